From an optimization exercise on the open Yosys and OpenROAD flow, aimed at small area, a short achievable clock period and few clock cycles per item; shortcuts taken in it are not production practice. RTL that was checked went through simulation tests only; none was proved equivalent to the original. Order is by start time. A run may have started before the one above it ended, and the first run may already hold edits. Some runs may be left out. An edit can pass the tests and still lose a function that they never use. For runs 3 to 5, only the layout was checked, not whether the RTL still works. Power figures rest on the tool's default switching activity, not on a simulated workload.

File: design.v
package srtf_pkg;
  localparam int MAX_JOBS = 16;
  localparam int IDX_W    = $clog2(MAX_JOBS);
  localparam int CNT_W    = $clog2(MAX_JOBS + 1);
  localparam int TIME_W   = 16;
  localparam int PC_W     = 5;
  localparam int SUM_W    = 32;
  localparam logic [TIME_W-1:0] TIME_MAX     = '1;
  localparam logic [PC_W-1:0]   PC_RESET     = PC_W'(16);
  localparam logic [PC_W-1:0]   DONE_MAX     = '1;
  localparam logic OP_LOAD = 1'b0;
  localparam logic OP_TICK = 1'b1;
  typedef struct packed {
    logic              operation;
    logic [3:0]        slot;
    logic [TIME_W-1:0] arrival_time;
    logic [TIME_W-1:0] burst_length;
  } in_item_t;
  typedef struct packed {
    logic              ran;
    logic [3:0]        running_slot;
    logic              completed;
    logic [TIME_W-1:0] end_time;
    logic [TIME_W-1:0] wait_time;
    logic [TIME_W-1:0] turnaround_time;
    logic              all_done;
    logic [SUM_W-1:0]  total_wait;
    logic [SUM_W-1:0]  total_turnaround;
  } out_item_t;
  typedef struct packed {
    logic [TIME_W-1:0] arrival;
    logic [TIME_W-1:0] burst;
    logic [TIME_W-1:0] remaining;
  } entry_t;
  typedef struct packed {
    logic   present;
    entry_t entry;
  } rd_resp_t;
  typedef struct packed {
    logic              have;
    logic [TIME_W-1:0] best;
    logic [IDX_W-1:0]  slot;
  } pick_t;
  typedef enum logic [2:0] {
    ST_IDLE,
    ST_SCAN,
    ST_FETCH,
    ST_UPDATE,
    ST_FINISH
  } state_t;
endpackage
module srtf_table (
  input  logic                          clk,
  input  logic                          rst,
  input  logic                          rd_en,
  input  logic [srtf_pkg::IDX_W-1:0]    rd_addr,
  input  logic                          wr_en,
  input  logic [srtf_pkg::IDX_W-1:0]    wr_addr,
  input  srtf_pkg::entry_t              wr_entry,
  output srtf_pkg::rd_resp_t            rd_resp
);
  logic [3*srtf_pkg::TIME_W-1:0]    mem [srtf_pkg::MAX_JOBS];
  logic [srtf_pkg::MAX_JOBS-1:0]    loaded;
  srtf_pkg::entry_t                 rd_entry;
  logic                             rd_present;
  assign rd_resp = {rd_present, rd_entry};
  always_ff @(posedge clk) begin
    if (wr_en) begin
      mem[wr_addr] <= wr_entry;
    end
    if (rd_en) begin
      rd_entry <= mem[rd_addr];
    end
  end
  always_ff @(posedge clk) begin
    if (rst) begin
      loaded     <= '0;
      rd_present <= 1'b0;
    end else begin
      if (wr_en) begin
        loaded[wr_addr] <= 1'b1;
      end
      if (rd_en) begin
        rd_present <= loaded[rd_addr];
      end
    end
  end
endmodule
module srtf_pick (
  input  logic                              clk,
  input  logic                              init,
  input  srtf_pkg::pick_t                   init_pick,
  input  logic                              cmp_en,
  input  logic [srtf_pkg::IDX_W-1:0]        cmp_slot,
  input  srtf_pkg::rd_resp_t                rd_resp,
  input  logic [srtf_pkg::TIME_W-1:0]       now,
  output srtf_pkg::pick_t                   sel,
  output srtf_pkg::pick_t                   sel_next
);
  logic [srtf_pkg::TIME_W-1:0] rem;
  logic                        better;
  always_comb begin
    rem      = rd_resp.present ? rd_resp.entry.remaining : '0;
    better   = cmp_en && (rem != '0) && (rd_resp.entry.arrival <= now) &&
               (!sel.have || (rem < sel.best));
    sel_next = sel;
    if (better) begin
      sel_next.have = 1'b1;
      sel_next.best = rem;
      sel_next.slot = cmp_slot;
    end
  end
  always_ff @(posedge clk) begin
    if (init) begin
      sel <= init_pick;
    end else if (cmp_en) begin
      sel <= sel_next;
    end
  end
endmodule
module shortest_remaining_time_scheduler (
  input  logic                          clk,
  input  logic                          rst,
  input  logic                          in_valid,
  output logic                          in_ready,
  input  srtf_pkg::in_item_t            in_data,
  output logic                          out_valid,
  input  logic                          out_ready,
  output srtf_pkg::out_item_t           out_data,
  input  logic                          cfg_valid,
  output logic                          cfg_ready,
  input  logic [srtf_pkg::PC_W-1:0]     cfg_data
);
  localparam int IW = srtf_pkg::IDX_W;
  localparam int TW = srtf_pkg::TIME_W;
  localparam int SW = srtf_pkg::SUM_W;
  srtf_pkg::state_t state, state_next;
  logic [srtf_pkg::PC_W-1:0] process_count;
  logic [TW-1:0]             current_time;
  logic                      held_valid;
  logic [IW-1:0]             held_slot;
  logic [TW-1:0]             held_remaining;
  logic [srtf_pkg::PC_W-1:0] done_count;
  logic [SW-1:0]             wait_sum;
  logic [SW-1:0]             turnaround_sum;
  logic [IW-1:0]             scan_idx;
  logic [IW-1:0]             scan_last;
  logic                      cmp_en;
  logic [IW-1:0]             cmp_slot;
  logic                      res_ran;
  logic [IW-1:0]             res_slot;
  logic                      res_comp;
  logic [TW-1:0]             res_fin;
  logic [TW-1:0]             res_wait;
  logic [TW-1:0]             res_turn;
  logic                      accept;
  logic                      rd_en;
  logic [IW-1:0]             rd_addr;
  logic                      wr_en;
  logic [IW-1:0]             wr_addr;
  srtf_pkg::entry_t          wr_entry;
  logic                      out_free;
  srtf_pkg::rd_resp_t        rd_resp;
  srtf_pkg::pick_t           init_pick;
  srtf_pkg::pick_t           sel;
  srtf_pkg::pick_t           sel_next;
  logic                      load_ok;
  logic                      run_over;
  logic [srtf_pkg::CNT_W-1:0] limit;
  logic [TW-1:0]             pick_rem;
  logic                      pick_run;
  logic [TW-1:0]             time_inc;
  logic [TW:0]               need;
  logic [TW:0]               wait_full;
  logic [TW:0]               turn_full;
  logic [SW:0]               wait_add;
  logic [SW:0]               turn_add;
  logic [SW-1:0]             wait_sum_next;
  logic [SW-1:0]             turn_sum_next;
  assign in_ready  = (state == srtf_pkg::ST_IDLE);
  assign cfg_ready = 1'b1;
  assign accept    = in_valid && in_ready;
  assign out_free  = !out_valid || out_ready;
  srtf_table u_table (
    .clk      (clk),
    .rst      (rst),
    .rd_en    (rd_en),
    .rd_addr  (rd_addr),
    .wr_en    (wr_en),
    .wr_addr  (wr_addr),
    .wr_entry (wr_entry),
    .rd_resp  (rd_resp)
  );
  srtf_pick u_pick (
    .clk       (clk),
    .init      (accept),
    .init_pick (init_pick),
    .cmp_en    (cmp_en),
    .cmp_slot  (cmp_slot),
    .rd_resp   (rd_resp),
    .now       (current_time),
    .sel       (sel),
    .sel_next  (sel_next)
  );
  always_comb begin
    load_ok  = 32'(in_data.slot) < 32'(srtf_pkg::MAX_JOBS);
    run_over = 32'(done_count) >= 32'(process_count);
    if (32'(process_count) < 32'(srtf_pkg::MAX_JOBS)) begin
      limit = srtf_pkg::CNT_W'(process_count);
    end else begin
      limit = srtf_pkg::CNT_W'(srtf_pkg::MAX_JOBS);
    end
    init_pick.have = held_valid;
    init_pick.best = held_remaining;
    init_pick.slot = held_valid ? held_slot : '0;
    pick_rem  = rd_resp.present ? rd_resp.entry.remaining : '0;
    pick_run  = sel.have && (pick_rem != '0);
    time_inc  = (current_time == srtf_pkg::TIME_MAX) ? current_time
                                                     : current_time + 1'b1;
    need      = {1'b0, rd_resp.entry.arrival} + {1'b0, rd_resp.entry.burst};
    wait_full = ({1'b0, time_inc} >= need) ? {1'b0, time_inc} - need : '0;
    turn_full = (time_inc >= rd_resp.entry.arrival) ?
                {1'b0, time_inc - rd_resp.entry.arrival} : '0;
    wait_add      = {1'b0, wait_sum} + (SW + 1)'(res_wait);
    turn_add      = {1'b0, turnaround_sum} + (SW + 1)'(res_turn);
    wait_sum_next = wait_add[SW] ? '1 : wait_add[SW-1:0];
    turn_sum_next = turn_add[SW] ? '1 : turn_add[SW-1:0];
    if (!res_comp) begin
      wait_sum_next = wait_sum;
      turn_sum_next = turnaround_sum;
    end
  end
  always_comb begin
    state_next        = state;
    rd_en             = 1'b0;
    rd_addr           = scan_idx;
    wr_en             = 1'b0;
    wr_addr           = IW'(in_data.slot);
    wr_entry.arrival  = in_data.arrival_time;
    wr_entry.burst    = in_data.burst_length;
    wr_entry.remaining = in_data.burst_length;
    case (state)
      srtf_pkg::ST_IDLE: begin
        if (accept) begin
          if (in_data.operation == srtf_pkg::OP_LOAD) begin
            wr_en      = load_ok;
            state_next = srtf_pkg::ST_FINISH;
          end else if (run_over) begin
            state_next = srtf_pkg::ST_FINISH;
          end else begin
            state_next = srtf_pkg::ST_SCAN;
          end
        end
      end
      srtf_pkg::ST_SCAN: begin
        rd_en = 1'b1;
        if (scan_idx == scan_last) begin
          state_next = srtf_pkg::ST_FETCH;
        end
      end
      srtf_pkg::ST_FETCH: begin
        rd_en      = 1'b1;
        rd_addr    = sel_next.slot;
        state_next = srtf_pkg::ST_UPDATE;
      end
      srtf_pkg::ST_UPDATE: begin
        wr_en              = pick_run;
        wr_addr            = sel.slot;
        wr_entry.arrival   = rd_resp.entry.arrival;
        wr_entry.burst     = rd_resp.entry.burst;
        wr_entry.remaining = pick_rem - 1'b1;
        state_next         = srtf_pkg::ST_FINISH;
      end
      srtf_pkg::ST_FINISH: begin
        if (out_free) begin
          state_next = srtf_pkg::ST_IDLE;
        end
      end
      default: begin
        state_next = srtf_pkg::ST_IDLE;
      end
    endcase
  end
  always_ff @(posedge clk) begin
    if (rst) begin
      state <= srtf_pkg::ST_IDLE;
    end else begin
      state <= state_next;
    end
  end
  always_ff @(posedge clk) begin
    if (rst) begin
      process_count <= srtf_pkg::PC_RESET;
    end else if (cfg_valid && cfg_ready) begin
      process_count <= cfg_data;
    end
  end
  always_ff @(posedge clk) begin
    if (accept) begin
      scan_idx  <= '0;
      scan_last <= IW'(limit - 1'b1);
    end else if (state == srtf_pkg::ST_SCAN && scan_idx != scan_last) begin
      scan_idx <= scan_idx + 1'b1;
    end
    cmp_slot <= scan_idx;
  end
  always_ff @(posedge clk) begin
    if (rst) begin
      cmp_en         <= 1'b0;
      current_time   <= '0;
      held_valid     <= 1'b0;
      held_slot      <= '0;
      held_remaining <= '0;
      done_count     <= '0;
      wait_sum       <= '0;
      turnaround_sum <= '0;
      res_ran        <= 1'b0;
      res_comp       <= 1'b0;
    end else begin
      cmp_en <= (state == srtf_pkg::ST_SCAN);
      if (accept) begin
        res_ran  <= 1'b0;
        res_comp <= 1'b0;
        res_slot <= '0;
        res_fin  <= '0;
        res_wait <= '0;
        res_turn <= '0;
        if (in_data.operation == srtf_pkg::OP_LOAD && load_ok) begin
          current_time   <= '0;
          done_count     <= '0;
          wait_sum       <= '0;
          turnaround_sum <= '0;
          held_valid     <= 1'b0;
          held_slot      <= '0;
          held_remaining <= '0;
        end
      end
      if (state == srtf_pkg::ST_UPDATE) begin
        current_time <= time_inc;
        if (!pick_run) begin
          held_valid <= 1'b0;
        end else begin
          res_ran  <= 1'b1;
          res_slot <= sel.slot;
          if (pick_rem == TW'(1)) begin
            res_comp       <= 1'b1;
            res_fin        <= time_inc;
            res_wait       <= wait_full[TW-1:0];
            res_turn       <= turn_full[TW-1:0];
            held_valid     <= 1'b0;
            held_slot      <= '0;
            held_remaining <= '0;
            if (done_count != srtf_pkg::DONE_MAX) begin
              done_count <= done_count + 1'b1;
            end
          end else begin
            held_valid     <= 1'b1;
            held_slot      <= sel.slot;
            held_remaining <= pick_rem - 1'b1;
          end
        end
      end
      if (state == srtf_pkg::ST_FINISH && out_free) begin
        wait_sum       <= wait_sum_next;
        turnaround_sum <= turn_sum_next;
      end
    end
  end
  always_ff @(posedge clk) begin
    if (rst) begin
      out_valid <= 1'b0;
    end else if (state == srtf_pkg::ST_FINISH && out_free) begin
      out_valid <= 1'b1;
    end else if (out_ready) begin
      out_valid <= 1'b0;
    end
  end
  always_ff @(posedge clk) begin
    if (state == srtf_pkg::ST_FINISH && out_free) begin
      out_data.ran              <= res_ran;
      out_data.running_slot     <= 4'(res_slot);
      out_data.completed        <= res_comp;
      out_data.end_time         <= res_fin;
      out_data.wait_time        <= res_wait;
      out_data.turnaround_time  <= res_turn;
      out_data.all_done         <= run_over;
      out_data.total_wait       <= wait_sum_next;
      out_data.total_turnaround <= turn_sum_next;
    end
  end
endmodule
File: run.sh
#!/bin/bash
# synth_recipe.tcl (not shown) runs the flow's synth.tcl, then flattens the netlist and writes it again
# the make line also repeats each setting of config.mk as NAME=value (left out here)
make -C /OpenROAD-flow-scripts/flow DESIGN_CONFIG=/design/flow/config.mk WORK_HOME=/design/flow/orfs CLKGATE_MAP_FILE= SYNTH_SCRIPT=/design/flow/synth_recipe.tcl finish
File: config.mk
export PLATFORM = sky130hd
export DESIGN_NAME = shortest_remaining_time_scheduler
export DESIGN_NICKNAME = shortest_remaining_time_scheduler
export VERILOG_FILES = /design/flow/design.v
export SDC_FILE = /design/flow/constraint.sdc
export NUM_CORES = 4
export LEC_CHECK = 0
export CAP_MARGIN = 20
export CORE_MARGIN = 2
export CORE_UTILIZATION = 40
export SLEW_MARGIN = 20
File: constraint.sdc
create_clock -name core_clock -period 10.0 [get_ports {clk}]
set_input_delay 2.0000 -clock core_clock [delete_from_list [all_inputs] [get_ports {clk}]]
set_output_delay 2.0000 -clock core_clock [all_outputs]
set_load 0.01 [all_outputs]
==> flow_metrics.tcl, run 1 <==
set metrics [dict create \
    status "timing/DRC/antenna clean" \
    grt_pass1_wl_um 192000 \
    dieWidth_um 364 \
    seq_area_um2 33300 \
    drtAntennaViolNets 0 \
    cts_resized 0 \
    fin_crit_sh 0.577 \
    area_growth_pct 14.4 \
    wire_per_inst_um 22.5 \
    multi_input_area_um2 17300 \
    yosys_warnings 3 \
    num_io_pins 169 \
    grt_usage 0.193 \
    yosysSeqAreaShare 0.642 \
    slew_headroom 0.228 \
    syn_area_um2 51800 \
    final_cell_mix "edfxtp_1 (1,012), mux2i_1 (737), nand2_1 (261)" \
    clkSinkCount 1155 \
    clk_path_buf_depth 3 \
    start_kind "flip-flop" \
    endpoint_kind "flip-flop" \
    syn_area_per_cell_um2 13.9 \
    synth_seq_cells 1155 \
    peakVddDrop_mv 0.209 \
    powerDensity_nw_per_um2 223 \
    htreeDepth 3 \
    grt_pass1_vias 29939 \
    cap_violations 0 \
    synth_ff_type "edfxtp_1" \
    period_needed_ns 5.77 \
    grt_max_degree 140 \
    cts_root_buf "clkbuf_16" \
    hold_class "reg2reg" \
    cts_tree "done" \
    rsz0062_at_grt "false" \
    antenna_found_initial 0 \
    path_class "reg2reg" \
    core_um2 129000 \
    dr.first_iter.drc_count 2334 \
    slew_violations 0 \
    grt-ovfl-total 0 \
    hpwl_um 80100 \
    ff2ff_setup_slack_ns 4.23 \
    port_buffers 167 \
    first_pass_iters 6 \
    totalWireLength_um 130000 \
    start_util 0.401 \
    async_flop_share 0 \
    leakagePower_nw 22.0 \
    max_freq_mhz 173 \
    tns_ns 0 \
    viasPerCell 5.32 \
    hold_viol_final 0 \
    critPathArrivalTime_ns 6.17 \
    drive_gt1_frac 0.0774 \
    worstPathMaxFanout 139 \
    fin_util 0.459 \
    nets 4105 \
    gp_congestion 0.837 \
    die_h_um 364 \
    crit_required_ns 10.41 \
    final_common_cell "edfxtp_1" \
    die-area_um2 132000 \
    synth_nets 3913 \
    clkTransAtPathRegs_ns 0.06 \
    cts_buffers 120 \
    vias 30694 \
    syn_inst 3733 \
    cts_hold_buf 0 \
    fill_cells 11335 \
    synth_edf_count 1012 \
    finalSetupViolCount 0 \
    worst_pin_slew_ns 1.15 \
    worstSkewPairLatency_ns 0.75 \
    ys_types 79 \
    cts_setup_buffers 0 \
    route.detailed.drc 0 \
    fin_skew_ns 0.0685 \
    core.rowCount 132 \
]
## power by group
part | leakage, nW | total [W] | internal, W | switching [W]
Sequential | 10.4 | 0.00574 | 0.00553 | 0.000206
Clock | 1.86 | 0.00432 | 0.00240 | 0.00192
Combinational | 9.72 | 0.00312 | 0.00131 | 0.00181
Total | 22.0 | 0.0132 | 0.00924 | 0.00394
## sequential cells by signal (all words and copies together), names as in the netlist, 21 cells and up
| register | flops |
|---|---|
| out_data | 119 |
| turnaround_sum | 32 |
| wait_sum | 32 |
| u_pick.sel | 21 |
| u_table.mem | 768 |
| u_table.rd_entry | 48 |
## worst paths after layout
kind,start,to,cells past startpoint
setup / recovery,u_table.rd_present,u_table.rd_entry[33],15
hold / removal,scan_idx[3],cmp_slot[3],0
setup reg to reg,u_table.rd_present,u_table.rd_entry[33],15
hold reg to reg,scan_idx[3],cmp_slot[3],0
## area by class of cell
cell class,count,share of cell area
Inverter,128,0.00828
Clock inverter,85,0.0119
Clock buffer,141,0.0527
Sequential cell,1155,0.561
Multi-Input combinational cell,2287,0.292
Tap cell,1742,0.0368
Antenna cell,1,0.0000423
Timing Repair Buffer,233,0.0369
## kinds of logic after synthesis
logic type                 synth area share
adders and majority gates            0.0329
buffers and inverters                0.0258
and+or+nand+nor                      0.0679
DFF                                   0.642
AOI/OAI and AO/OA                    0.0693
other                             0.0000724
xor gates and xnor gates             0.0169
muxes                                 0.145
## through the flow
stage / setup slack [ns] / power [W] / instances / hold slack (ns) / instance area, um^2
6_report: 4.23 / 0.0132 / 5772 / 0.437 / 59200
5_1_grt: 3.68 / 0.0137 / 5771 / 0.452 / 59200
4_1_cts: 4.31 / 0.0133 / 5771 / 0.438 / 59200
3_5_place_dp: 4.34 / 0.00896 / 5545 / 0.431 / 55400
3_3_place_gp: 4.43 / 0.00894 / 5545 / 0.433 / 55400
2_1_floorplan: 3.30 / 0.00812 / 3733 / 0.386 / 51800
## worst max-delay path, stage by stage, from the launching register on
cell      delay (ns)
dfxtp_1         0.91
nand2_1         0.25
inv_1           0.16
ha_1            0.25
a21o_1          0.19
a211o_1         0.29
o211ai_1        0.12
and4_1          0.30
nand4_1         0.18
a31oi_4         0.41
buf_4           0.36
buf_12          0.69
mux2i_1         0.17
mux2i_1         0.23
mux2i_1         0.10
mux2i_1         0.62
## layer usage
| layer | GRT usage | vias to the layer above | share of wire |
|---|---|---|---|
| met4 | 0.0446 | 0 | 0.020 |
| met2 | 0.327 | 775 | 0.48 |
| met1 | 0.263 | 15259 | 0.45 |
| li1 | - | 14487 | - |
| met5 | 0 | - | 0 |
| met3 | 0.0247 | 173 | 0.044 |
## cells in the mapped netlist (17+ instances only)
library cell | number | area, um^2
nor2_1 | 208 | 781
inv_1 | 126 | 473
a22oi_1 | 22 | 165
nand2_1 | 262 | 983
mux2i_1 | 737 | 7380
nor2b_1 | 18 | 113
buf_2 | 19 | 95.1
xnor2_1 | 73 | 639
a31oi_1 | 22 | 138
xor2_1 | 27 | 236
nand4_1 | 23 | 144
clkbuf_1 | 74 | 278
nand2b_1 | 23 | 144
o31ai_1 | 17 | 128
a21o_1 | 22 | 165
and2_1 | 35 | 219
and3_1 | 18 | 113
buf_4 | 55 | 413
ha_1 | 128 | 1600
nor3_1 | 46 | 230
edfxtp_1 | 1012 | 30400
o21ai_0 | 138 | 691
a21oi_1 | 124 | 621
o22a_1 | 20 | 175
nand3_1 | 68 | 340
a22o_1 | 39 | 342
or3_1 | 23 | 144
dfxtp_1 | 143 | 2860
o21a_1 | 26 | 195
Testbench counts, summed over its fixed seeds: cycles 177,704, items 9,864.
==> inputs of run 2 (changes only) <==
==> design.v (replaced) <==
package srtf_pkg;
  localparam int MAX_JOBS = 16;
  localparam int IDX_W    = $clog2(MAX_JOBS);
  localparam int TIME_W   = 16;
  localparam int PC_W     = 5;
  localparam int SUM_W    = 32;
  localparam logic [PC_W-1:0] PC_RESET = PC_W'(16);
  localparam logic [PC_W-1:0] DONE_MAX = '1;
  typedef struct packed {
    logic              operation;
    logic [3:0]        slot;
    logic [TIME_W-1:0] arrival_time;
    logic [TIME_W-1:0] burst_length;
  } in_item_t;
  typedef struct packed {
    logic              ran;
    logic [3:0]        running_slot;
    logic              completed;
    logic [TIME_W-1:0] end_time;
    logic [TIME_W-1:0] wait_time;
    logic [TIME_W-1:0] turnaround_time;
    logic              all_done;
    logic [SUM_W-1:0]  total_wait;
    logic [SUM_W-1:0]  total_turnaround;
  } out_item_t;
  typedef struct packed {
    logic                ran;
    logic                comp;
    logic                clr;        
    logic                all_done;
    logic [TIME_W-1:0]   t1;
    logic [MAX_JOBS-1:0] oh;         
  } step_t;
  typedef struct packed {
    logic              ran;
    logic [3:0]        slot;
    logic              comp;
    logic              clr;
    logic              all_done;
    logic [TIME_W-1:0] end_time;
    logic [TIME_W-1:0] wait_time;
    logic [TIME_W-1:0] turn_time;
  } times_t;
endpackage
module srtf_table (
  input  logic                                          clk,
  input  logic                                          load_go,
  input  logic [srtf_pkg::IDX_W-1:0]                    load_slot,
  input  logic [srtf_pkg::TIME_W-1:0]                   load_arr,
  input  logic [srtf_pkg::TIME_W-1:0]                   load_burst,
  input  logic [srtf_pkg::TIME_W-1:0]                   now_next,
  output logic [srtf_pkg::MAX_JOBS-1:0]                 arrived,
  input  logic [srtf_pkg::MAX_JOBS-1:0]                 rd_oh,
  output logic [srtf_pkg::TIME_W-1:0]                   rd_arr,
  output logic [srtf_pkg::TIME_W:0]                     rd_need
);
  localparam int N  = srtf_pkg::MAX_JOBS;
  localparam int TW = srtf_pkg::TIME_W;
  logic [N-1:0][TW-1:0] arr;
  logic [N-1:0][TW:0]   need;
  logic [N-1:0][TW-1:0] arr_next;
  logic [TW:0]          load_need;
  assign load_need = {1'b0, load_arr} + {1'b0, load_burst};
  always_comb begin
    for (int j = 0; j < N; j++) begin
      arr_next[j] = (load_go && load_slot == j) ? load_arr : arr[j];
    end
  end
  always_ff @(posedge clk) begin
    for (int j = 0; j < N; j++) begin
      if (load_go && load_slot == j) begin
        arr[j]  <= load_arr;
        need[j] <= load_need;
      end
      arrived[j] <= (arr_next[j] == now_next) | (arrived[j] & ~load_go);
    end
  end
  always_comb begin
    rd_arr  = '0;
    rd_need = '0;
    for (int j = 0; j < N; j++) begin
      rd_arr  = rd_arr  | (arr[j]  & {TW{rd_oh[j]}});
      rd_need = rd_need | (need[j] & {(TW+1){rd_oh[j]}});
    end
  end
endmodule
module srtf_pick (
  input  logic [srtf_pkg::MAX_JOBS-1:0]                       cand,
  input  logic [srtf_pkg::MAX_JOBS*srtf_pkg::MAX_JOBS-1:0]    ord,
  output logic [srtf_pkg::MAX_JOBS-1:0]                       win
);
  localparam int N = srtf_pkg::MAX_JOBS;
  always_comb begin
    for (int j = 0; j < N; j++) begin
      win[j] = cand[j];
      for (int i = 0; i < N; i++) begin
        if (i < j) begin
          win[j] = win[j] & (~cand[i] | ~ord[i*N+j]);
        end else if (i > j) begin
          win[j] = win[j] & (~cand[i] | ord[j*N+i]);
        end
      end
    end
  end
endmodule
module shortest_remaining_time_scheduler (
  input  logic                          clk,
  input  logic                          rst,
  input  logic                          in_valid,
  output logic                          in_ready,
  input  srtf_pkg::in_item_t            in_data,
  output logic                          out_valid,
  input  logic                          out_ready,
  output srtf_pkg::out_item_t           out_data,
  input  logic                          cfg_valid,
  output logic                          cfg_ready,
  input  logic [srtf_pkg::PC_W-1:0]     cfg_data
);
  localparam int N  = srtf_pkg::MAX_JOBS;
  localparam int TW = srtf_pkg::TIME_W;
  localparam int SW = srtf_pkg::SUM_W;
  logic               a_valid;
  srtf_pkg::in_item_t a_item;
  logic               fire;
  assign cfg_ready = 1'b1;
  assign in_ready  = !a_valid || fire;
  always_ff @(posedge clk) begin
    if (rst) begin
      a_valid <= 1'b0;
    end else if (in_ready) begin
      a_valid <= in_valid;
    end
    if (in_ready) begin
      a_item <= in_data;
    end
  end
  logic [srtf_pkg::PC_W-1:0] pc;
  logic [srtf_pkg::PC_W-1:0] done;
  logic [TW-1:0]             now;
  logic                      held_valid;
  logic [N-1:0]              held_oh;       
  logic [TW-1:0]             held_rem;
  logic [N-1:0][TW-1:0]      rem;           
  logic [N-1:0]              alive;         
  logic [N-1:0]              arrived;
  logic [N*N-1:0]            ord;           
  logic                      c_valid, cs_valid, d_valid;
  srtf_pkg::step_t           c_q, cs_q, c_in;
  srtf_pkg::times_t          d_q, d_in;
  logic                      adv;
  assign adv = !out_valid || out_ready;
  logic               a_load, a_tick, run_over, flush;
  logic               load_go, tick_go;
  logic [N-1:0]       lim, cand, win, lt, le, chosen, one, load_dec, wr_row;
  logic [TW-1:0]      xcmp, rem_c, t1, now_next;
  logic               any, preempt, switch_job, run, comp, one_c, release_held;
  logic [srtf_pkg::PC_W-1:0] done_inc;
  assign a_load   = a_valid && !a_item.operation;
  assign a_tick   = a_valid &&  a_item.operation;
  assign run_over = done >= pc;
  assign flush    = a_load && held_valid;
  assign fire     = a_valid && !cs_valid &&
                    !(a_load && (held_valid || (c_valid && c_q.comp)));
  assign load_go  = fire && a_load;
  assign tick_go  = fire && a_tick && !run_over;
  assign xcmp = (a_load && !held_valid) ? a_item.burst_length : held_rem;
  always_comb begin
    for (int j = 0; j < N; j++) begin
      lim[j]      = pc[4] || (4'(j) < pc[3:0]);
      lt[j]       = rem[j] <  xcmp;
      le[j]       = rem[j] <= xcmp;
      one[j]      = rem[j] == TW'(1);
      load_dec[j] = a_item.slot == 4'(j);
    end
  end
  assign cand = alive & arrived & lim & ~held_oh;
  srtf_pick u_pick (
    .cand (cand),
    .ord  (ord),
    .win  (win)
  );
  always_comb begin
    rem_c = '0;
    for (int j = 0; j < N; j++) begin
      rem_c = rem_c | (rem[j] & {TW{win[j]}});
    end
  end
  assign any          = |cand;
  assign preempt      = held_valid && |(cand & lt);
  assign switch_job   = held_valid ? preempt : any;
  assign run          = held_valid || any;
  assign chosen       = switch_job ? win : held_oh;
  assign one_c        = |(win & one);
  assign comp         = run && (switch_job ? one_c : (held_rem == TW'(1)));
  assign release_held = (tick_go && preempt) || flush;
  assign wr_row       = (held_oh & {N{release_held}}) | (load_dec & {N{load_go}});
  assign t1           = (now == '1) ? now : now + 1'b1;
  assign now_next     = load_go ? '0 : (tick_go ? t1 : now);
  assign done_inc     = (done == srtf_pkg::DONE_MAX) ? done : done + 1'b1;
  always_ff @(posedge clk) begin
    if (rst) begin
      pc         <= srtf_pkg::PC_RESET;
      done       <= '0;
      now        <= '0;
      held_valid <= 1'b0;
      held_oh    <= '0;
      alive      <= '0;
    end else begin
      if (cfg_valid) begin
        pc <= cfg_data;
      end
      now <= now_next;
      if (load_go) begin
        done <= '0;
        for (int j = 0; j < N; j++) begin
          if (load_dec[j]) begin
            alive[j] <= a_item.burst_length != '0;
          end
        end
      end else if (tick_go) begin
        if (run) begin
          if (comp) begin
            alive      <= alive & ~chosen;
            held_valid <= 1'b0;
            held_oh    <= '0;
            done       <= done_inc;
          end else begin
            held_valid <= 1'b1;
            held_oh    <= chosen;
          end
        end
      end else if (flush) begin
        held_valid <= 1'b0;
        held_oh    <= '0;
      end
    end
  end
  always_ff @(posedge clk) begin
    if (tick_go && run) begin
      held_rem <= switch_job ? rem_c - 1'b1 : held_rem - 1'b1;
    end
    for (int j = 0; j < N; j++) begin
      if (load_go && load_dec[j]) begin
        rem[j] <= a_item.burst_length;
      end else if (release_held && held_oh[j]) begin
        rem[j] <= held_rem;
      end
    end
    for (int i = 0; i < N; i++) begin
      for (int j = 0; j <= i; j++) begin
        ord[i*N+j] <= 1'b0;
      end
      for (int j = i + 1; j < N; j++) begin
        if (wr_row[j]) begin
          ord[i*N+j] <= le[i];
        end else if (wr_row[i]) begin
          ord[i*N+j] <= ~lt[j];
        end
      end
    end
  end
  always_comb begin
    c_in.ran      = a_tick && !run_over && run;
    c_in.comp     = a_tick && !run_over && comp;
    c_in.clr      = a_load;
    c_in.t1       = t1;
    c_in.oh       = chosen;
    if (a_load) begin
      c_in.all_done = pc == '0;
    end else if (run_over) begin
      c_in.all_done = 1'b1;
    end else begin
      c_in.all_done = comp ? (done_inc >= pc) : 1'b0;
    end
  end
  logic [TW-1:0] rd_arr;
  logic [TW:0]   rd_need;
  logic [3:0]    c_slot;
  srtf_table u_table (
    .clk        (clk),
    .load_go    (load_go),
    .load_slot  (a_item.slot),
    .load_arr   (a_item.arrival_time),
    .load_burst (a_item.burst_length),
    .now_next   (now_next),
    .arrived    (arrived),
    .rd_oh      (c_q.oh),
    .rd_arr     (rd_arr),
    .rd_need    (rd_need)
  );
  always_comb begin
    c_slot = '0;
    for (int j = 0; j < N; j++) begin
      if (c_q.oh[j]) begin
        c_slot = c_slot | 4'(j);
      end
    end
    d_in.ran       = c_q.ran;
    d_in.slot      = c_q.ran ? c_slot : '0;
    d_in.comp      = c_q.comp;
    d_in.clr       = c_q.clr;
    d_in.all_done  = c_q.all_done;
    d_in.end_time  = '0;
    d_in.wait_time = '0;
    d_in.turn_time = '0;
    if (c_q.comp) begin
      d_in.end_time  = c_q.t1;
      d_in.wait_time = ({1'b0, c_q.t1} >= rd_need) ? TW'({1'b0, c_q.t1} - rd_need) : '0;
      d_in.turn_time = (c_q.t1 >= rd_arr) ? c_q.t1 - rd_arr : '0;
    end
  end
  always_ff @(posedge clk) begin
    if (rst) begin
      c_valid  <= 1'b0;
      cs_valid <= 1'b0;
      d_valid  <= 1'b0;
    end else begin
      if (adv) begin
        c_valid  <= cs_valid || fire;
        cs_valid <= 1'b0;
        d_valid  <= c_valid;
      end else if (fire) begin
        cs_valid <= 1'b1;
      end
    end
    if (adv) begin
      c_q <= cs_valid ? cs_q : c_in;
      d_q <= d_in;
    end else if (fire) begin
      cs_q <= c_in;
    end
  end
  logic [SW:0] wait_add, turn_add;
  assign wait_add = {1'b0, out_data.total_wait}       + (SW + 1)'(d_q.wait_time);
  assign turn_add = {1'b0, out_data.total_turnaround} + (SW + 1)'(d_q.turn_time);
  always_ff @(posedge clk) begin
    if (rst) begin
      out_valid <= 1'b0;
    end else if (adv) begin
      out_valid <= d_valid;
    end
    if (rst) begin
      out_data.total_wait       <= '0;
      out_data.total_turnaround <= '0;
    end else if (adv && d_valid) begin
      if (d_q.clr) begin
        out_data.total_wait       <= '0;
        out_data.total_turnaround <= '0;
      end else begin
        out_data.total_wait       <= wait_add[SW] ? '1 : wait_add[SW-1:0];
        out_data.total_turnaround <= turn_add[SW] ? '1 : turn_add[SW-1:0];
      end
    end
    if (adv && d_valid) begin
      out_data.ran             <= d_q.ran;
      out_data.running_slot    <= d_q.slot;
      out_data.completed       <= d_q.comp;
      out_data.end_time        <= d_q.end_time;
      out_data.wait_time       <= d_q.wait_time;
      out_data.turnaround_time <= d_q.turn_time;
      out_data.all_done        <= d_q.all_done;
    end
  end
endmodule
==> run 2 against run 1 <==
Against the previous run: via count is 91% higher; register-to-register slack worse by 2.6 ns; maximum frequency is 31% lower; critical endpoint is now ord[36]; wire length is 150% higher; combinational power is 39% lower; synthesized area is 31% higher; global-route usage is 17 points higher; sequential share of layout area is 12 points lower; non-clock buffer count is 204 higher; die area is 30% higher; final cell count is 60% higher; largest power group unchanged; synthesized cell count is 79% higher.
==> flow_metrics.tcl, run 2 <==
set metrics [dict create \
    fill_cells 15609 \
    hold_viol_final 0 \
    cts_setup_buffers 0 \
    tns_ns 0 \
    grt_usage 0.364 \
    antenna_found_initial 11 \
    fin_ws_ns 1.61 \
    final_cell_mix "nand2_1 (1,403), edfxtp_1 (884), dfxtp_1 (399)" \
    cts_resized 0 \
    worstSkewPairLatency_ns 0.83 \
    core_um2 168000 \
    status "timing/DRC/antenna clean" \
    drtAntennaViolNets 0 \
    placed_area_um2 72800 \
    path_class "reg2reg" \
    clk_path_buf_depth 3 \
    largest_register_ff_count 272 \
    slew_violations 0 \
    totalWireLength_um 322000 \
    synth_edf_count 884 \
    syn_inst 6699 \
    top_register "u_table.need" \
    synth_ff_type "edfxtp_1" \
    cts_buffers 148 \
    nets 7293 \
    multi_input_area_um2 30800 \
    yosys.cell_count.top_type "nand2_1" \
    grt-ovfl-total 0 \
    cts_tree "done" \
    slew_headroom 0.166 \
    grt_pass1_wl_um 441000 \
    hold_class "reg2reg" \
    cts_hold_buf 0 \
    dieWidth_um 415 \
    cp_slowest_cell "mux2i_2" \
    syn_area_per_cell_um2 10.1 \
    clkSinkCount 1284 \
    worst_pin_slew_ns 1.23 \
    synth_area_leader_cell "edfxtp_1" \
    rsz0062_at_grt "false" \
    dr.first_iter.drc_count 8556 \
    syn_area_um2 67600 \
    reg_top3 "u_table.need x272, rem x256, u_table.arr x256" \
    hpwl_um 229000 \
    cp_top_family "compound AO/OA/AOI/OAI gates" \
    ys_types 104 \
    finalSetupViolCount 0 \
    start_util 0.404 \
    clkTransAtPathRegs_ns 0.06 \
    hold-worst-slack_ns 0.404 \
    yosysSeqAreaShare 0.511 \
    slowest_delay_ns 1.03 \
    dp_slack_ns 1.78 \
    wire_per_inst_um 34.9 \
    port_buffers 167 \
    powerDensity_nw_per_um2 179 \
    cap_violations 0 \
    synth_commonest_cells "nand2_1 (1,404), edfxtp_1 (884), dfxtp_1 (400)" \
    period_needed_ns 8.39 \
    seq_area_um2 34600 \
    crit_required_ns 10.66 \
    final_common_cell "nand2_1" \
    leakagePower_nw 31.4 \
    peakVddDrop_mv 0.191 \
    async_flop_share 0 \
    grt_pass1_vias 55116 \
    drive_gt1_frac 0.116 \
    crit_chain "nor3b_2 > buf_4 > mux2i_2 > buf_4 > ha_1 > a21oi_1 > a21oi_1 > a2111oi_0 > o211ai_1 > o2111ai_1 > nor4_1 > o21ai_1 > and2_1 > a21oi_1 > buf_4 > inv_1 > nor4_1 > buf_4 > a21oi_1" \
    synth_nets 7101 \
    htreeDepth 4 \
    cts_root_buf "clkbuf_16" \
    vias 58688 \
    synth_seq_cells 1284 \
    area_growth_pct 15.0 \
    fin_crit_sh 0.839 \
    yosys_warnings 3 \
    synth.top_cell.area_share 0.392 \
    synth.top_cells.by_area "edfxtp_1 (39%), dfxtp_1 (12%), nand2_1 (7.8%), ha_1 (6.5%), xnor2_1 (3.0%)" \
    core.rowCount 150 \
    die_h_um 415 \
    viasPerCell 6.36 \
    worstPathMaxFanout 21 \
    fin_skew_ns 0.0687 \
    gp_congestion 1.08 \
    path_buf_inv 5 \
    endpoint_kind "flip-flop" \
    die-area_um2 172000 \
    num_io_pins 169 \
    grt_max_degree 81 \
    start_kind "flip-flop" \
    critPathArrivalTime_ns 9.05 \
    first_pass_iters 7 \
    max_freq_mhz 119 \
    route.detailed.drc 0 \
    fin_area_um2 77800 \
]
## run 2: per-layer routing
| layer | vias to the layer above | part of all wire | track usage | routed length (um) |
|---|---|---|---|---|
| met4 | 8 | 0.075 | 0.225 | 24100 |
| met1 | 28789 | 0.39 | 0.471 | 125000 |
| met2 | 4072 | 0.43 | 0.543 | 138000 |
| li1 | 24882 | - | - | - |
| met3 | 937 | 0.11 | 0.0945 | 35500 |
| met5 | - | 0.00016 | 0 | 53 |
## run 2: cells by family (layout without fill, tap and decap cells)
| family | count (synthesis) | count (layout) | synth area share |
|---|---|---|---|
| fa+ha+maj | 355 | 355 | 0.0662 |
| xor+xnor | 347 | 347 | 0.0449 |
| other cells | 1 | 9 | 0.0000554 |
| buf+inv | 665 | 982 | 0.0394 |
| compound gates | 1262 | 1262 | 0.131 |
| simple gates | 2581 | 2581 | 0.174 |
| mux | 204 | 204 | 0.0333 |
| flops | 1284 | 1284 | 0.511 |
## run 2: area by class of cell
type / instances / share of cell area
Multi-Input combinational cell: 4750 / 0.396
Clock buffer: 195 / 0.0512
Clock inverter: 80 / 0.0127
Antenna cell: 8 / 0.000257
Inverter: 270 / 0.0130
Sequential cell: 1284 / 0.444
Tap cell: 2204 / 0.0354
Timing Repair Buffer: 437 / 0.0477
## run 2: stage by stage
stage / utilization / total power [W] / cells
2_1_floorplan: - / 0.00745 / 6699
3_3_place_gp: 0.434 / 0.00826 / 8942
3_5_place_dp: 0.434 / 0.00829 / 8943
4_1_cts: 0.464 / 0.0138 / 9218
5_1_grt: 0.464 / 0.0142 / 9224
6_report: 0.464 / 0.0139 / 9228
## run 2: final timing paths
| path | start | end | slack (ns) | cells past startpoint |
|---|---|---|---|---|
| worst max-delay path | held_valid | ord[36] | 1.61 | 19 |
| worst min-delay path | d_q[47] | out_data[112] | 0.40 | 0 |
| worst max register to register | held_valid | ord[36] | 1.61 | 19 |
| worst min register to register | d_q[47] | out_data[112] | 0.40 | 0 |
## run 2: worst register-to-register path, delay by kind of cell (launching register included)
family	cells	cell delay, ns
simple gates	4	1.32
fa+ha+maj	1	0.30
compound gates	8	2.79
mux	1	1.05
flops	1	0.49
buf+inv	5	2.29
## run 2: where the power goes
part | switching [W] | internal [W]
clock network | 0.00240 | 0.00323
registers | 0.000301 | 0.00606
logic | 0.00124 | 0.000661
Testbench counts for the RTL of run 2, summed over its fixed seeds: cycles 9,896, items 9,864.
==> inputs of run 3 (changes only) <==
--- a/design.v
+++ b/design.v
@@ -120,17 +120,26 @@
   localparam int TW = srtf_pkg::TIME_W;
   localparam int SW = srtf_pkg::SUM_W;
-  logic               a_valid;
-  srtf_pkg::in_item_t a_item;
+  logic               a_valid, s_valid, a_take;
+  srtf_pkg::in_item_t a_item, s_item, a_next;
   logic               fire;
   assign cfg_ready = 1'b1;
-  assign in_ready  = !a_valid || fire;
+  assign in_ready  = !s_valid;
+  assign a_take    = fire || !a_valid;
+  assign a_next    = a_take ? (s_valid ? s_item : in_data) : a_item;
   always_ff @(posedge clk) begin
     if (rst) begin
-      a_valid <= 1'b0;
-    end else if (in_ready) begin
-      a_valid <= in_valid;
+      a_valid  <= 1'b0;
+      s_valid  <= 1'b0;
+    end else begin
+      if (a_take) begin
+        a_valid <= s_valid || in_valid;
+        s_valid <= 1'b0;
+      end else if (in_valid && !s_valid) begin
+        s_valid <= 1'b1;
+      end
     end
-    if (in_ready) begin
-      a_item <= in_data;
+    a_item <= a_next;
+    if (!a_take && !s_valid) begin
+      s_item <= in_data;
     end
   end
@@ -145,6 +154,6 @@
   logic [N-1:0]              arrived;
   logic [N*N-1:0]            ord;           
-  logic                      c_valid, cs_valid, d_valid;
-  srtf_pkg::step_t           c_q, cs_q, c_in;
+  logic                      c_valid, d_valid;
+  srtf_pkg::step_t           c_q, c_in;
   srtf_pkg::times_t          d_q, d_in;
   logic                      adv;
@@ -153,6 +162,7 @@
   logic               load_go, tick_go;
   logic [N-1:0]       lim, cand, win, lt, le, chosen, one, load_dec, wr_row;
-  logic [TW-1:0]      xcmp, rem_c, t1, now_next;
+  logic [TW-1:0]      rem_c, t1, now_next, new_rem;
   logic               any, preempt, switch_job, run, comp, one_c, release_held;
+  logic               keep_held;
   logic [srtf_pkg::PC_W-1:0] done_inc;
   assign a_load   = a_valid && !a_item.operation;
@@ -160,14 +170,12 @@
   assign run_over = done >= pc;
   assign flush    = a_load && held_valid;
-  assign fire     = a_valid && !cs_valid &&
-                    !(a_load && (held_valid || (c_valid && c_q.comp)));
+  assign fire     = a_valid && (!c_valid || adv) && !flush;
   assign load_go  = fire && a_load;
   assign tick_go  = fire && a_tick && !run_over;
-  assign xcmp = (a_load && !held_valid) ? a_item.burst_length : held_rem;
   always_comb begin
     for (int j = 0; j < N; j++) begin
       lim[j]      = pc[4] || (4'(j) < pc[3:0]);
-      lt[j]       = rem[j] <  xcmp;
-      le[j]       = rem[j] <= xcmp;
+      lt[j]       = rem[j] <  held_rem;
+      le[j]       = rem[j] <= held_rem;
       one[j]      = rem[j] == TW'(1);
       load_dec[j] = a_item.slot == 4'(j);
@@ -236,7 +244,11 @@
     end
   end
+  assign new_rem   = switch_job ? rem_c - 1'b1 : held_rem - 1'b1;
+  assign keep_held = held_valid && !tick_go && !flush;
   always_ff @(posedge clk) begin
-    if (tick_go && run) begin
-      held_rem <= switch_job ? rem_c - 1'b1 : held_rem - 1'b1;
+    if (tick_go && run && !comp) begin
+      held_rem <= new_rem;
+    end else if (!keep_held) begin
+      held_rem <= a_next.burst_length;
     end
     for (int j = 0; j < N; j++) begin
@@ -312,21 +324,19 @@
   always_ff @(posedge clk) begin
     if (rst) begin
-      c_valid  <= 1'b0;
-      cs_valid <= 1'b0;
-      d_valid  <= 1'b0;
+      c_valid <= 1'b0;
+      d_valid <= 1'b0;
     end else begin
       if (adv) begin
-        c_valid  <= cs_valid || fire;
-        cs_valid <= 1'b0;
-        d_valid  <= c_valid;
+        c_valid <= fire;
+        d_valid <= c_valid;
       end else if (fire) begin
-        cs_valid <= 1'b1;
+        c_valid <= 1'b1;
       end
     end
+    if (fire) begin
+      c_q <= c_in;
+    end
     if (adv) begin
-      c_q <= cs_valid ? cs_q : c_in;
       d_q <= d_in;
-    end else if (fire) begin
-      cs_q <= c_in;
     end
   end
--- a/config.mk
+++ b/config.mk
@@ -9,3 +9,4 @@
 export CORE_MARGIN = 2
 export CORE_UTILIZATION = 40
+export SETUP_SLACK_MARGIN = 5
 export SLEW_MARGIN = 20
==> run 3 against run 2 <==
Against the previous run: still clean; count of clock-buffer cells in the layout shrank 1; setup slack gained 3.3 ns; die area shrank 1.4%; clock skew grew 0.0035 ns; sequential share of layout area shrank 0.083 points; synthesized cell count shrank 4.7%; clock power shrank 2%; first-iteration DRC count grew 6.4%.
==> flow_metrics.tcl, run 3 <==
set metrics [dict create \
    status "timing/DRC/antenna clean" \
    cap_violations 0 \
    hold_viol_final 0 \
    die-area_um2 170000 \
    core_um2 165000 \
    dieWidth_um 412 \
    syn_inst 6383 \
    clk_path_buf_depth 3 \
    hold_class "reg2reg" \
    crit_required_ns 10.54 \
    async_flop_share 0 \
    largest_register_ff_count 272 \
    slew_headroom 0.178 \
    first_pass_iters 7 \
    period_needed_ns 5.10 \
    num_io_pins 169 \
    syn_area_per_cell_um2 10.5 \
    comb_power_share 0.199 \
    seq_area_um2 34400 \
    worst_pin_slew_ns 1.23 \
    grt_max_degree 77 \
    port_buffers 167 \
    synth_ff_type "edfxtp_1" \
    hpwl_um 187000 \
    area_growth_pct 16.4 \
    vias 57021 \
    route.detailed.drc 0 \
    fill_cells 15173 \
    drive_gt1_frac 0.132 \
    peakVddDrop_mv 0.193 \
    numPlacedInstances 8548 \
    grt_pass1_vias 52998 \
    yosys_warnings 3 \
    seq_power_share 0.440 \
    synth_edf_count 869 \
    synth.top_cell.area_share 0.391 \
    grt_usage 0.312 \
    antenna_found_initial 13 \
    syn_area_um2 66700 \
    slew_violations 0 \
    die_h_um 412 \
    worstPathMaxFanout 15 \
    clkTransAtPathRegs_ns 0.06 \
    fin_crit_sh 0.510 \
    rsz0062_at_grt "true" \
    grt-ovfl-total 0 \
    powerDensity_nw_per_um2 196 \
    drtAntennaViolNets 0 \
    dr.first_iter.drc_count 9104 \
    cts_root_buf "clkbuf_16" \
    synth_area_leader_cell "edfxtp_1" \
    swShare 0.309 \
    leakagePower_nw 29.6 \
    grt_pass1_wl_um 383000 \
    p_int_w 0.0105 \
    final_cells 8902 \
    synth_seq_cells 1285 \
    worstSkewPairLatency_ns 0.82 \
    wire_per_inst_um 30.7 \
    yosys.cell_count.top_type "nand2_1" \
    cts_hold_buf 0 \
    gp_congestion 1.04 \
    clkSinkCount 1285 \
    cts_buffers 143 \
    fin_skew_ns 0.0722 \
    p_sw_w 0.00470 \
    htreeDepth 4 \
    critPathArrivalTime_ns 5.64 \
    nets 6995 \
    yosysSeqAreaShare 0.516 \
    final_cell_mix "nand2_1 (1,006), edfxtp_1 (869), dfxtp_1 (409)" \
    reg_top3 "u_table.need x272, rem x256, u_table.arr x256" \
    cts_tree "done" \
    max_freq_mhz 196 \
    viasPerCell 6.41 \
    finalSetupViolCount 0 \
    synth_nets 6785 \
    path_class "reg2reg" \
    multi_input_area_um2 30800 \
    synth.top_cells.by_area "edfxtp_1 (39%), dfxtp_1 (12%), ha_1 (6.6%), nand2_1 (5.7%), xnor2_1 (3.3%)" \
    start_util 0.403 \
    tns_ns 0 \
    synth_commonest_cells "nand2_1 (1,013), edfxtp_1 (869), dfxtp_1 (416)" \
    final_common_cell "nand2_1" \
    endpoint_kind "flip-flop" \
    core.rowCount 149 \
    top_register "u_table.need" \
    p_clk_frac 0.361 \
    start_kind "flip-flop" \
    totalWireLength_um 273000 \
    ys_types 113 \
]
run 3: cell count changes after synthesis, sizes merged, moves of 21 or more:
cell	previous run	this run
nand2	1405	1013
o21ai	182	389
o21a	12	40
xnor2	230	251
inv	264	166
a22oi	216	278
a21oi	299	336
a2111oi	62	27
nor3	274	162
run 3: cell families after synthesis:
kind of cell / share of synthesized area
adders and majority gates: 0.0671
DFF: 0.516
xor gates and xnor gates: 0.0457
other: 0.0000562
muxes: 0.0335
AOI/OAI and AO/OA: 0.155
buffers and inverters: 0.0338
and+or+nand+nor: 0.149
run 3: metal layers:
layer  up-vias  share of wire  wire [um]  GRT usage
li1      24232              -          -          -
met3       866           0.13      36300     0.0834
met4         6          0.059      16000      0.155
met1     27748           0.39     107000      0.426
met5         -        0.00014         39          0
met2      4169           0.42     114000      0.455
run 3: final cells by class:
| class | count | share of cell area |
|---|---|---|
| clock inverters | 68 | 0.00998 |
| multi-input cells | 4545 | 0.396 |
| clock buffers | 194 | 0.0522 |
| well taps | 2189 | 0.0353 |
| diodes | 3 | 0.0000966 |
| repair inverters | 2 | 0.000193 |
| repair buffers | 440 | 0.0528 |
| flip-flops and latches | 1285 | 0.443 |
| inverters | 176 | 0.0100 |
run 3: path summary, 6_finish.rpt:
path,cells past startpoint,slack (ns),endpoint,start
max reg2reg,14,4.90,held_rem[13],pc[1]
min reg2reg,0,0.42,out_data[116],d_q[53]
max,14,4.90,held_rem[13],pc[1]
min,0,0.42,out_data[116],d_q[53]
run 3: worst max-delay path: stages (launching register included):
cell	delay (ns)
dfxtp_2	0.45
nor4_4	0.47
nor2_2	0.17
buf_4	0.22
a222oi_1	0.50
nand3_1	0.58
nor4_1	0.64
a311oi_1	0.15
o2111a_1	0.22
a32o_4	0.44
nor2b_4	0.17
buf_12	0.17
buf_4	0.14
nor2b_1	0.13
a221o_1	0.35
run 3: timing repair:
| action | 4_1_cts | 5_1_grt |
|---|---|---|
| endpoints found under the hold margin | 0 | 0 |
| pin swaps | 13 | 13 |
| gates cloned | 7 | 3 |
| setup buffers | 43 | 34 |
| endpoints found under the setup margin | 864 | 451 |
| gates resized for setup | 121 | 95 |
run 3: power groups by stage:
stage / clock network, W / logic (W) / registers, W
after floorplan: 0 / 0.00181 / 0.00654
after global placement: 0 / 0.00276 / 0.00676
after detailed placement: 0 / 0.00282 / 0.00676
after CTS: 0.00552 / 0.00287 / 0.00665
after global routing: 0.00571 / 0.00320 / 0.00669
final: 0.00549 / 0.00303 / 0.00668
run 3: stage by stage:
stage	hold slack, ns	utilization	power [W]	instance area [um^2]	setup slack (ns)
floorplan	0.400	-	0.00835	66700	5.00
global placement	0.402	0.431	0.00952	71200	2.70
detailed placement	0.406	0.431	0.00958	71300	2.62
CTS	0.420	0.465	0.0150	77000	4.98
global route	0.424	0.470	0.0156	77700	4.94
finish	0.419	0.470	0.0152	77700	4.90
==> inputs of run 4 (changes only) <==
--- a/design.v
+++ b/design.v
@@ -51,4 +51,5 @@
   input  logic [srtf_pkg::TIME_W-1:0]                   now_next,
   output logic [srtf_pkg::MAX_JOBS-1:0]                 arrived,
+  output logic [srtf_pkg::MAX_JOBS-1:0]                 arrived_next,
   input  logic [srtf_pkg::MAX_JOBS-1:0]                 rd_oh,
   output logic [srtf_pkg::TIME_W-1:0]                   rd_arr,
@@ -65,4 +66,5 @@
     for (int j = 0; j < N; j++) begin
       arr_next[j] = (load_go && load_slot == j) ? load_arr : arr[j];
+      arrived_next[j] = (arr_next[j] == now_next) | (arrived[j] & ~load_go);
     end
   end
@@ -73,5 +75,5 @@
         need[j] <= load_need;
       end
-      arrived[j] <= (arr_next[j] == now_next) | (arrived[j] & ~load_go);
+      arrived[j] <= arrived_next[j];
     end
   end
@@ -152,5 +154,8 @@
   logic [N-1:0][TW-1:0]      rem;           
   logic [N-1:0]              alive;         
-  logic [N-1:0]              arrived;
+  logic [N-1:0]              arrived, arrived_next;
+  logic [N-1:0]              alive_next, lim_next;
+  logic [srtf_pkg::PC_W-1:0] pc_next;
+  logic [N-1:0]              base;          
   logic [N*N-1:0]            ord;           
   logic                      c_valid, d_valid;
@@ -161,5 +166,5 @@
   logic               a_load, a_tick, run_over, flush;
   logic               load_go, tick_go;
-  logic [N-1:0]       lim, cand, win, lt, le, chosen, one, load_dec, wr_row;
+  logic [N-1:0]       cand, win, lt, le, chosen, one, load_dec, wr_row;
   logic [TW-1:0]      rem_c, t1, now_next, new_rem;
   logic               any, preempt, switch_job, run, comp, one_c, release_held;
@@ -175,5 +180,5 @@
   always_comb begin
     for (int j = 0; j < N; j++) begin
-      lim[j]      = pc[4] || (4'(j) < pc[3:0]);
+      lim_next[j] = pc_next[4] || (4'(j) < pc_next[3:0]);
       lt[j]       = rem[j] <  held_rem;
       le[j]       = rem[j] <= held_rem;
@@ -182,5 +187,5 @@
     end
   end
-  assign cand = alive & arrived & lim & ~held_oh;
+  assign cand = base & ~held_oh;
   srtf_pick u_pick (
     .cand (cand),
@@ -206,4 +211,17 @@
   assign now_next     = load_go ? '0 : (tick_go ? t1 : now);
   assign done_inc     = (done == srtf_pkg::DONE_MAX) ? done : done + 1'b1;
+  assign pc_next      = cfg_valid ? cfg_data : pc;
+  always_comb begin
+    alive_next = alive;
+    if (load_go) begin
+      for (int j = 0; j < N; j++) begin
+        if (load_dec[j]) begin
+          alive_next[j] = held_rem != '0;
+        end
+      end
+    end else if (tick_go && run && comp) begin
+      alive_next = alive & ~chosen;
+    end
+  end
   always_ff @(posedge clk) begin
     if (rst) begin
@@ -214,20 +232,15 @@
       held_oh    <= '0;
       alive      <= '0;
+      base       <= '0;
     end else begin
-      if (cfg_valid) begin
-        pc <= cfg_data;
-      end
-      now <= now_next;
+      pc    <= pc_next;
+      now   <= now_next;
+      alive <= alive_next;
+      base  <= alive_next & arrived_next & lim_next;
       if (load_go) begin
         done <= '0;
-        for (int j = 0; j < N; j++) begin
-          if (load_dec[j]) begin
-            alive[j] <= a_item.burst_length != '0;
-          end
-        end
       end else if (tick_go) begin
         if (run) begin
           if (comp) begin
-            alive      <= alive & ~chosen;
             held_valid <= 1'b0;
             held_oh    <= '0;
@@ -253,7 +266,5 @@
     end
     for (int j = 0; j < N; j++) begin
-      if (load_go && load_dec[j]) begin
-        rem[j] <= a_item.burst_length;
-      end else if (release_held && held_oh[j]) begin
+      if (wr_row[j]) begin
         rem[j] <= held_rem;
       end
@@ -297,4 +308,5 @@
     .now_next   (now_next),
     .arrived    (arrived),
+    .arrived_next (arrived_next),
     .rd_oh      (c_q.oh),
     .rd_arr     (rd_arr),
==> flow/run.sh (new file) <==
#!/bin/bash
set -uo pipefail
MARGIN=$(cat flow/margin.txt)
sed -E "s/SETUP_SLACK_MARGIN=[0-9.]+/SETUP_SLACK_MARGIN=${MARGIN}/" standard.sh > standard_margin.sh
grep -q "SETUP_SLACK_MARGIN=${MARGIN} " standard_margin.sh || { echo "margin not set" >&2; exit 1; }
bash standard_margin.sh > flow_make.log 2>&1
==> flow/margin.txt (new file) <==
6.5
==> standard.sh (new file) <==
#!/bin/bash
# synth_recipe.tcl (not shown) runs the flow's synth.tcl, then flattens the netlist and writes it again
# the make line also repeats each setting of config.mk as NAME=value (left out here)
make -C /OpenROAD-flow-scripts/flow DESIGN_CONFIG=/design/flow/config.mk WORK_HOME=/design/flow/orfs CLKGATE_MAP_FILE= SYNTH_SCRIPT=/design/flow/synth_recipe.tcl "${@:-finish}"
removed: run.sh
==> run 4 against run 3 <==
Against the previous run: still clean; clock skew down 0.027 ns; count of clock-buffer cells in the layout up 8; first-iteration DRC count up 2.1%; clock power up 4.0%; largest cell class unchanged.
==> flow_metrics.tcl, run 4 <==
set metrics [dict create \
    port_buffers 167 \
    cts_root_buf "clkbuf_16" \
    clkSinkCount 1301 \
    worstSkewPairLatency_ns 0.84 \
    synth_commonest_cells "edfxtp_1 (869), nand2_1 (689), dfxtp_1 (432)" \
    grt_max_degree 64 \
    crit_required_ns 10.65 \
    status "timing/DRC/antenna clean" \
    ys_types 116 \
    gp_congestion 1.03 \
    route.detailed.drc 0 \
    async_flop_share 0 \
    synth_area_leader_cell "edfxtp_1" \
    use_met2 0.505 \
    synth_seq_cells 1301 \
    max_freq_mhz 220 \
    synth.top_cells.by_area "edfxtp_1 (39%), dfxtp_1 (13%), ha_1 (6.6%), nand2_1 (3.9%), xnor2_1 (2.7%)" \
    top_register "u_table.need" \
    first_pass_iters 8 \
    vias 58793 \
    wire_per_inst_um 33.9 \
    drtAntennaViolNets 0 \
    nets 7139 \
    slew_headroom 0.125 \
    path_class "reg2reg" \
    tns_ns 0 \
    syn_inst 5898 \
    yosys.cell_count.top_type "edfxtp_1" \
    largest_register_ff_count 272 \
    reg_top3 "u_table.need x272, rem x256, u_table.arr x256" \
    synthMuxAreaShare 0.0368 \
    synth_compound_gate_area_share 0.146 \
    area_growth_pct 34.7 \
    synthSimpleGateAreaFrac 0.150 \
    cts_hold_buf 0 \
    placed_area_um2 71400 \
    yosys_warnings 3 \
    num_io_pins 169 \
    clkTransAtPathRegs_ns 0.06 \
    start_kind "flip-flop" \
    fin_skew_ns 0.0453 \
    peakVddDrop_mv 0.205 \
    met3_usage 0.107 \
    slew_violations 0 \
    drive_gt1_frac 0.306 \
    clk_path_buf_depth 3 \
    rsz0062_at_grt "true" \
    viasPerCell 6.50 \
    synthAdderAreaFrac 0.0677 \
    hold_viol_final 0 \
    r2r_end "ord[18]" \
    min_delay_path_depth 0 \
    fin_ws_ns 5.45 \
    dieWidth_um 411 \
    synth_ff_type "edfxtp_1" \
    final_common_cell "edfxtp_1" \
    core_um2 165000 \
    totalWireLength_um 307000 \
    use_met1 0.436 \
    synth_comb_area_leader "simple AND/OR/NAND/NOR gates" \
    grt_pass1_vias 55200 \
    hold_class "reg2reg" \
    leakagePower_nw 34.5 \
    grt-busiest-layer "met2" \
    start_util 0.402 \
    finalSetupViolCount 0 \
    worstPathMaxFanout 5 \
    hpwl_um 187000 \
    grt_usage 0.346 \
    period_needed_ns 4.55 \
    die_h_um 411 \
    fin_area_um2 89100 \
    powerDensity_nw_per_um2 190 \
    cts_buffers 149 \
    cap_violations 0 \
    final_cell_mix "edfxtp_1 (869), nand2_1 (541), buf_4 (426)" \
    grt-ovfl-total 0 \
    dp_slack_ns 3.20 \
    synthXorXnorAreaFrac 0.0422 \
    rr_worst_depth 19 \
    worst_pin_slew_ns 1.31 \
    antenna_found_initial 8 \
    hold_end "out_data[108]" \
    dr.first_iter.drc_count 9299 \
    core.rowCount 149 \
    htreeDepth 4 \
    syn_area_per_cell_um2 11.2 \
    synth.top_cell.area_share 0.394 \
    ff2ff_setup_slack_ns 5.45 \
    critPathArrivalTime_ns 5.21 \
    synth_nets 6300 \
    grt_pass1_wl_um 416000 \
    endpoint_kind "flip-flop" \
    r2r-start "held_rem[15]" \
    synth_edf_count 869 \
    hold-worst-slack_ns 0.417 \
    yosysSeqAreaShare 0.525 \
    cts_tree "done" \
    die-area_um2 169000 \
    hold_path.startpoint "d_q[43]" \
    fin_crit_sh 0.455 \
    syn_area_um2 66200 \
]
run 4: cell types whose count changed in the layout (fill, tap and decap cells not counted), sizes merged, moves of 41 or more:
cell / change
o2111ai: +46
a22o: +45
a22oi: -50
nor3: -52
clkdlybuf4s15: +64
nand3b: +75
nand2: -322
buf: +510
xnor2: -50
a21oi: -42
nor3b: +41
o21ai: -253
clkdlybuf4s50: -122
run 4: kinds of logic (layout without fill, tap and decap cells):
logic type	count (synthesis)	after routing
xor+xnor	319	319
buf+inv	483	1433
compound gates	1307	1314
other cells	1	2
simple gates	1911	1917
fa+ha+maj	355	355
flops	1301	1301
mux	221	221
run 4: power breakdown:
part / leakage [nW] / internal [W] / switching, W
clock: 2.47 / 0.00326 / 0.00245
combinational: 20.3 / 0.00177 / 0.00268
sequential: 11.7 / 0.00640 / 0.000347
run 4: layer usage:
layer / up-vias / wire (um)
li1: 24218 / -
met1: 28986 / 113000
met2: 4337 / 128000
met3: 1248 / 38500
met4: 4 / 26400
met5: - / 22
run 4: area by class of cell:
type | count | area [um^2]
Inverter | 178 | 1040
Clock buffer | 202 | 4220
Tap cell | 2189 | 2740
Timing Repair inverter | 18 | 265
Multi-Input combinational cell | 4127 | 33800
Sequential cell | 1301 | 34800
Clock inverter | 73 | 876
Timing Repair Buffer | 962 | 11400
Fill cell | 13694 | 75500
Antenna cell | 1 | 2.50
run 4: worst max-delay path: stages (launching register included):
cell and delay, ns:
edfxtp_1 0.37, buf_12 0.15, clkinvlp_4 0.17, buf_6 0.16, buf_4 0.14, ha_1 0.30
nand2_1 0.06, nor3_1 0.26, a21oi_1 0.14, o22ai_2 0.45, a2bb2oi_1 0.37, and4_4 0.33
buf_6 0.13, a21oi_4 0.07, or2_4 0.29, buf_6 0.14, a31oi_4 0.27, buf_6 0.20
buf_12 0.16, mux2i_2 0.21
run 4: worst max path at each step:
stage / from / cells after the start / endpoint
5_1_grt: held_rem[5] / 18 / base[5]
3_3_place_gp: out_ready / 14 / base[15]
2_1_floorplan: out_ready / 15 / base[3]
3_5_place_dp: out_ready / 9 / rem[61]
4_1_cts: out_ready / 14 / base[15]
6_report: held_rem[15] / 19 / ord[18]
run 4: timing repair:
item / CTS / global route
resized for setup: 1190 / 435
gates cloned: 66 / 17
setup buffers: 390 / 186
setup endpoints to repair: 1504 / 886
pin swaps: 196 / 211
run 4: stage by stage:
step	util	power (W)	instances
2_1_floorplan	-	0.00873	5898
3_3_place_gp	0.433	0.00996	8114
3_5_place_dp	0.434	0.0100	8116
4_1_cts	0.517	0.0164	8847
5_1_grt	0.541	0.0173	9050
6_report	0.541	0.0169	9051
==> inputs of run 5 (changes only) <==
--- a/design.v
+++ b/design.v
@@ -46,10 +46,13 @@
   input  logic                                          clk,
   input  logic                                          load_go,
+  input  logic                                          load_wr,
+  input  logic                                          tick_go,
   input  logic [srtf_pkg::IDX_W-1:0]                    load_slot,
   input  logic [srtf_pkg::TIME_W-1:0]                   load_arr,
   input  logic [srtf_pkg::TIME_W-1:0]                   load_burst,
-  input  logic [srtf_pkg::TIME_W-1:0]                   now_next,
+  input  logic [srtf_pkg::TIME_W-1:0]                   now_cmp,
   output logic [srtf_pkg::MAX_JOBS-1:0]                 arrived,
   output logic [srtf_pkg::MAX_JOBS-1:0]                 arrived_next,
+  output logic [srtf_pkg::MAX_JOBS-1:0]                 arr_eq,
   input  logic [srtf_pkg::MAX_JOBS-1:0]                 rd_oh,
   output logic [srtf_pkg::TIME_W-1:0]                   rd_arr,
@@ -60,16 +63,27 @@
   logic [N-1:0][TW-1:0] arr;
   logic [N-1:0][TW:0]   need;
-  logic [N-1:0][TW-1:0] arr_next;
+  logic                 load_zero;
   logic [TW:0]          load_need;
-  assign load_need = {1'b0, load_arr} + {1'b0, load_burst};
+  logic unused_c;
+  srtf_add #(.W(TW+1)) u_need (
+    .a ({1'b0, load_arr}), .b ({1'b0, load_burst}), .cin (1'b0),
+    .sum (load_need), .cout (unused_c)
+  );
+  assign load_zero = load_arr == '0;
   always_comb begin
     for (int j = 0; j < N; j++) begin
-      arr_next[j] = (load_go && load_slot == j) ? load_arr : arr[j];
-      arrived_next[j] = (arr_next[j] == now_next) | (arrived[j] & ~load_go);
+      arr_eq[j] = arr[j] == now_cmp;
+      if (load_go) begin
+        arrived_next[j] = (load_slot == j) ? load_zero : arr_eq[j];
+      end else if (tick_go) begin
+        arrived_next[j] = arrived[j] | arr_eq[j];
+      end else begin
+        arrived_next[j] = arrived[j];
+      end
     end
   end
   always_ff @(posedge clk) begin
     for (int j = 0; j < N; j++) begin
-      if (load_go && load_slot == j) begin
+      if (load_wr && load_slot == j) begin
         arr[j]  <= load_arr;
         need[j] <= load_need;
@@ -87,4 +101,37 @@
   end
 endmodule
+module srtf_add #(
+  parameter int W = 16
+) (
+  input  logic [W-1:0] a,
+  input  logic [W-1:0] b,
+  input  logic         cin,
+  output logic [W-1:0] sum,
+  output logic         cout
+);
+  logic [W-1:0] g, p, gg, pp;
+  always_comb begin
+    int j;
+    g     = a & b;
+    p     = a ^ b;
+    gg    = g;
+    pp    = p;
+    gg[0] = g[0] | (p[0] & cin);
+    for (int l = 0; (1 << l) < W; l++) begin
+      for (int i = 0; i < W; i++) begin
+        if (((i >> l) & 1) == 1) begin
+          j     = ((i >> l) << l) - 1;
+          gg[i] = gg[i] | (pp[i] & gg[j]);
+          pp[i] = pp[i] & pp[j];
+        end
+      end
+    end
+    sum[0] = p[0] ^ cin;
+    for (int i = 1; i < W; i++) begin
+      sum[i] = p[i] ^ gg[i-1];
+    end
+    cout = gg[W-1];
+  end
+endmodule
 module srtf_pick (
   input  logic [srtf_pkg::MAX_JOBS-1:0]                       cand,
@@ -148,14 +195,14 @@
   logic [srtf_pkg::PC_W-1:0] pc;
   logic [srtf_pkg::PC_W-1:0] done;
-  logic [TW-1:0]             now;
+  logic [TW-1:0]             t1;            
   logic                      held_valid;
   logic [N-1:0]              held_oh;       
-  logic [TW-1:0]             held_rem;
+  logic [TW-1:0]             held_rem;      
+  logic [TW-1:0]             held_act;      
   logic [N-1:0][TW-1:0]      rem;           
   logic [N-1:0]              alive;         
   logic [N-1:0]              arrived, arrived_next;
-  logic [N-1:0]              alive_next, lim_next;
+  logic [N-1:0]              alive_next;
   logic [srtf_pkg::PC_W-1:0] pc_next;
-  logic [N-1:0]              base;          
   logic [N*N-1:0]            ord;           
   logic                      c_valid, d_valid;
@@ -164,10 +211,37 @@
   logic                      adv;
   assign adv = !out_valid || out_ready;
+  function automatic logic [1:0] cmp_lt_le(input logic [TW-1:0] a, input logic [TW-1:0] b);
+    logic [TW-1:0] g, e;
+    logic [TW/2-1:0] g1, e1;
+    logic [TW/4-1:0] g2, e2;
+    logic [TW/8-1:0] g3, e3;
+    logic            g4, e4;
+    g = ~a & b;
+    e = ~(a ^ b);
+    for (int k = 0; k < TW/2; k++) begin
+      g1[k] = g[2*k+1] | (e[2*k+1] & g[2*k]);
+      e1[k] = e[2*k+1] & e[2*k];
+    end
+    for (int k = 0; k < TW/4; k++) begin
+      g2[k] = g1[2*k+1] | (e1[2*k+1] & g1[2*k]);
+      e2[k] = e1[2*k+1] & e1[2*k];
+    end
+    for (int k = 0; k < TW/8; k++) begin
+      g3[k] = g2[2*k+1] | (e2[2*k+1] & g2[2*k]);
+      e3[k] = e2[2*k+1] & e2[2*k];
+    end
+    g4 = g3[1] | (e3[1] & g3[0]);
+    e4 = e3[1] & e3[0];
+    cmp_lt_le = {g4, g4 | e4};
+  endfunction
   logic               a_load, a_tick, run_over, flush;
-  logic               load_go, tick_go;
+  logic               load_go, tick_go, load_wr;
   logic [N-1:0]       cand, win, lt, le, chosen, one, load_dec, wr_row;
-  logic [TW-1:0]      rem_c, t1, now_next, new_rem;
+  logic [TW-1:0]      rem_c, now_cmp, new_rem;
   logic               any, preempt, switch_job, run, comp, one_c, release_held;
   logic               keep_held;
+  logic [N-1:0]       newarr, arr_eq, lim;
+  logic               p_hit, p_chk, recheck;
+  logic [TW-1:0]      cmp_x;
   logic [srtf_pkg::PC_W-1:0] done_inc;
   assign a_load   = a_valid && !a_item.operation;
@@ -175,17 +249,19 @@
   assign run_over = done >= pc;
   assign flush    = a_load && held_valid;
-  assign fire     = a_valid && (!c_valid || adv) && !flush;
+  assign recheck  = a_tick && !run_over && held_valid && p_chk;
+  assign load_wr  = a_load && !held_valid && !(c_valid && c_q.comp);
+  assign fire     = a_valid && (!c_valid || adv) && !flush && !recheck &&
+                    !(a_load && !load_wr);
   assign load_go  = fire && a_load;
   assign tick_go  = fire && a_tick && !run_over;
   always_comb begin
     for (int j = 0; j < N; j++) begin
-      lim_next[j] = pc_next[4] || (4'(j) < pc_next[3:0]);
-      lt[j]       = rem[j] <  held_rem;
-      le[j]       = rem[j] <= held_rem;
+      lim[j]      = pc[4] || (4'(j) < pc[3:0]);
+      {lt[j], le[j]} = cmp_lt_le(rem[j], cmp_x);
       one[j]      = rem[j] == TW'(1);
       load_dec[j] = a_item.slot == 4'(j);
     end
   end
-  assign cand = base & ~held_oh;
+  assign cand = alive & arrived & lim & ~held_oh;
   srtf_pick u_pick (
     .cand (cand),
@@ -200,14 +276,24 @@
   end
   assign any          = |cand;
-  assign preempt      = held_valid && |(cand & lt);
+  assign preempt      = held_valid && !p_chk && p_hit;
+  logic          unused_c1;
+  srtf_add #(.W(TW)) u_dec1 (
+    .a (held_rem), .b ({TW{1'b1}}), .cin (1'b0), .sum (held_act), .cout (unused_c1)
+  );
+  assign cmp_x        = held_valid ? held_act : held_rem;
+  assign newarr       = arr_eq & ~arrived & alive & lim;
   assign switch_job   = held_valid ? preempt : any;
   assign run          = held_valid || any;
   assign chosen       = switch_job ? win : held_oh;
   assign one_c        = |(win & one);
-  assign comp         = run && (switch_job ? one_c : (held_rem == TW'(1)));
-  assign release_held = (tick_go && preempt) || flush;
-  assign wr_row       = (held_oh & {N{release_held}}) | (load_dec & {N{load_go}});
-  assign t1           = (now == '1) ? now : now + 1'b1;
-  assign now_next     = load_go ? '0 : (tick_go ? t1 : now);
+  assign comp         = run && (switch_job ? one_c : (held_rem == TW'(2)));
+  assign release_held = (a_tick && !run_over && preempt) || flush;
+  assign wr_row       = (held_oh & {N{release_held}}) | (load_dec & {N{load_wr}});
+  logic [TW-1:0] t1_inc;
+  logic          t1_ovf;
+  srtf_add #(.W(TW)) u_inc (
+    .a (t1), .b ('0), .cin (1'b1), .sum (t1_inc), .cout (t1_ovf)
+  );
+  assign now_cmp      = a_load ? '0 : t1;
   assign done_inc     = (done == srtf_pkg::DONE_MAX) ? done : done + 1'b1;
   assign pc_next      = cfg_valid ? cfg_data : pc;
@@ -228,14 +314,16 @@
       pc         <= srtf_pkg::PC_RESET;
       done       <= '0;
-      now        <= '0;
+      t1         <= TW'(1);
       held_valid <= 1'b0;
       held_oh    <= '0;
       alive      <= '0;
-      base       <= '0;
     end else begin
       pc    <= pc_next;
-      now   <= now_next;
+      if (load_go) begin
+        t1 <= TW'(1);
+      end else if (tick_go && !t1_ovf) begin
+        t1 <= t1_inc;
+      end
       alive <= alive_next;
-      base  <= alive_next & arrived_next & lim_next;
       if (load_go) begin
         done <= '0;
@@ -257,5 +345,19 @@
     end
   end
-  assign new_rem   = switch_job ? rem_c - 1'b1 : held_rem - 1'b1;
+  always_ff @(posedge clk) begin
+    if (rst || cfg_valid) begin
+      p_chk <= 1'b1;
+    end else if (recheck) begin
+      p_chk <= 1'b0;
+    end else if (tick_go) begin
+      p_chk <= (run && !comp && !switch_job) ? |(newarr & lt) : |newarr;
+    end
+    if (recheck) begin
+      p_hit <= |(cand & lt);
+    end else if (tick_go) begin
+      p_hit <= 1'b0;
+    end
+  end
+  assign new_rem   = switch_job ? rem_c : held_act;
   assign keep_held = held_valid && !tick_go && !flush;
   always_ff @(posedge clk) begin
@@ -267,5 +369,5 @@
     for (int j = 0; j < N; j++) begin
       if (wr_row[j]) begin
-        rem[j] <= held_rem;
+        rem[j] <= held_valid ? held_act : held_rem;
       end
     end
@@ -297,16 +399,26 @@
     end
   end
-  logic [TW-1:0] rd_arr;
-  logic [TW:0]   rd_need;
+  logic [TW-1:0] rd_arr, turn_diff;
+  logic [TW:0]   rd_need, wait_diff;
+  logic          turn_ge, wait_ge;
+  srtf_add #(.W(TW)) u_turn (
+    .a (c_q.t1), .b (~rd_arr), .cin (1'b1), .sum (turn_diff), .cout (turn_ge)
+  );
+  srtf_add #(.W(TW+1)) u_wait (
+    .a ({1'b0, c_q.t1}), .b (~rd_need), .cin (1'b1), .sum (wait_diff), .cout (wait_ge)
+  );
   logic [3:0]    c_slot;
   srtf_table u_table (
     .clk        (clk),
     .load_go    (load_go),
+    .load_wr    (load_wr),
+    .tick_go    (tick_go),
     .load_slot  (a_item.slot),
     .load_arr   (a_item.arrival_time),
     .load_burst (a_item.burst_length),
-    .now_next   (now_next),
+    .now_cmp    (now_cmp),
     .arrived    (arrived),
     .arrived_next (arrived_next),
+    .arr_eq     (arr_eq),
     .rd_oh      (c_q.oh),
     .rd_arr     (rd_arr),
@@ -330,6 +442,6 @@
     if (c_q.comp) begin
       d_in.end_time  = c_q.t1;
-      d_in.wait_time = ({1'b0, c_q.t1} >= rd_need) ? TW'({1'b0, c_q.t1} - rd_need) : '0;
-      d_in.turn_time = (c_q.t1 >= rd_arr) ? c_q.t1 - rd_arr : '0;
+      d_in.wait_time = wait_ge ? wait_diff[TW-1:0] : '0;
+      d_in.turn_time = turn_ge ? turn_diff : '0;
     end
   end
@@ -338,11 +450,9 @@
       c_valid <= 1'b0;
       d_valid <= 1'b0;
-    end else begin
-      if (adv) begin
-        c_valid <= fire;
-        d_valid <= c_valid;
-      end else if (fire) begin
-        c_valid <= 1'b1;
-      end
+    end else if (adv) begin
+      c_valid <= fire;
+      d_valid <= c_valid;
+    end else if (fire) begin
+      c_valid <= 1'b1;
     end
     if (fire) begin
@@ -354,6 +464,12 @@
   end
   logic [SW:0] wait_add, turn_add;
-  assign wait_add = {1'b0, out_data.total_wait}       + (SW + 1)'(d_q.wait_time);
-  assign turn_add = {1'b0, out_data.total_turnaround} + (SW + 1)'(d_q.turn_time);
+  srtf_add #(.W(SW)) u_wsum (
+    .a (out_data.total_wait), .b (SW'(d_q.wait_time)), .cin (1'b0),
+    .sum (wait_add[SW-1:0]), .cout (wait_add[SW])
+  );
+  srtf_add #(.W(SW)) u_tsum (
+    .a (out_data.total_turnaround), .b (SW'(d_q.turn_time)), .cin (1'b0),
+    .sum (turn_add[SW-1:0]), .cout (turn_add[SW])
+  );
   always_ff @(posedge clk) begin
     if (rst) begin
--- a/config.mk
+++ b/config.mk
@@ -8,5 +8,8 @@
 export CAP_MARGIN = 20
 export CORE_MARGIN = 2
-export CORE_UTILIZATION = 40
+export CORE_UTILIZATION = 55
+export CTS_CLUSTER_DIAMETER = 80
+export CTS_CLUSTER_SIZE = 25
 export SETUP_SLACK_MARGIN = 5
 export SLEW_MARGIN = 20
+export TNS_END_PERCENT = 5
==> run 5 against run 4 <==
Against the previous run: highest routed layer unchanged; combinational power down 45%; flip-flop and latch count down 14; sequential power down 6.1%; maximum frequency up 0.15%; largest power group unchanged; critical path depth down 8; clock power down 38%.
==> flow_metrics.tcl, run 5 <==
set metrics [dict create \
    syn_area_per_cell_um2 11.5 \
    cts_hold_buf 0 \
    largest_register_ff_count 272 \
    wire_per_inst_um 35.6 \
    worstSkewPairLatency_ns 0.73 \
    grt_max_degree 64 \
    rr_worst_depth 11 \
    async_flop_share 0 \
    drive_gt1_frac 0.164 \
    cp_top_family "simple AND/OR/NAND/NOR gates" \
    crit_required_ns 10.67 \
    grt_pass1_wl_um 383000 \
    final_cell_mix "edfxtp_1 (1,142), nand2_1 (366), nor2_1 (365)" \
    endpoint_kind "flip-flop" \
    rsz0062_at_grt "true" \
    ys_types 95 \
    hold_viol_final 0 \
    route.detailed.drc 0 \
    port_buffers 167 \
    crit_chain "nand2b_1 > bufinv_16 > buf_16 > nor2_1 > o32ai_1 > nand4_1 > nor2_1 > and4b_1 > a22o_1 > nor4_1 > a31oi_1" \
    yosysSeqAreaShare 0.558 \
    syn_inst 5776 \
    antenna_found_initial 18 \
    synth_seq_cells 1287 \
    start_util 0.555 \
    yosys.cell_count.top_type "edfxtp_1" \
    fill_cells 9070 \
    path_buf_inv 2 \
    grt-ovfl-total 0 \
    fin_util 0.660 \
    max_freq_mhz 220 \
    synth_edf_count 1142 \
    core.rowCount 127 \
    grt_usage 0.432 \
    area_growth_pct 18.9 \
    vias 56285 \
    gp_congestion 1.05 \
    dr.first_iter.drc_count 9285 \
    drtAntennaViolNets 0 \
    period_needed_ns 4.55 \
    totalWireLength_um 278000 \
    cts_tree "done" \
    clk_path_buf_depth 3 \
    synth_ff_type "edfxtp_1" \
    ff2ff_setup_slack_ns 5.45 \
    synth_nets 6195 \
    cts_buffers 71 \
    synth_commonest_cells "edfxtp_1 (1,142), nor2_1 (420), nand2_1 (388)" \
    yosys_warnings 6 \
    htreeDepth 3 \
    clkTransAtPathRegs_ns 0.10 \
    hold_class "reg2reg" \
    min_delay_path_depth 0 \
    synth_area_leader_cell "edfxtp_1" \
    worst_pin_slew_ns 1.24 \
    clkSinkCount 1287 \
    powerDensity_nw_per_um2 156 \
    start_kind "flip-flop" \
    path_depth 11 \
    path_class "reg2reg" \
    fin_crit_sh 0.455 \
    fin_skew_ns 0.0404 \
    leakagePower_nw 29.3 \
    synth.top_cell.area_share 0.515 \
    reg_top3 "u_table.need x272, rem x256, u_table.arr x256" \
    synth.top_cells.by_area "edfxtp_1 (51%), ha_1 (6.6%), dfxtp_1 (4.4%), a22oi_1 (3.0%), nor2_1 (2.4%)" \
    core_um2 120000 \
    die_h_um 352 \
    slew_violations 0 \
    critPathMostFrequentCell "nor2_1" \
    die-area_um2 124000 \
    nets 6563 \
    syn_area_um2 66600 \
    slowest_delay_ns 0.77 \
    status "timing/DRC/antenna clean" \
    critPathArrivalTime_ns 5.22 \
    hpwl_um 184000 \
    dieWidth_um 352 \
    finalSetupViolCount 0 \
    cts_root_buf "clkbuf_16" \
    num_io_pins 169 \
    final_common_cell "edfxtp_1" \
    viasPerCell 7.20 \
    first_pass_iters 8 \
    top_register "u_table.need" \
    worstPathMaxFanout 58 \
    cap_violations 0 \
    peakVddDrop_mv 0.211 \
    grt_pass1_vias 51355 \
    cp_slowest_cell "o32ai_1" \
    slew_headroom 0.173 \
    tns_ns 0 \
]
-- run 5: layout make-up --
cell class | instances | area [um^2] | area share
diodes | 2 | 5.00 | 0.0000632
clock buffers | 91 | 1880 | 0.0238
clock inverters | 38 | 534 | 0.00674
inverters | 365 | 1440 | 0.0182
multi-input cells | 3810 | 29700 | 0.375
flip-flops and latches | 1287 | 37200 | 0.470
well taps | 1612 | 2020 | 0.0255
repair buffers | 609 | 6430 | 0.0812
-- run 5: kinds of logic (layout without fill, tap and decap cells) --
| group | count (synthesis) | in the layout | share of synthesized area |
|---|---|---|---|
| compound gates | 1489 | 1491 | 0.158 |
| xor+xnor | 205 | 205 | 0.0270 |
| fa+ha+maj | 372 | 372 | 0.0721 |
| buf+inv | 686 | 1103 | 0.0395 |
| flops | 1287 | 1287 | 0.558 |
| mux | 82 | 82 | 0.0131 |
| other cells | 1 | 3 | 0.0000563 |
| simple gates | 1654 | 1659 | 0.131 |
-- run 5: where the power goes --
group	leakage (nW)	switching, W	total (W)	internal, W
Combinational	16.5	0.00158	0.00246	0.000883
Sequential	11.7	0.000137	0.00634	0.00621
Clock	1.17	0.00202	0.00353	0.00151
Total	29.3	0.00373	0.0123	0.00860
-- run 5: stage by stage --
stage	hold slack, ns	instances	power, W	setup slack [ns]	instance area (um^2)
after floorplan	0.400	5776	0.00735	5.63	67100
after global placement	0.402	7389	0.00814	4.48	71000
after detailed placement	0.405	7390	0.00818	4.46	71000
after CTS	0.426	7693	0.0120	5.83	77300
after global routing	0.434	7812	0.0126	5.56	79200
final	0.423	7814	0.0123	5.45	79200
-- run 5: worst paths after layout --
| kind | to | from |
|---|---|---|
| worst min register to register | out_data[99] | d_q[34] |
| worst max-delay path | p_chk | a_valid |
| worst min-delay path | out_data[99] | d_q[34] |
| worst max register to register | p_chk | a_valid |
-- run 5: what timing repair did --
item,CTS,global route
pin swaps,100,85
cloned,26,9
setup endpoints to repair,1096,977
setup buffers,148,110
gates resized for setup,401,179
-- run 5: worst register-to-register path, cell delays in order, from the launching register on --
cell,delay (ns)
dfxtp_2,0.60
nand2b_1,0.28
bufinv_16,0.38
buf_16,0.39
nor2_1,0.16
o32ai_1,0.77
nand4_1,0.55
nor2_1,0.62
and4b_1,0.36
a22o_1,0.18
nor4_1,0.05
a31oi_1,0.15
-- run 5: metal layers --
| metal | share of wire | global-route usage |
|---|---|---|
| met4 | 0.074 | 0.243 |
| met5 | 0.00064 | 0.00538 |
| met3 | 0.15 | 0.137 |
| met1 | 0.36 | 0.578 |
| met2 | 0.41 | 0.620 |
==> inputs of run 6 (changes only) <==
--- a/design.v
+++ b/design.v
@@ -200,4 +200,5 @@
   logic [TW-1:0]             held_rem;      
   logic [TW-1:0]             held_act;      
+  logic                      act_ok;
   logic [N-1:0][TW-1:0]      rem;           
   logic [N-1:0]              alive;         
@@ -242,5 +243,5 @@
   logic               keep_held;
   logic [N-1:0]       newarr, arr_eq, lim;
-  logic               p_hit, p_chk, recheck;
+  logic               p_hit, p_chk, chk_due, recheck;
   logic [TW-1:0]      cmp_x;
   logic [srtf_pkg::PC_W-1:0] done_inc;
@@ -248,8 +249,9 @@
   assign a_tick   = a_valid &&  a_item.operation;
   assign run_over = done >= pc;
-  assign flush    = a_load && held_valid;
-  assign recheck  = a_tick && !run_over && held_valid && p_chk;
+  assign flush    = a_load && held_valid && act_ok;
+  assign chk_due  = a_tick && !run_over && held_valid && p_chk;
+  assign recheck  = chk_due && act_ok;
   assign load_wr  = a_load && !held_valid && !(c_valid && c_q.comp);
-  assign fire     = a_valid && (!c_valid || adv) && !flush && !recheck &&
+  assign fire     = a_valid && (!c_valid || adv) && !chk_due &&
                     !(a_load && !load_wr);
   assign load_go  = fire && a_load;
@@ -277,9 +279,5 @@
   assign any          = |cand;
   assign preempt      = held_valid && !p_chk && p_hit;
-  logic          unused_c1;
-  srtf_add #(.W(TW)) u_dec1 (
-    .a (held_rem), .b ({TW{1'b1}}), .cin (1'b0), .sum (held_act), .cout (unused_c1)
-  );
-  assign cmp_x        = held_valid ? held_act : held_rem;
+  assign cmp_x        = (held_valid && act_ok) ? held_act : held_rem;
   assign newarr       = arr_eq & ~arrived & alive & lim;
   assign switch_job   = held_valid ? preempt : any;
@@ -359,5 +357,29 @@
     end
   end
-  assign new_rem   = switch_job ? rem_c : held_act;
+  logic [TW-1:0] hr_m1, hr_m2, act_m1;
+  logic          unused_c1, unused_c2, unused_c3, cont;
+  srtf_add #(.W(TW)) u_dec1 (
+    .a (held_rem), .b ({TW{1'b1}}), .cin (1'b0), .sum (hr_m1), .cout (unused_c1)
+  );
+  srtf_add #(.W(TW)) u_dec2 (
+    .a (held_rem), .b ({{(TW-1){1'b1}}, 1'b0}), .cin (1'b0), .sum (hr_m2), .cout (unused_c2)
+  );
+  srtf_add #(.W(TW)) u_dec3 (
+    .a (held_act), .b ({TW{1'b1}}), .cin (1'b0), .sum (act_m1), .cout (unused_c3)
+  );
+  assign new_rem   = switch_job ? rem_c : hr_m1;
+  assign cont      = tick_go && run && !comp && !switch_job;
+  always_ff @(posedge clk) begin
+    if (rst) begin
+      act_ok <= 1'b0;
+    end else begin
+      act_ok <= !(tick_go && run && !comp && switch_job);
+    end
+    if (cont) begin
+      held_act <= act_ok ? act_m1 : hr_m2;
+    end else begin
+      held_act <= hr_m1;
+    end
+  end
   assign keep_held = held_valid && !tick_go && !flush;
   always_ff @(posedge clk) begin
==> run 6 against run 5 <==
Against the previous run: first-iteration DRC count increased by 4.0%; register-to-register slack better by 0.43 ns; critical endpoint is now c_q[32]; highest routed layer unchanged; combinational power down about 20%; core utilization fell by 1.9 points; clock power is 1% higher.
==> flow_metrics.tcl, run 6 <==
set metrics [dict create \
    slowest_delay_ns 0.61 \
    core.rowCount 128 \
    dieWidth_um 354 \
    slew_headroom 0.186 \
    clkSinkCount 1304 \
    hold_end "out_data[117]" \
    port_buffers 167 \
    synth_edf_count 1142 \
    grt_max_degree 68 \
    hold_path.startpoint "d_q[54]" \
    fin_skew_ns 0.0400 \
    fin_area_um2 78000 \
    route.detailed.drc 0 \
    area_growth_pct 15.9 \
    endpoint_kind "flip-flop" \
    ys_types 102 \
    cap_violations 0 \
    seq_power_share 0.535 \
    p_clk_frac 0.299 \
    fin_ws_ns 5.88 \
    slew_violations 0 \
    r2r_end "c_q[32]" \
    core_um2 122000 \
    antenna_found_initial 20 \
    grt_pass1_wl_um 385000 \
    clk_path_buf_depth 3 \
    leakagePower_nw 28.7 \
    path_depth 11 \
    min_delay_path_depth 0 \
    comb_power_share 0.166 \
    synth.top_cell.area_share 0.510 \
    cts_root_buf "clkbuf_16" \
    first_pass_iters 10 \
    path_buf_inv 1 \
    start_util 0.553 \
    die_h_um 354 \
    worst_pin_slew_ns 1.22 \
    die-area_um2 125000 \
    grt-ovfl-total 0 \
    syn_inst 5775 \
    syn_area_um2 67200 \
    synth_area_leader_cell "edfxtp_1" \
    worstPathMaxFanout 17 \
    rsz0062_at_grt "true" \
    status "timing/DRC/antenna clean" \
    crit_required_ns 10.55 \
    hpwl_um 177000 \
    totalWireLength_um 278000 \
    synth_ff_type "edfxtp_1" \
    p_sw_w 0.00352 \
    largest_register_ff_count 272 \
    placed_area_um2 71000 \
    yosys_warnings 6 \
    num_io_pins 169 \
    clkTransAtPathRegs_ns 0.10 \
    fin_crit_sh 0.412 \
    synth_commonest_cells "edfxtp_1 (1,142), nor2_1 (461), inv_1 (363)" \
    start_kind "flip-flop" \
    hold_class "reg2reg" \
    r2r-start "pc[1]" \
    synth_nets 6201 \
    htreeDepth 3 \
    ff2ff_setup_slack_ns 5.88 \
    finalSetupViolCount 0 \
    final_common_cell "edfxtp_1" \
    fin_util 0.641 \
    vias 55846 \
    cts_tree "done" \
    rr_worst_depth 11 \
    viasPerCell 7.22 \
    period_needed_ns 4.12 \
    tns_ns 0 \
    final_cell_mix "edfxtp_1 (1,142), nor2_1 (396), ha_1 (354)" \
    nets 6475 \
    reg_top3 "u_table.need x272, rem x256, u_table.arr x256" \
    yosys.cell_count.top_type "edfxtp_1" \
    peakVddDrop_mv 0.154 \
    gp_congestion 1.05 \
    grt_pass1_vias 51201 \
    async_flop_share 0 \
    syn_area_per_cell_um2 11.6 \
    drtAntennaViolNets 0 \
    max_freq_mhz 243 \
    path_class "reg2reg" \
    p_int_w 0.00845 \
    hold_viol_final 0 \
    wire_per_inst_um 35.9 \
    grt_usage 0.432 \
    cp_slowest_cell "or4_1" \
    critPathArrivalTime_ns 4.67 \
    dr.first_iter.drc_count 9656 \
    top_register "u_table.need" \
    cp_top_family "compound AO/OA/AOI/OAI gates" \
    cts_buffers 73 \
    fill_cells 9383 \
    crit_chain "o21a_1 > o2111ai_4 > o22ai_1 > a221o_1 > nor4_4 > buf_6 > a22oi_1 > and4_4 > and2_4 > or4_1 > a22oi_2" \
    dp_slack_ns 4.59 \
    synth_seq_cells 1304 \
    worstSkewPairLatency_ns 0.73 \
    yosysSeqAreaShare 0.558 \
    drive_gt1_frac 0.137 \
    powerDensity_nw_per_um2 154 \
    swShare 0.294 \
    synth.top_cells.by_area "edfxtp_1 (51%), ha_1 (6.7%), dfxtp_1 (4.8%), nor2_1 (2.6%), a22oi_1 (2.4%)" \
]
-- run 6: changes by cell type in the layout (fill, tap and decap cells not counted), sizes merged, moves of 17 or more --
| cell | delta |
|---|---|
| a21o | +19 |
| a221oi | +37 |
| a22o | +22 |
| a22oi | -46 |
| and2 | -19 |
| buf | -90 |
| dfxtp | +17 |
| nand2 | -46 |
| nand3 | -22 |
| nand4 | -28 |
| nor2 | +42 |
| o21ai | +18 |
-- run 6: repair_timing --
| item | CTS | global route |
|---|---|---|
| hold buffers | 0 | 0 |
| endpoints found under the hold margin | 0 | 0 |
| setup buffers | 163 | 31 |
| cloned | 23 | 2 |
| pin swaps | 45 | 40 |
| resized for setup | 303 | 121 |
| endpoints found under the setup margin | 1083 | 958 |
-- run 6: power by group through the flow --
stage                     logic, W  registers, W  clock network [W]
after global routing       0.00205       0.00642            0.00375
after detailed placement   0.00155       0.00653                  0
after floorplan           0.000867       0.00644                  0
after global placement     0.00152       0.00653                  0
final                      0.00198       0.00641            0.00358
after CTS                  0.00183       0.00640            0.00357
-- run 6: kinds of logic (layout without fill, tap and decap cells) --
| logic type | Yosys count | in the layout | share of synthesized area |
|---|---|---|---|
| buf+inv | 690 | 1017 | 0.0399 |
| compound gates | 1538 | 1539 | 0.164 |
| other cells | 1 | 8 | 0.0000558 |
| xor+xnor | 206 | 206 | 0.0268 |
| fa+ha+maj | 379 | 379 | 0.0728 |
| simple gates | 1564 | 1565 | 0.123 |
| flops | 1304 | 1304 | 0.558 |
| mux | 93 | 94 | 0.0148 |
-- run 6: worst max path at each step --
stage              start           end  slack (ns)
6_report           pc[1]       c_q[32]        5.88
4_1_cts          c_q[10]        d_q[7]        5.94
5_1_grt           c_q[1]        d_q[3]        5.76
2_1_floorplan  out_ready  out_data[20]        5.99
3_5_place_dp   out_ready   held_rem[6]        4.59
3_3_place_gp   out_ready      alive[8]        4.50
-- run 6: final cells by class --
cell class	instances	area [um^2]	share of cell area
repair buffers	513	5620	0.0721
clock inverters	40	505	0.00648
well taps	1625	2030	0.0261
flip-flops and latches	1304	37600	0.482
repair inverters	3	23.8	0.000305
multi-input cells	3784	28800	0.369
diodes	7	17.5	0.000225
inverters	370	1470	0.0188
clock buffers	91	1950	0.0250
-- run 6: metal layers --
| metal | up-vias | global-route usage | share of wire |
|---|---|---|---|
| met4 | 22 | 0.250 | 0.074 |
| li1 | 23025 | - | - |
| met1 | 27122 | 0.568 | 0.35 |
| met5 | - | 0 | 0.0010 |
| met3 | 1068 | 0.142 | 0.15 |
| met2 | 4609 | 0.629 | 0.42 |
-- run 6: stage by stage --
stage	hold slack, ns	instances	power, W
4_1_cts	0.427	7697	0.0118
2_1_floorplan	0.400	5775	0.00731
5_1_grt	0.435	7731	0.0122
3_3_place_gp	0.401	7380	0.00804
3_5_place_dp	0.405	7380	0.00808
6_report	0.424	7737	0.0120
Testbench counts for the RTL of run 6, summed over its fixed seeds: cycles 10,373, items 9,864.
==> inputs of run 7 (changes only) <==
--- a/design.v
+++ b/design.v
@@ -41,4 +41,6 @@
     logic [TIME_W-1:0] wait_time;
     logic [TIME_W-1:0] turn_time;
+    logic              wait_ok;
+    logic              turn_ok;
   } times_t;
 endpackage
@@ -242,5 +244,5 @@
   logic               any, preempt, switch_job, run, comp, one_c, release_held;
   logic               keep_held;
-  logic [N-1:0]       newarr, arr_eq, lim;
+  logic [N-1:0]       newarr, arr_eq, lim, lim_next;
   logic               p_hit, p_chk, chk_due, recheck;
   logic [TW-1:0]      cmp_x;
@@ -259,5 +261,5 @@
   always_comb begin
     for (int j = 0; j < N; j++) begin
-      lim[j]      = pc[4] || (4'(j) < pc[3:0]);
+      lim_next[j] = pc_next[4] || (4'(j) < pc_next[3:0]);
       {lt[j], le[j]} = cmp_lt_le(rem[j], cmp_x);
       one[j]      = rem[j] == TW'(1);
@@ -311,4 +313,5 @@
     if (rst) begin
       pc         <= srtf_pkg::PC_RESET;
+      lim        <= '1;
       done       <= '0;
       t1         <= TW'(1);
@@ -318,4 +321,5 @@
     end else begin
       pc    <= pc_next;
+      lim   <= lim_next;
       if (load_go) begin
         t1 <= TW'(1);
@@ -459,12 +463,9 @@
     d_in.clr       = c_q.clr;
     d_in.all_done  = c_q.all_done;
-    d_in.end_time  = '0;
-    d_in.wait_time = '0;
-    d_in.turn_time = '0;
-    if (c_q.comp) begin
-      d_in.end_time  = c_q.t1;
-      d_in.wait_time = wait_ge ? wait_diff[TW-1:0] : '0;
-      d_in.turn_time = turn_ge ? turn_diff : '0;
-    end
+    d_in.end_time  = c_q.comp ? c_q.t1 : '0;
+    d_in.wait_time = wait_diff[TW-1:0];
+    d_in.turn_time = turn_diff;
+    d_in.wait_ok   = c_q.comp && wait_ge;
+    d_in.turn_ok   = c_q.comp && turn_ge;
   end
   always_ff @(posedge clk) begin
@@ -485,11 +486,14 @@
     end
   end
-  logic [SW:0] wait_add, turn_add;
+  logic [SW:0]   wait_add, turn_add;
+  logic [TW-1:0] d_wait, d_turn;
+  assign d_wait = d_q.wait_ok ? d_q.wait_time : '0;
+  assign d_turn = d_q.turn_ok ? d_q.turn_time : '0;
   srtf_add #(.W(SW)) u_wsum (
-    .a (out_data.total_wait), .b (SW'(d_q.wait_time)), .cin (1'b0),
+    .a (out_data.total_wait), .b (SW'(d_wait)), .cin (1'b0),
     .sum (wait_add[SW-1:0]), .cout (wait_add[SW])
   );
   srtf_add #(.W(SW)) u_tsum (
-    .a (out_data.total_turnaround), .b (SW'(d_q.turn_time)), .cin (1'b0),
+    .a (out_data.total_turnaround), .b (SW'(d_turn)), .cin (1'b0),
     .sum (turn_add[SW-1:0]), .cout (turn_add[SW])
   );
@@ -517,6 +521,6 @@
       out_data.completed       <= d_q.comp;
       out_data.end_time        <= d_q.end_time;
-      out_data.wait_time       <= d_q.wait_time;
-      out_data.turnaround_time <= d_q.turn_time;
+      out_data.wait_time       <= d_wait;
+      out_data.turnaround_time <= d_turn;
       out_data.all_done        <= d_q.all_done;
     end
--- a/config.mk
+++ b/config.mk
@@ -9,6 +9,6 @@
 export CORE_MARGIN = 2
 export CORE_UTILIZATION = 55
-export CTS_CLUSTER_DIAMETER = 80
-export CTS_CLUSTER_SIZE = 25
+export CTS_CLUSTER_DIAMETER = 60
+export CTS_CLUSTER_SIZE = 20
 export SETUP_SLACK_MARGIN = 5
 export SLEW_MARGIN = 20
==> run 7 against run 6 <==
Against the previous run: critical path type unchanged; clock skew decreased by 0.0047 ns; hold slack got worse by 0.0064 ns; wire length increased by 0.57%; largest power group unchanged; core utilization up 1.5 points; critical endpoint is now d_q[17]; maximum frequency is 2.3% higher; final cell count increased by 1.8%; global-route usage fell by 0.33 points.
==> flow_metrics.tcl, run 7 <==
set metrics [dict create \
    seq_area_um2 37900 \
    grt-ovfl-total 0 \
    path_buf_inv 2 \
    slowest_delay_ns 0.44 \
    clk_path_buf_depth 3 \
    start_util 0.556 \
    grt_pass1_vias 51650 \
    drive_gt1_frac 0.151 \
    drtAntennaViolNets 0 \
    worst_pin_slew_ns 1.25 \
    area_growth_pct 18.2 \
    grt_max_degree 71 \
    antenna_found_initial 10 \
    finalSetupViolCount 0 \
    cts_hold_buf 0 \
    synth_seq_cells 1321 \
    peakVddDrop_mv 0.172 \
    yosys.cell_count.top_type "edfxtp_1" \
    cp_slowest_cell "edfxtp_1" \
    multi_input_area_um2 28700 \
    syn_area_um2 67800 \
    status "timing/DRC/antenna clean" \
    leakagePower_nw 30.1 \
    power_w 0.0142 \
    cts_root_buf "clkbuf_16" \
    die-area_um2 126000 \
    hpwl_um 183000 \
    slew_headroom 0.165 \
    synth_ff_type "edfxtp_1" \
    hold_viol_final 0 \
    largest_register_ff_count 272 \
    port_buffers 167 \
    synth_commonest_cells "edfxtp_1 (1,144), nor2_1 (400), inv_1 (373)" \
    path_class "reg2reg" \
    synth.top_cell.area_share 0.507 \
    totalWireLength_um 279000 \
    cts_buffers 119 \
    cts_tree "done" \
    critPathArrivalTime_ns 4.54 \
    placed_area_um2 71700 \
    synth_area_leader_cell "edfxtp_1" \
    core.rowCount 128 \
    tns_ns 0 \
    final_cells 7878 \
    ys_types 93 \
    worstPathMaxFanout 4 \
    fin_skew_ns 0.0353 \
    final_cell_mix "edfxtp_1 (1,144), inv_1 (365), nor2_1 (363)" \
    synth.top_cells.by_area "edfxtp_1 (51%), ha_1 (6.6%), dfxtp_1 (5.2%), a22oi_1 (2.7%), nor2_1 (2.2%)" \
    synth_nets 6213 \
    synth_edf_count 1144 \
    fin_crit_sh 0.403 \
    yosys_warnings 6 \
    die_h_um 355 \
    num_io_pins 169 \
    rsz0062_at_grt "true" \
    fin_area_um2 80200 \
    core_um2 122000 \
    grt_usage 0.429 \
    crit_required_ns 10.52 \
    clkSinkCount 1321 \
    nets 6575 \
    cp_top_family "compound AO/OA/AOI/OAI gates" \
    yosysSeqAreaShare 0.559 \
    dr.first_iter.drc_count 9377 \
    top_register "u_table.need" \
    viasPerCell 7.13 \
    slew_violations 0 \
    async_flop_share 0 \
    syn_area_per_cell_um2 11.7 \
    reg_top3 "u_table.need x272, rem x256, u_table.arr x256" \
    wire_per_inst_um 35.4 \
    clkTransAtPathRegs_ns 0.08 \
    cap_violations 0 \
    period_needed_ns 4.03 \
    dieWidth_um 355 \
    hold-worst-slack_ns 0.418 \
    worstSkewPairLatency_ns 0.77 \
    vias 56132 \
    numPlacedInstances 7403 \
    first_pass_iters 10 \
    powerDensity_nw_per_um2 177 \
    route.detailed.drc 0 \
    gp_congestion 1.02 \
    fill_cells 9291 \
    syn_inst 5787 \
    grt_pass1_wl_um 384000 \
    max_freq_mhz 248 \
    crit_chain "buf_12 > buf_12 > a22o_1 > a221oi_2 > nand3_2 > nor2_4 > ha_1 > a21o_1 > a21o_1 > a31o_4 > a41o_1 > o211a_1 > o31ai_4 > nor2b_4 > xnor2_1" \
    hold_class "reg2reg" \
    endpoint_kind "flip-flop" \
    htreeDepth 3 \
    final_common_cell "edfxtp_1" \
    start_kind "flip-flop" \
]
run 7: cell type report:
cell class                 instances  share of cell area
clock buffer                     130              0.0392
multi-input combinational       3775               0.358
sequential                      1321               0.473
inverter                         378              0.0187
tap                             1625              0.0254
timing repair buffer             552              0.0729
clock inverter                    91              0.0123
antenna                            4            0.000125
timing repair inverter             2            0.000203
run 7: through the flow:
| step | worst slack, ns | util |
|---|---|---|
| final | 5.97 | 0.657 |
| after global routing | 6.02 | 0.657 |
| after CTS | 5.98 | 0.648 |
| after detailed placement | 4.40 | 0.588 |
| after global placement | 4.49 | 0.587 |
| after floorplan | 5.80 | - |
run 7: power by group:
part	switching, W	total [W]	internal (W)
logic	0.00180	0.00269	0.000888
clock network	0.00238	0.00493	0.00255
registers	0.000195	0.00659	0.00640
total	0.00438	0.0142	0.00983
run 7: worst paths after layout:
kind                               from      endpoint  slack (ns)  depth (start not counted)
worst max-delay path             c_q[4]       d_q[17]        5.97                         15
worst max register to register   c_q[4]       d_q[17]        5.97                         15
worst min register to register  d_q[50]  out_data[64]        0.42                          0
worst min-delay path            d_q[50]  out_data[64]        0.42                          0
run 7: timing repair:
item                                     CTS  global route
endpoints found under the hold margin      0             0
setup buffers                            174            47
resized for setup                        273            93
gates cloned                              20             9
pin swaps                                 47            32
endpoints found under the setup margin  1314           883
run 7: logic make-up after synthesis:
kind of cell	Yosys count	synth area share
AOI/OAI and AO/OA	1557	0.161
and+or+nand+nor	1505	0.121
buffers and inverters	695	0.0398
adders and majority gates	379	0.0722
other	1	0.0000553
muxes	123	0.0203
DFF	1321	0.559
xor gates and xnor gates	206	0.0266
run 7: worst reg2reg max path, delay by kind of cell (launching register included):
family | cells | cell delay [ns]
AOI/OAI and AO/OA | 8 | 1.98
and+or+nand+nor | 3 | 0.66
DFF | 1 | 0.44
buffers and inverters | 2 | 0.33
adders and majority gates | 1 | 0.32
xor gates and xnor gates | 1 | 0.06
run 7: per-layer routing:
layer | vias to the layer above | wire length [um] | GRT usage
met2 | 4490 | 120000 | 0.637
li1 | 23352 | - | -
met3 | 1041 | 39000 | 0.119
met4 | 4 | 22200 | 0.286
met1 | 27245 | 98300 | 0.551
met5 | - | 27 | 0
Testbench counts for the RTL of run 7, summed over its fixed seeds: cycles 10,373, items 9,864.
==> inputs of run 8 (changes only) <==
--- a/design.v
+++ b/design.v
@@ -352,4 +352,6 @@
     end else if (recheck) begin
       p_chk <= 1'b0;
+    end else if (chk_due && !(|(cand & lt))) begin
+      p_chk <= 1'b0;
     end else if (tick_go) begin
       p_chk <= (run && !comp && !switch_job) ? |(newarr & lt) : |newarr;
@@ -357,5 +359,5 @@
     if (recheck) begin
       p_hit <= |(cand & lt);
-    end else if (tick_go) begin
+    end else if (chk_due || tick_go) begin
       p_hit <= 1'b0;
     end
==> run 8 against run 7 <==
Against the previous run: design area increased by 0.15%; still clean on timing, DRC and antenna; combinational power shrank 28%; non-clock buffer count decreased by 22; core utilization increased by 0.27 points; via count increased by 1.0%; critical endpoint is now d_q[15]; global-route usage is 0.55 points higher.
==> flow_metrics.tcl, run 8 <==
set metrics [dict create \
    clkSinkCount 1321 \
    syn_area_um2 67500 \
    synth.top_cell.area_share 0.509 \
    start_util 0.554 \
    grt_usage 0.435 \
    num_io_pins 169 \
    route.detailed.drc 0 \
    synth.top_cells.by_area "edfxtp_1 (51%), ha_1 (6.7%), dfxtp_1 (5.3%), a22oi_1 (3.1%), a21oi_1 (2.6%)" \
    hold-worst-slack_ns 0.421 \
    grt-busiest-layer "met2" \
    synth_seq_cells 1321 \
    drive_gt1_frac 0.152 \
    ys_types 90 \
    placed_area_um2 71500 \
    first_pass_iters 7 \
    cap_violations 0 \
    synth_commonest_cells "edfxtp_1 (1,144), nor2_1 (408), nand2_1 (378)" \
    synth_area_leader_cell "edfxtp_1" \
    dieWidth_um 354 \
    hpwl_um 185000 \
    cts_root_buf "clkbuf_16" \
    reg_top3 "u_table.need x272, rem x256, u_table.arr x256" \
    yosysSeqAreaShare 0.562 \
    cts_hold_buf 0 \
    fin_area_um2 80300 \
    crit_chain "buf_12 > buf_16 > buf_4 > a22o_1 > a221oi_1 > nand3_1 > nor2_1 > ha_1 > nor3_1 > nor2_1 > o41ai_4 > buf_4 > xnor2_1" \
    rr_worst_depth 13 \
    worst_pin_slew_ns 1.31 \
    worstPathMaxFanout 9 \
    wire_per_inst_um 35.9 \
    top_register "u_table.need" \
    period_needed_ns 4.04 \
    peakVddDrop_mv 0.150 \
    dr.first_iter.drc_count 10540 \
    hold_class "reg2reg" \
    crit_required_ns 10.49 \
    port_buffers 167 \
    finalSetupViolCount 0 \
    grt_max_degree 66 \
    die-area_um2 125000 \
    min_delay_path_depth 0 \
    rsz0062_at_grt "true" \
    yosys.cell_count.top_type "edfxtp_1" \
    grt-ovfl-total 0 \
    area_growth_pct 19.0 \
    fin_skew_ns 0.0383 \
    grt_pass1_vias 51236 \
    syn_inst 5793 \
    use_met1 0.587 \
    status "timing/DRC/antenna clean" \
    totalWireLength_um 283000 \
    cts_tree "done" \
    largest_register_ff_count 272 \
    antenna_found_initial 14 \
    syn_area_per_cell_um2 11.6 \
    final_cell_mix "edfxtp_1 (1,144), nor2_1 (371), nand2_1 (368)" \
    core_um2 122000 \
    slowest_delay_ns 0.78 \
    synth_ff_type "edfxtp_1" \
    fill_cells 9207 \
    grt_pass1_wl_um 387000 \
    yosys_warnings 6 \
    clk_path_buf_depth 3 \
    leakagePower_nw 29.7 \
    gp_congestion 1.04 \
    core.rowCount 128 \
    powerDensity_nw_per_um2 167 \
    fin_util 0.659 \
    endpoint_kind "flip-flop" \
    path_class "reg2reg" \
    synth_edf_count 1144 \
    critPathArrivalTime_ns 4.53 \
    met3_usage 0.142 \
    final_common_cell "edfxtp_1" \
    start_kind "flip-flop" \
    slew_headroom 0.129 \
    max_freq_mhz 248 \
    htreeDepth 3 \
    worstSkewPairLatency_ns 0.77 \
    hold_viol_final 0 \
    fin_crit_sh 0.404 \
    async_flop_share 0 \
    cp_slowest_cell "nor2_1" \
    die_h_um 354 \
    viasPerCell 7.19 \
    synth_nets 6219 \
    slew_violations 0 \
    vias 56708 \
    drtAntennaViolNets 0 \
    cts_buffers 120 \
    use_met2 0.615 \
    nets 6575 \
    clkTransAtPathRegs_ns 0.08 \
    tns_ns 0 \
]
run 8: metrics by stage:
stage	power (W)	setup WS, ns	std cells
4_1_cts	0.0132	6.17	7812
2_1_floorplan	0.00738	5.91	5793
5_1_grt	0.0136	6.04	7880
3_3_place_gp	0.00815	4.55	7424
6_report	0.0134	5.96	7886
3_5_place_dp	0.00817	4.41	7427
run 8: final cells by class:
cell class / instances / area, um^2 / share of cell area
tap: 1625 / 2030 / 0.0253
inverter: 370 / 1460 / 0.0182
antenna: 6 / 15.0 / 0.000187
timing repair inverter: 2 / 15.0 / 0.000187
clock buffer: 127 / 3050 / 0.0380
clock inverter: 101 / 1130 / 0.0141
multi-input combinational: 3804 / 29100 / 0.362
timing repair buffer: 530 / 5570 / 0.0693
sequential: 1321 / 37900 / 0.472
run 8: repair_timing:
item	4_1_cts	5_1_grt
cloned	18	8
pin swaps	55	60
gates resized for setup	331	123
endpoints found under the hold margin	0	0
endpoints found under the setup margin	1583	742
setup buffers	139	60
run 8: report_power, final:
part	total, W	switching, W	internal (W)
combinational	0.00193	0.00133	0.000603
sequential	0.00651	0.000158	0.00635
clock	0.00494	0.00251	0.00243
total	0.0134	0.00399	0.00938
run 8: logic make-up after synthesis:
| logic type | count (synthesis) | share of synthesized area |
|---|---|---|
| buf+inv | 678 | 0.0387 |
| fa+ha+maj | 379 | 0.0725 |
| flops | 1321 | 0.562 |
| simple gates | 1557 | 0.124 |
| mux | 101 | 0.0165 |
| compound gates | 1547 | 0.159 |
| xor+xnor | 209 | 0.0271 |
| other cells | 1 | 0.0000556 |
run 8: final timing paths:
kind         slack, ns    start             to
min               0.42  d_q[52]  out_data[113]
max reg2reg       5.96   c_q[7]        d_q[15]
max               5.96   c_q[7]        d_q[15]
min reg2reg       0.42  d_q[52]  out_data[113]
run 8: critical path, delay by kind of cell, from the launching register on:
family | cells | cell delay [ns]
DFF | 1 | 0.42
AOI/OAI and AO/OA | 3 | 0.62
and+or+nand+nor | 4 | 1.17
buffers and inverters | 4 | 0.70
adders and majority gates | 1 | 0.40
xor gates and xnor gates | 1 | 0.42
run 8: per-layer routing:
layer	part of all wire	wire length, um
met2	0.41	116000
met1	0.36	103000
met3	0.15	43000
met5	0.00054	153
met4	0.072	20400
Testbench counts for the RTL of run 8, summed over its fixed seeds: cycles 10,268, items 9,864.
==> inputs of run 9 (changes only) <==
--- a/config.mk
+++ b/config.mk
@@ -9,6 +9,6 @@
 export CORE_MARGIN = 2
 export CORE_UTILIZATION = 55
-export CTS_CLUSTER_DIAMETER = 60
-export CTS_CLUSTER_SIZE = 20
+export CTS_CLUSTER_DIAMETER = 80
+export CTS_CLUSTER_SIZE = 25
 export SETUP_SLACK_MARGIN = 5
 export SLEW_MARGIN = 20
==> run 9 against run 8 <==
Against the previous run: core utilization shrank 0.97 points; critical path type unchanged; non-clock buffer count is 41 higher; global-route usage shrank 0.15 points; still clean on timing, DRC and antenna.
==> flow_metrics.tcl, run 9 <==
set metrics [dict create \
    leakagePower_nw 29.1 \
    synth_commonest_cells "edfxtp_1 (1,144), nor2_1 (408), nand2_1 (378)" \
    yosys.cell_count.top_type "edfxtp_1" \
    grt-ovfl-total 0 \
    clkTransAtPathRegs_ns 0.10 \
    final_common_cell "edfxtp_1" \
    ff2ff_setup_slack_ns 6.08 \
    port_buffers 167 \
    tns_ns 0 \
    grt_usage 0.433 \
    syn_inst 5793 \
    reg_top3 "u_table.need x272, rem x256, u_table.arr x256" \
    ys_types 90 \
    syn_area_um2 67500 \
    powerDensity_nw_per_um2 153 \
    antenna_found_initial 17 \
    clkSinkCount 1321 \
    async_flop_share 0 \
    worstPathMaxFanout 10 \
    die_h_um 354 \
    path_buf_inv 2 \
    final_cell_mix "edfxtp_1 (1,144), nor2_1 (370), nand2_1 (367)" \
    yosys_warnings 6 \
    slowest_delay_ns 0.52 \
    synth_seq_cells 1321 \
    core_um2 122000 \
    slew_headroom 0.186 \
    peakVddDrop_mv 0.178 \
    synth_edf_count 1144 \
    gp_congestion 1.04 \
    start_util 0.554 \
    fin_skew_ns 0.0389 \
    worstSkewPairLatency_ns 0.73 \
    wire_per_inst_um 36.1 \
    cts_buffers 76 \
    drive_gt1_frac 0.144 \
    route.detailed.drc 0 \
    path_class "reg2reg" \
    largest_register_ff_count 272 \
    endpoint_kind "flip-flop" \
    cap_violations 0 \
    hold-worst-slack_ns 0.421 \
    die-area_um2 125000 \
    grt_pass1_vias 50726 \
    critPathArrivalTime_ns 4.41 \
    dr.first_iter.drc_count 10265 \
    finalSetupViolCount 0 \
    area_growth_pct 17.2 \
    clk_path_buf_depth 3 \
    period_needed_ns 3.92 \
    grt_max_degree 66 \
    fin_crit_sh 0.392 \
    crit_chain "buf_12 > buf_12 > a22o_1 > a221oi_1 > nand3_1 > nor2_1 > ha_1 > o21ai_0 > o21bai_1 > a41o_1 > o41ai_4 > a2bb2oi_2 > nor2b_2 > xnor2_1" \
    grt_pass1_wl_um 386000 \
    cts_root_buf "clkbuf_16" \
    hpwl_um 185000 \
    cts_tree "done" \
    htreeDepth 3 \
    drtAntennaViolNets 0 \
    vias 56561 \
    cp_slowest_cell "edfxtp_1" \
    yosysSeqAreaShare 0.562 \
    top_register "u_table.need" \
    synth.top_cells.by_area "edfxtp_1 (51%), ha_1 (6.7%), dfxtp_1 (5.3%), a22oi_1 (3.1%), a21oi_1 (2.6%)" \
    worst_pin_slew_ns 1.22 \
    start_kind "flip-flop" \
    viasPerCell 7.22 \
    status "timing/DRC/antenna clean" \
    nets 6573 \
    slew_violations 0 \
    num_io_pins 169 \
    core.rowCount 128 \
    rsz0062_at_grt "true" \
    first_pass_iters 6 \
    fin_util 0.650 \
    dieWidth_um 354 \
    cts_hold_buf 0 \
    synth.top_cell.area_share 0.509 \
    critPathMostFrequentCell "buf_12" \
    hold_class "reg2reg" \
    hold_viol_final 0 \
    max_freq_mhz 255 \
    synth_ff_type "edfxtp_1" \
    fill_cells 9342 \
    synth_area_leader_cell "edfxtp_1" \
    totalWireLength_um 283000 \
    cp_top_family "compound AO/OA/AOI/OAI gates" \
    syn_area_per_cell_um2 11.6 \
    crit_required_ns 10.49 \
    synth_nets 6219 \
]
-- run 9: what timing repair did --
item	CTS	global route
gates resized for setup	318	144
pin swaps	48	51
setup endpoints to repair	1569	717
setup buffers	134	106
cloned	20	7
-- run 9: layer usage --
metal  vias to the layer above  global-route usage  routed length [um]
li1                      23218                   -                   -
met2                      4678               0.622              117000
met5                         -                   0                 237
met3                       991               0.139               42400
met1                     27656               0.590              104000
met4                        18               0.222               19100
-- run 9: worst reg2reg max path, stage by stage, from the launching register on --
cell	delay, ns
edfxtp_1	0.52
buf_12	0.22
buf_12	0.16
a22o_1	0.23
a221oi_1	0.42
nand3_1	0.36
nor2_1	0.27
ha_1	0.29
o21ai_0	0.11
o21bai_1	0.15
a41o_1	0.24
o41ai_4	0.29
a2bb2oi_2	0.21
nor2b_2	0.17
xnor2_1	0.06
-- run 9: worst paths after layout --
kind	startpoint	to	cells past startpoint
min	d_q[48]	out_data[111]	0
max reg2reg	c_q[5]	d_q[17]	14
max	c_q[5]	d_q[17]	14
min reg2reg	d_q[48]	out_data[111]	0
-- run 9: cells by family after synthesis --
family,synth area share
DFF,0.562
adders and majority gates,0.0725
and+or+nand+nor,0.124
buffers and inverters,0.0387
other,0.0000556
muxes,0.0165
xor gates and xnor gates,0.0271
AOI/OAI and AO/OA,0.159
-- run 9: cell type report --
type | count | area, um^2 | share of cell area
antenna | 2 | 5.00 | 0.0000633
clock buffer | 95 | 2090 | 0.0264
clock inverter | 40 | 468 | 0.00592
inverter | 370 | 1470 | 0.0185
multi-input combinational | 3805 | 29000 | 0.366
sequential | 1321 | 37900 | 0.480
tap | 1625 | 2030 | 0.0257
timing repair buffer | 571 | 6120 | 0.0774
timing repair inverter | 2 | 15.0 | 0.000190
-- run 9: metrics by stage --
stage | instance area (um^2) | cells | worst slack (ns) | power, W
6_report | 79100 | 7831 | 6.08 | 0.0121
5_1_grt | 79100 | 7829 | 6.01 | 0.0124
4_1_cts | 77200 | 7716 | 6.17 | 0.0119
3_5_place_dp | 71500 | 7427 | 4.41 | 0.00817
3_3_place_gp | 71500 | 7424 | 4.55 | 0.00815
2_1_floorplan | 67600 | 5793 | 5.91 | 0.00738
-- run 9: where the power goes --
group	switching (W)	total (W)	leakage, nW	internal (W)
clock	0.00209	0.00368	1.23	0.00158
sequential	0.000150	0.00650	11.9	0.00635
combinational	0.00133	0.00194	15.9	0.000607
total	0.00358	0.0121	29.1	0.00853
==> inputs of run 10 (changes only) <==
==> flow/margin.txt (replaced) <==
7.0
==> run 10 against run 9 <==
Against the previous run: still clean on timing, DRC and antenna; sequential share of layout area is 1.8 points lower; synthesized area stayed put; clock skew grew 0.013 ns; wire length increased by 3.9%; core utilization is 2.6 points higher; combinational power grew 16%; critical endpoint is now d_q[14].
==> flow_metrics.tcl, run 10 <==
set metrics [dict create \
    status "timing/DRC/antenna clean" \
    nets 6740 \
    worstPathMaxFanout 6 \
    leakagePower_nw 30.3 \
    grt_pass1_wl_um 400000 \
    grt_usage 0.451 \
    max_freq_mhz 247 \
    cts_tree "done" \
    fin_ws_ns 5.95 \
    wire_per_inst_um 36.8 \
    cap_violations 0 \
    worst_pin_slew_ns 1.26 \
    cts_buffers 73 \
    critPathLaunch "c_q[6]" \
    cp_slowest_cell "edfxtp_1" \
    drtAntennaViolNets 0 \
    cts_root_buf "clkbuf_16" \
    largest_register_ff_count 272 \
    synth_seq_cells 1321 \
    core_um2 122000 \
    min_delay_path_depth 0 \
    tns_ns 0 \
    synth_nets 6219 \
    hold_class "reg2reg" \
    rr_worst_depth 15 \
    top_register "u_table.need" \
    port_buffers 167 \
    first_pass_iters 9 \
    synth.top_cells.by_area "edfxtp_1 (51%), ha_1 (6.7%), dfxtp_1 (5.3%), a22oi_1 (3.1%), a21oi_1 (2.6%)" \
    grt_max_degree 64 \
    period_needed_ns 4.05 \
    start_kind "flip-flop" \
    grt_pass1_vias 52977 \
    dieWidth_um 354 \
    reg_top3 "u_table.need x272, rem x256, u_table.arr x256" \
    r2r_end "d_q[14]" \
    path_class "reg2reg" \
    powerDensity_nw_per_um2 150 \
    rsz0062_at_grt "true" \
    syn_area_um2 67500 \
    num_io_pins 169 \
    die_h_um 354 \
    yosys.cell_count.top_type "edfxtp_1" \
    power_w 0.0123 \
    endpoint_kind "flip-flop" \
    hold_viol_final 0 \
    htreeDepth 3 \
    dp_slack_ns 4.73 \
    slew_violations 0 \
    area_growth_pct 21.9 \
    hold-worst-slack_ns 0.426 \
    clkTransAtPathRegs_ns 0.10 \
    die-area_um2 125000 \
    fin_util 0.675 \
    vias 58194 \
    synth.top_cell.area_share 0.509 \
    fin_crit_sh 0.405 \
    clk_path_buf_depth 3 \
    critPathArrivalTime_ns 4.49 \
    synth_commonest_cells "edfxtp_1 (1,144), nor2_1 (408), nand2_1 (378)" \
    crit_chain "buf_12 > buf_16 > buf_4 > a22oi_1 > nand4_1 > nor2_4 > ha_1 > o21a_1 > o21ai_0 > o21bai_1 > a41o_1 > nor2_2 > nor2b_2 > nor2_1 > xnor2_2" \
    syn_inst 5793 \
    slowest_delay_ns 0.48 \
    synth_edf_count 1144 \
    r2r-start "c_q[6]" \
    viasPerCell 7.27 \
    synth_area_leader_cell "edfxtp_1" \
    start_util 0.554 \
    clkSinkCount 1321 \
    final_common_cell "edfxtp_1" \
    endpoint "d_q[14]" \
    yosysSeqAreaShare 0.562 \
    peakVddDrop_mv 0.177 \
    finalSetupViolCount 0 \
    grt-ovfl-total 0 \
    drive_gt1_frac 0.199 \
    antenna_found_initial 16 \
    core.rowCount 128 \
    syn_area_per_cell_um2 11.6 \
    slew_headroom 0.158 \
    gp_congestion 1.04 \
    totalWireLength_um 294000 \
    fin_skew_ns 0.0514 \
    cts_hold_buf 0 \
    async_flop_share 0 \
    ff2ff_setup_slack_ns 5.95 \
    crit_required_ns 10.44 \
    ys_types 90 \
    route.detailed.drc 0 \
    yosys_warnings 6 \
    hpwl_um 182000 \
    worstSkewPairLatency_ns 0.74 \
    dr.first_iter.drc_count 10805 \
    final_cell_mix "edfxtp_1 (1,144), buf_4 (386), nand2_1 (363)" \
    synth_ff_type "edfxtp_1" \
]
-- run 10: changes by cell type in the layout (fill, tap and decap cells not counted), sizes merged, moves of 2 or more --
cell / before / now
buf: 389 / 556
inv: 380 / 374
bufinv: 0 / 4
clkbuf: 97 / 101
mux2: 65 / 61
clkinvlp: 14 / 17
nand2: 381 / 378
diode: 2 / 4
nor2: 409 / 411
-- run 10: logic make-up (layout without fill, tap and decap cells) --
group                      count (synthesis)  in the layout  share of synthesized area
and+or+nand+nor                         1557           1563                      0.124
AOI/OAI and AO/OA                       1547           1550                      0.159
DFF                                     1321           1321                      0.562
buffers and inverters                    678           1246                     0.0387
adders and majority gates                379            379                     0.0725
xor gates and xnor gates                 209            209                     0.0271
muxes                                    101            102                     0.0165
other                                      1              5                  0.0000556
-- run 10: stage by stage --
stage          instances  cell area [um^2]
2_1_floorplan       5793             67600
3_3_place_gp        7432             71600
3_5_place_dp        7434             71600
4_1_cts             7878             80000
5_1_grt             7996             82200
6_report            8000             82200
-- run 10: critical path, delay by kind of cell, from the launching register on --
kind	cells	cell delay [ns]
adder cells (fa/ha/maj)	1	0.30
buffers and inverters	3	0.51
AND/OR/NAND/NOR	5	1.38
XOR/XNOR	1	0.18
AO/OA/AOI/OAI	5	0.92
flip-flops	1	0.48
-- run 10: area by class of cell --
class | instances | area (um^2)
Antenna cell | 4 | 10.0
Clock buffer | 95 | 1940
Clock inverter | 37 | 515
Fill cell | 9109 | 39500
Inverter | 370 | 1490
Multi-Input combinational cell | 3804 | 30200
Sequential cell | 1321 | 37900
Tap cell | 1625 | 2030
Timing Repair Buffer | 739 | 8060
Timing Repair inverter | 5 | 31.3
-- run 10: power by group --
group	switching, W	internal (W)	total [W]
clock network	0.00204	0.00155	0.00359
registers	0.000131	0.00635	0.00648
logic	0.00149	0.000759	0.00225
-- run 10: how the worst min path moves through the flow --
stage            start            end
2_1_floorplan  c_q[32]        d_q[50]
6_report       d_q[40]  out_data[103]
3_5_place_dp   d_q[43]  out_data[106]
5_1_grt        d_q[37]  out_data[100]
4_1_cts        d_q[43]  out_data[106]
3_3_place_gp   d_q[53]  out_data[114]
-- run 10: per-layer routing --
| metal | track usage | vias up | share of wire |
|---|---|---|---|
| met4 | 0.270 | 18 | 0.080 |
| met3 | 0.163 | 1211 | 0.16 |
| met2 | 0.641 | 5089 | 0.41 |
| met1 | 0.591 | 28302 | 0.35 |
| met5 | 0 | - | 0.00052 |
| li1 | - | 23574 | - |
-- run 10: timing repair --
item,in CTS,in global routing
gates cloned,34,9
setup buffers,278,108
endpoints found under the setup margin,1585,1082
gates resized for setup,608,258
pin swaps,134,81

-- static timing again, ports no longer ideal --
The flow's constraints put no driver on any port. The routed layouts listed below were extracted and timed again, unchanged, in two steps. Step 1 (the two cells are an assumption about what drives the block):
set clk [get_ports {clk}]
set_driving_cell -lib_cell sky130_fd_sc_hd__clkbuf_16 $clk
set_driving_cell -lib_cell sky130_fd_sc_hd__buf_2 [delete_from_list [all_inputs] $clk]
Step 2 moves the port delays by t, midway between the first and last clock arrival at a register: inputs arrive t later, outputs are due t later. That takes back most of the time a late clock gives input paths. Slacks: no drivers / after step 1 / after step 2; pairs: no drivers / after step 1.
run | t (ns) | setup slack, ns | worst hold slack (ns)
run 1 | 0.787 | 4.232 / 4.232 / 4.232 | 0.437 / 0.437 / 0.437
run 2 | 0.883 | 1.615 / 1.615 / 1.615 | 0.404 / 0.404 / 0.404
run 3 | 0.875 | 4.898 / 4.898 / 4.271 | 0.419 / 0.419 / 0.419
run 4 | 0.896 | 5.445 / 5.445 / 4.619 | 0.417 / 0.417 / 0.417
run 5 | 0.797 | 5.452 / 5.452 / 5.322 | 0.423 / 0.423 / 0.423
run 6 | 0.803 | 5.877 / 5.877 / 5.597 | 0.424 / 0.424 / 0.424
run 7 | 0.834 | 5.970 / 5.970 / 5.450 | 0.418 / 0.418 / 0.418
run 8 | 0.825 | 5.963 / 5.963 / 5.534 | 0.421 / 0.421 / 0.421
run 9 | 0.788 | 6.080 / 6.080 / 5.629 | 0.421 / 0.421 / 0.421
run 10 | 0.797 | 5.948 / 5.948 / 5.577 | 0.426 / 0.426 / 0.426
After both steps every run listed still meets setup and hold. The setup slack of run 4, which loses most, moves by 0.000 ns with the drivers and by -0.826 ns with both steps.
